From an optimization exercise on the open Yosys and OpenROAD flow, aimed at small area and a short achievable clock period; shortcuts taken in it are not production practice. RTL that was checked went through simulation tests only; none was proved equivalent to the original. Runs are listed by start time; runs that overlapped did not see each other's results, and the first one shown may already differ from the original design. The series may have gaps, and a smaller design here may also do less where the tests do not look. Only the layout flow was run in runs 2 to 4; the RTL was not checked for function there. Power and IR drop assume default switching activity.

## config.mk

```make
export PLATFORM = sky130hd
export DESIGN_NAME = retire_stage
export DESIGN_NICKNAME = retire_stage
export VERILOG_FILES = /design/flow/design.v
export SDC_FILE = /design/flow/constraint.sdc
export NUM_CORES = 4
export LEC_CHECK = 0
export CAP_MARGIN = 20
export CORE_MARGIN = 2
export CORE_UTILIZATION = 40
export PLACE_DENSITY = 0.6
export SLEW_MARGIN = 20
```

## constraint.sdc

```tcl
create_clock -name core_clock -period 4.5 [get_ports {clk_i}]
set_input_delay 0.9000 -clock core_clock [delete_from_list [all_inputs] [get_ports {clk_i}]]
set_output_delay 0.9000 -clock core_clock [all_outputs]
set_load 0.01 [all_outputs]
```

## design.v

```verilog
`default_nettype none
package rob_pkg;
    typedef logic [3-1:0] rob_id_t;
    typedef logic [16-1:0] rob_data_t;
    typedef struct packed {
        logic      completed;
        rob_data_t data;
    } rob_entry_t;
    typedef struct packed {
        rob_id_t   id;
        rob_data_t data;
    } rob_commit_t;
endpackage
`default_nettype wire
`timescale 1ns/10ps
`default_nettype none
module rob_memory (
    input  wire logic                                 clk_i,
    input  wire logic                                 rst_ni,
    input  wire logic [4-1:0]             wr_valid_i,
    input  wire logic [4*3-1:0]   wr_id_i,
    input  wire logic [4*16-1:0] wr_data_i,
    input  rob_pkg::rob_id_t                          head_id_i,
    input  wire logic                                 clear_i,
    output logic                                      head_done_o,
    output rob_pkg::rob_data_t                        head_data_o
);
    logic [8-1:0] completed_q;
    rob_pkg::rob_data_t    data_q [8];
    for (genvar e = 0; e < 8; e++) begin : gen_entry
        logic [4-1:0] wr_sel;
        logic                     wr_any;
        rob_pkg::rob_data_t       wr_word;
        always_comb begin
            wr_word = '0;
            for (int p = 0; p < 4; p++) begin
                wr_sel[p] = wr_valid_i[p] &
                            (wr_id_i[p*3 +: 3] == rob_pkg::rob_id_t'(e));
                wr_word   = wr_word |
                            ({16{wr_sel[p]}} & wr_data_i[p*16 +: 16]);
            end
        end
        assign wr_any = |wr_sel;
        always_ff @(posedge clk_i) begin
            if (!rst_ni) begin
                completed_q[e] <= 1'b0;
            end else if (wr_any) begin
                completed_q[e] <= 1'b1;
            end else if (clear_i && head_id_i == rob_pkg::rob_id_t'(e)) begin
                completed_q[e] <= 1'b0;
            end
        end
        always_ff @(posedge clk_i) begin
            if (wr_any) begin
                data_q[e] <= wr_word;
            end
        end
    end
    assign head_done_o = completed_q[head_id_i];
    assign head_data_o = data_q[head_id_i];
endmodule
`default_nettype wire
`timescale 1ns/10ps
`default_nettype none
module retire_stage (
    input  wire logic clk_i,
    input  wire logic rst_ni,
    input  wire logic issue_valid_i,
    output logic      issue_ready_o,
    output logic      issue_id_valid_o,
    output rob_pkg::rob_id_t   issue_id_o,
    input  wire logic issue_id_ready_i,
    input  wire logic [4-1:0]             retire_valid_i,
    input  wire logic [4*3-1:0]   retire_id_i,
    input  wire logic [4*16-1:0] retire_data_i,
    output logic      commit_valid_o,
    output rob_pkg::rob_id_t   commit_id_o,
    output rob_pkg::rob_data_t commit_data_o,
    input  wire logic commit_ready_i
);
    rob_pkg::rob_id_t   last_id_q;    
    rob_pkg::rob_id_t   prev_head_q;  
    rob_pkg::rob_id_t   head_id;
    logic               full_q;
    logic               empty_q;
    logic               issue_valid_q;
    logic               issue_in_ready;
    logic               alloc;
    logic               commit_valid_q;
    logic               commit_in_ready;
    logic               head_done;
    logic               head_ready;
    logic               pop;
    rob_pkg::rob_data_t head_data;
    rob_pkg::rob_data_t commit_data_q;
    assign issue_in_ready = ~issue_valid_q | issue_id_ready_i;
    assign issue_ready_o  = ~full_q & issue_in_ready;
    assign alloc          = issue_valid_i & issue_ready_o;
    assign head_id = prev_head_q + 1'b1;
    rob_memory rob_memory0 (
        .clk_i       (clk_i),
        .rst_ni      (rst_ni),
        .wr_valid_i  (retire_valid_i),
        .wr_id_i     (retire_id_i),
        .wr_data_i   (retire_data_i),
        .head_id_i   (head_id),
        .clear_i     (pop),
        .head_done_o (head_done),
        .head_data_o (head_data)
    );
    assign head_ready      = ~empty_q & head_done;
    assign commit_in_ready = ~commit_valid_q | commit_ready_i;
    assign pop             = head_ready & commit_in_ready;
    always_ff @(posedge clk_i) begin
        if (!rst_ni) begin
            last_id_q      <= '1;
            prev_head_q    <= '1;
            full_q         <= 1'b0;
            empty_q        <= 1'b1;
            issue_valid_q  <= 1'b0;
            commit_valid_q <= 1'b0;
        end else begin
            if (alloc) begin
                last_id_q <= last_id_q + 1'b1;
            end
            if (pop) begin
                prev_head_q <= head_id;
            end
            if (alloc && !pop) begin
                empty_q <= 1'b0;
                full_q  <= (rob_pkg::rob_id_t'(last_id_q + 1'b1) == prev_head_q);
            end else if (pop && !alloc) begin
                full_q  <= 1'b0;
                empty_q <= (head_id == last_id_q);
            end
            if (issue_in_ready) begin
                issue_valid_q <= alloc;
            end
            if (commit_in_ready) begin
                commit_valid_q <= head_ready;
            end
        end
    end
    always_ff @(posedge clk_i) begin
        if (commit_in_ready) begin
            commit_data_q <= head_data;
        end
    end
    assign issue_id_valid_o = issue_valid_q;
    assign issue_id_o       = last_id_q;
    assign commit_valid_o   = commit_valid_q;
    assign commit_id_o      = prev_head_q;
    assign commit_data_o    = commit_data_q;
endmodule
`default_nettype wire
```

## run.sh

```bash
#!/bin/bash
# synth_recipe.tcl (not shown) runs the flow's synth.tcl, then flattens the netlist and writes it again
# the make line also repeats each setting of config.mk as NAME=value (left out here)
make -C /OpenROAD-flow-scripts/flow DESIGN_CONFIG=/design/flow/config.mk WORK_HOME=/design/flow/orfs CLKGATE_MAP_FILE= SYNTH_SCRIPT=/design/flow/synth_recipe.tcl finish
```

==> results of run 1 <==
-- power by group through the flow --
stage | clock [mW] | sequential [mW] | combinational [mW]
6_report | 1.56 | 1.97 | 1.12
5_1_grt | 1.64 | 1.99 | 1.18
4_1_cts | 1.58 | 1.97 | 1.10
3_5_place_dp | 0 | 2.00 | 1.10
3_3_place_gp | 0 | 2.00 | 1.09
2_1_floorplan | 0 | 2.02 | 0.579
-- through the flow --
step	hold WS, ns	util [%]	area (um^2)	total power, mW	worst slack, ns
3_3_place_gp	0.500	46.6	10600	3.10	0.919
4_1_cts	0.514	49.4	11200	4.65	1.30
5_1_grt	0.550	49.4	11200	4.82	1.20
2_1_floorplan	0.471	-	9240	2.60	1.76
6_report	0.513	49.4	11200	4.65	1.45
3_5_place_dp	0.504	46.6	10600	3.10	0.864
-- cells in the mapped netlist (4+ instances only) --
library cell	n	share of area (%)
nand3_1	7	0.38
a21oi_1	9	0.49
o21a_1	17	1.4
nor2_1	37	1.5
clkbuf_1	77	3.1
a22o_1	6	0.57
dfxtp_1	18	3.9
clkbuf_2	18	0.97
nor3_1	8	0.43
nand2_1	159	6.5
xnor2_1	7	0.66
or4_1	8	0.65
ha_1	7	0.95
o21ai_0	4	0.22
nand2b_1	14	0.95
a22oi_1	278	23
a221o_1	9	0.97
a222oi_1	15	1.6
edfxtp_1	144	47
mux2_2	11	1.3
inv_1	7	0.28
buf_1	16	0.65
-- final cells by class --
class                   count  area share, %
flip-flops and latches    162           41.9
multi-input cells         622           36.8
repair buffers            148           12.4
clock buffers              17           3.80
well taps                 285           3.19
clock inverters            15           1.76
inverters                   7          0.235
-- state kept, by name (all words and copies together), names as in the netlist --
register                 count
rob_memory0.completed_q      8
last_id_q                    3
full_q                       1
rob_memory0.data_q         128
prev_head_q                  3
commit_data_q               16
issue_valid_q                1
empty_q                      1
commit_valid_q               1
-- layer usage --
| layer | global-route usage, % | part of all wire (%) |
|---|---|---|
| met5 | 0 | 0 |
| met4 | 15.4 | 5.1 |
| met3 | 6.39 | 12 |
| met2 | 43.4 | 45 |
| met1 | 39.2 | 38 |
-- how the worst max path moves through the flow --
stage,start,end,slack [ns],cells after the start
3_5_place_dp,retire_id_i[3],rob_memory0.data_q[6][1],0.86,4
3_3_place_gp,retire_id_i[9],rob_memory0.data_q[6][6],0.92,4
2_1_floorplan,commit_ready_i,empty_q,1.76,7
4_1_cts,retire_id_i[3],rob_memory0.data_q[6][12],1.30,4
5_1_grt,prev_head_q[0],empty_q,1.20,9
6_report,prev_head_q[0],empty_q,1.45,9
-- cell families after synthesis --
logic type	Yosys count	synth area share (%)
AOI/OAI and AO/OA	345	28.5
and+or+nand+nor	245	11.4
DFF	162	50.7
buffers and inverters	122	5.35
muxes	15	2.04
xor gates and xnor gates	10	1.03
adders and majority gates	7	0.948
-- worst min-delay path: stages (launching register included) --
cell	delay, ns
dfxtp_1	0.34
nand2_1	0.06
a21boi_0	0.07
==> run notes, run 1 <==
Starting Density approximately two fifths; Final #Nets roughly 1100; Die Span X ~160 um; clk latency of the worst-skew pair about 0.43 ns; Distinct cells, synth 47; DR vias around 8600; Final HPWL DP ~23000 um; ys flop type edfxtp_1; combinational power share 24.1%; antenna violations before repair 0; Synth Instances approximately 900; hold_sp full_q; MaxCap Viol Count 0; core area between 20000 and 25000 um^2; NetSw 1.39 mW; Critical Path RT ~4.8 ns; R2R Path Start prev_head_q[0]; Hold/Removal Path Class register to register; initial drt markers 1539; sw frac 29.8%; P&R area growth vs syn 21.0%; final hold vios 0; Tightest Pin Transition roughly 1.2 ns; largest vdd supply drop about 0.00023 V; clock share of power about a third; Seq cells post-synth 162; WP buf/inv 1; Critical Path AT between 3 and 4 ns; post-cts sizing count 0; placed insts around 1200; CP startpoint kind register; LEAKAGE a little over 4 nW; first-pass GRT wire length 51800 um; Placer Congestion 0.923; max_slew headroom roughly a fifth; Fmax achieved about 330 MHz; number of flops mapped to enable cells by yosys about 140; Hold Path Depth 2; Mean Syn Cell Area 10.2 um^2; most numerous cell on the critical path ha_1; commonest non-fill, non-tap cell in the layout a22oi_1; CTS tree done; CTS root buffer clkbuf_16; Min-Delay Endpoint full_q; I/O pin cnt 110; critical path's largest stage delay ~0.59 ns; placement row count 55; Clock Sinks roughly 160; Reg clk slew, reported paths 0.07 ns; highest-count cells in the layout ignoring fill and taps 278 x a22oi_1, 159 x nand2_1, 144 x edfxtp_1; register area share after synthesis about half; largest net degree at the start of global routing 23; Syn Std Cell Area 9240 um^2; Synthesized Nets around 1000; Slew Limit Fails 0; Worst setup EP type register; R2R cell count 9; total negative slack 0 ns; Top delay family on crit path multiplexers; reg-to-reg slack, setup between 1 and 1.5 ns; P_int 3.26 mW; ant diodes 0; Die H ~160 um; PortBufs ~110; Routed Antenna Nets 0; Finished Layout Cells 1256; drt drc 0; H-tree levels 4; final WL roughly 35000 um; routed vias/inst around 6.8; total track usage 28.9%; die area between 20000 and 25000 um^2; Slowest-stage cell, CP dfxtp_1; hold-fix buffer count after cts 0; clk_skew roughly 0.012 ns; per-cell routed wire length 28.1 um; Synth async-reset ratio 0%; PD cells ~420 nW/um^2; Critical R2R Capture empty_q; storage element area approximately 4700 um^2; final setup vio count 0; RSZ-0062 raised after global routing no; CP Max Fanout 10; multi-input logic area 4110 um^2; Worst Setup Path Type register to register; Reg power frac 42.4%; Final min period just over 3 ns; vias in the first global route a little over 8000; setup bufs post-CTS 0; warnings from Yosys 3; outcome complete, no violations; drt pass-1 iters 7; critical path, cell by cell inv_1, ha_1, mux4_2, mux2i_1, or2_2, ha_1, nor2_1, nand2_1, o311ai_0; cts bufs inserted 17; Final Cycle Share about two thirds; Fillers ~2000; share of cells above drive strength 1 roughly 10%; final global-route overflow total 0; Clock Tree Buf Depth 2
==> inputs of run 2 (changes only) <==
--- a/design.v
+++ b/design.v
@@ -22,9 +22,8 @@
     input  wire logic [4*16-1:0] wr_data_i,
-    input  rob_pkg::rob_id_t                          head_id_i,
+    input  wire logic [8-1:0]                head_sel_i,
     input  wire logic                                 clear_i,
     output logic                                      head_done_o,
-    output rob_pkg::rob_data_t                        head_data_o
+    output logic [8*16-1:0]         data_o
 );
     logic [8-1:0] completed_q;
-    rob_pkg::rob_data_t    data_q [8];
     for (genvar e = 0; e < 8; e++) begin : gen_entry
@@ -32,11 +31,7 @@
         logic                     wr_any;
-        rob_pkg::rob_data_t       wr_word;
-        always_comb begin
-            wr_word = '0;
-            for (int p = 0; p < 4; p++) begin
-                wr_sel[p] = wr_valid_i[p] &
-                            (wr_id_i[p*3 +: 3] == rob_pkg::rob_id_t'(e));
-                wr_word   = wr_word |
-                            ({16{wr_sel[p]}} & wr_data_i[p*16 +: 16]);
-            end
+        rob_pkg::rob_data_t       data_q;
+        rob_pkg::rob_data_t       data_d;
+        for (genvar p = 0; p < 4; p++) begin : gen_port
+            assign wr_sel[p] = wr_valid_i[p] &
+                               (wr_id_i[p*3 +: 3] == rob_pkg::rob_id_t'(e));
         end
@@ -48,3 +43,3 @@
                 completed_q[e] <= 1'b1;
-            end else if (clear_i && head_id_i == rob_pkg::rob_id_t'(e)) begin
+            end else if (clear_i && head_sel_i[e]) begin
                 completed_q[e] <= 1'b0;
@@ -52,10 +47,31 @@
         end
+        rob_select #(.N(4)) wr_mux (
+            .sel_i  (wr_sel),
+            .hold_i (~wr_any),
+            .data_i (wr_data_i),
+            .q_i    (data_q),
+            .d_o    (data_d)
+        );
         always_ff @(posedge clk_i) begin
-            if (wr_any) begin
-                data_q[e] <= wr_word;
-            end
+            data_q <= data_d;
+        end
+        assign data_o[e*16 +: 16] = data_q;
+    end
+    assign head_done_o = |(completed_q & head_sel_i);
+endmodule
+module rob_select #(
+    parameter int N = 4
+) (
+    input  wire logic [N-1:0]            sel_i,
+    input  wire logic                    hold_i,
+    input  wire logic [N*16-1:0] data_i,
+    input  rob_pkg::rob_data_t           q_i,
+    output rob_pkg::rob_data_t           d_o
+);
+    always_comb begin
+        d_o = {16{hold_i}} & q_i;
+        for (int i = 0; i < N; i++) begin
+            d_o = d_o | ({16{sel_i[i]}} & data_i[i*16 +: 16]);
         end
     end
-    assign head_done_o = completed_q[head_id_i];
-    assign head_data_o = data_q[head_id_i];
 endmodule
@@ -93,3 +109,6 @@
     logic               pop;
-    rob_pkg::rob_data_t head_data;
+    logic [8-1:0] head_sel;
+    logic [8-1:0] load_sel;
+    logic [8*16-1:0] mem_data;
+    rob_pkg::rob_data_t commit_data_d;
     rob_pkg::rob_data_t commit_data_q;
@@ -99,2 +118,5 @@
     assign head_id = prev_head_q + 1'b1;
+    for (genvar e = 0; e < 8; e++) begin : gen_head
+        assign head_sel[e] = (head_id == rob_pkg::rob_id_t'(e));
+    end
     rob_memory rob_memory0 (
@@ -105,6 +127,6 @@
         .wr_data_i   (retire_data_i),
-        .head_id_i   (head_id),
+        .head_sel_i  (head_sel),
         .clear_i     (pop),
         .head_done_o (head_done),
-        .head_data_o (head_data)
+        .data_o      (mem_data)
     );
@@ -143,6 +165,12 @@
     end
+    assign load_sel = head_sel & {8{commit_in_ready}};
+    rob_select #(.N(8)) commit_mux (
+        .sel_i  (load_sel),
+        .hold_i (~commit_in_ready),
+        .data_i (mem_data),
+        .q_i    (commit_data_q),
+        .d_o    (commit_data_d)
+    );
     always_ff @(posedge clk_i) begin
-        if (commit_in_ready) begin
-            commit_data_q <= head_data;
-        end
+        commit_data_q <= commit_data_d;
     end
--- a/config.mk
+++ b/config.mk
@@ -12 +12,2 @@
 export SLEW_MARGIN = 20
+export SYNTH_HIERARCHICAL = 1
==> run 2 against run 1 <==
Worst setup slack lost 0.010 ns. Via count grew 1.2%. Routed wire length shrank 0.36%. Largest power group unchanged.
==> run notes, run 2 <==
MaxCap Viol Count 0; total negative slack 0 ns; Worst setup EP type output port; cts bufs inserted 17; drt drc 0; total power between 4 and 5 mW; Slew Limit Fails 0; clk latency of the worst-skew pair about 0.44 ns; Clock Sinks about 160; drt pass-1 iters 11; Reg clk slew, reported paths approximately 0.07 ns; clk_skew between 0.008 and 0.009 ns; sw frac roughly 30%; final setup vio count 0; PortBufs around 110; Fillers a little under 2000; vias in the first global route around 8400; largest net degree at the start of global routing 22; Final HPWL DP between 20000 and 25000 um; Synth async-reset ratio 0%; combinational power share 24.1%; Largest regs rob_memory0.gen_entry.data_q x128, commit_data_q x16, rob_memory0.completed_q x8; CP startpoint kind primary input; Clock Tree Buf Depth 2; top post-synthesis cells by count 162 x dfxtp_1, 148 x a22oi_1, 145 x nand2_1; die area approximately 22000 um^2; Fmax achieved between 300 and 400 MHz; P&R area growth vs syn 22.0%; Top reg by flops rob_memory0.gen_entry.data_q; final global-route overflow total 0; Critical Path RT about 3.6 ns; total track usage a little under a third; NetSw around 1.4 mW; Routed Antenna Nets 0; commonest non-fill, non-tap cell in the layout dfxtp_1; routed vias/inst about 7.2; ys flop type dfxtp_1; pre-CTS setup slack roughly 1.3 ns; Final Cycle Share between 60% and 70%; CTS root buffer clkbuf_16; clock share of power 33.7%; Final Util around 50%; Distinct cells, synth 47; I/O pin cnt 110; placement row count between 50 and 60; initial drt markers around 2400; Mean Syn Cell Area a little under 10 um^2; Final min period just over 3 ns; Final WS setup 1.44 ns; CTS tree done; Final #Nets slightly above 1000; Hold Path Depth 2; number of flops mapped to enable cells by yosys 0; Tightest Pin Transition around 1.1 ns; PD cells about 460 nW/um^2; Synthesized Nets ~940; P_int between 3 and 4 mW; per-cell routed wire length between 20 and 30 um; H-tree levels 4; R2R cell count 11; Seq cells post-synth 162; ant diodes 0; max reg flops approximately 130; register area share after synthesis between 30% and 40%; RSZ-0062 raised after global routing no; Worst Setup Path Type primary input to output port; CP Max Fanout 5; Reg power frac a little over two fifths; final WL between 30000 and 40000 um; post-cts sizing count 0; LEAKAGE around 4.0 nW; Starting Density slightly above 40%; Die Span X around 150 um; Die H ~150 um; Hold/Removal Path Class register to register; hold-fix buffer count after cts 0; largest cells by area after synthesis dfxtp_1 39%, a222oi_1 17%, a22oi_1 13%; warnings from Yosys 10; setup bufs post-CTS 0; max_slew headroom between 20 and 25%; largest vdd supply drop ~0.00023 V; Syn Std Cell Area roughly 8400 um^2; final hold vios 0; first-pass GRT wire length between 50000 and 60000 um; DR vias around 8700; Placer Congestion 0.907; outcome complete, no violations; Critical Path AT approximately 2.2 ns; Synth Instances approximately 840; antenna violations before repair 0; share of cells above drive strength 1 between 10 and 15%; highest-count cells in the layout ignoring fill and taps 162 x dfxtp_1, 148 x a22oi_1, 145 x nand2_1; count leader, synth dfxtp_1; Synth top area share roughly two fifths; core area a little over 20000 um^2; area leader, netlist dfxtp_1
[run 2: changes by cell type in the layout (fill, tap and decap cells not counted), sizes merged, moves of 12 or more]
| cell | previous run | this run |
|---|---|---|
| o21a | 17 | 0 |
| dfxtp | 18 | 162 |
| a22oi | 278 | 148 |
| nor2 | 37 | 4 |
| a221oi | 0 | 16 |
| nand2 | 159 | 145 |
| and4bb | 0 | 12 |
| nand3 | 7 | 22 |
| edfxtp | 144 | 0 |
| a222oi | 15 | 144 |
| and4b | 0 | 12 |
[run 2: power groups by stage]
stage / registers (mW) / logic, mW / clock network [mW]
6_report: 1.98 / 1.13 / 1.59
5_1_grt: 2.02 / 1.21 / 1.65
4_1_cts: 1.98 / 1.11 / 1.60
3_5_place_dp: 2.01 / 1.11 / 0
3_3_place_gp: 2.01 / 1.10 / 0
2_1_floorplan: 1.98 / 0.613 / 0
[run 2: worst max-delay path: stages]
cell	delay, ns
clkdlybuf4s50_1	0.42
nor2b_1	0.29
nor2_1	0.07
clkdlybuf4s50_1	0.48
[run 2: modules after synthesis, one instance, submodules excluded, excerpt]
module	cells	times used	area [um^2]	flops+latches
retire_stage	100	1	1030	26
rob_memory	210	1	3410	136
[run 2: path summary, 6_finish.rpt]
kind / startpoint / to / slack, ns
min reg2reg: rob_memory0.completed_q[3] / rob_memory0.completed_q[3] / 0.46
max: issue_id_ready_i / issue_ready_o / 1.44
min: rob_memory0.completed_q[3] / rob_memory0.completed_q[3] / 0.46
max reg2reg: prev_head_q[0] / empty_q / 1.62
[run 2: per-stage QoR]
| stage | hold WS, ns | std cells | instance area (um^2) |
|---|---|---|---|
| floorplan | 0.435 | 843 | 8350 |
| global placement | 0.452 | 1179 | 9540 |
| detailed placement | 0.455 | 1180 | 9560 |
| CTS | 0.465 | 1212 | 10200 |
| global route | 0.486 | 1212 | 10200 |
| finish | 0.464 | 1212 | 10200 |
[run 2: metal layers]
metal / GRT usage (%) / wire length (um) / vias up
met3: 6.90 / 4660 / 89
met2: 47.8 / 15500 / 677
met1: 43.5 / 13900 / 4164
met5: 0 / 0 / -
li1: - / - / 3758
met4: 12.1 / 1120 / 0
[run 2: cell type report]
type                       instances  area, um^2  area share, %
sequential                       162        3240           31.8
clock inverter                    12         179           1.76
inverter                          10        37.5          0.368
multi-input combinational        599        4620           45.3
clock buffer                      20         457           4.48
tap                              270         338           3.31
timing repair buffer             139        1320           13.0
[run 2: cells by family (layout without fill, tap and decap cells)]
logic type / Yosys count / after routing / share of synthesized area (%)
XOR/XNOR: 7 / 7 / 0.824
flip-flops: 162 / 162 / 38.8
adder cells (fa/ha/maj): 7 / 7 / 1.05
AO/OA/AOI/OAI: 344 / 344 / 36.6
AND/OR/NAND/NOR: 241 / 241 / 16.4
buffers and inverters: 82 / 181 / 6.38
==> inputs of run 3 (changes only) <==
--- a/design.v
+++ b/design.v
@@ -12,2 +12,10 @@
     } rob_commit_t;
+    function automatic rob_id_t id_next(input rob_id_t id);
+        logic carry;
+        carry = 1'b1;
+        for (int i = 0; i < 3; i++) begin
+            id_next[i] = id[i] ^ carry;
+            carry      = carry & id[i];
+        end
+    endfunction
 endpackage
@@ -28,2 +36,10 @@
     logic [8-1:0] completed_q;
+    logic [8-1:0] port_sel [4];
+    for (genvar p = 0; p < 4; p++) begin : gen_dec
+        rob_decode dec (
+            .valid_i (wr_valid_i[p]),
+            .id_i    (wr_id_i[p*3 +: 3]),
+            .sel_o   (port_sel[p])
+        );
+    end
     for (genvar e = 0; e < 8; e++) begin : gen_entry
@@ -34,4 +50,3 @@
         for (genvar p = 0; p < 4; p++) begin : gen_port
-            assign wr_sel[p] = wr_valid_i[p] &
-                               (wr_id_i[p*3 +: 3] == rob_pkg::rob_id_t'(e));
+            assign wr_sel[p] = port_sel[p][e];
         end
@@ -70,7 +85,45 @@
 );
+    localparam int T = N + 1;
+    localparam int G = (T + 2) / 3;
+    logic [T-1:0]             sel;
+    logic [T*16-1:0] data;
+    rob_pkg::rob_data_t       grp_n [G];
+    assign sel  = {sel_i, hold_i};
+    assign data = {data_i, q_i};
+    for (genvar g = 0; g < G; g++) begin : gen_grp
+        localparam int K = (3*g + 3 <= T) ? 3 : T - 3*g;
+        rob_aoi #(.K(K)) aoi (
+            .sel_i  (sel[3*g +: K]),
+            .data_i (data[3*g*16 +: K*16]),
+            .y_no   (grp_n[g])
+        );
+    end
     always_comb begin
-        d_o = {16{hold_i}} & q_i;
-        for (int i = 0; i < N; i++) begin
-            d_o = d_o | ({16{sel_i[i]}} & data_i[i*16 +: 16]);
-        end
+        d_o = '0;
+        for (int g = 0; g < G; g++) begin
+            d_o = d_o | ~grp_n[g];
+        end
+    end
+endmodule
+module rob_aoi #(
+    parameter int K = 3
+) (
+    input  wire logic [K-1:0]             sel_i,
+    input  wire logic [K*16-1:0] data_i,
+    output rob_pkg::rob_data_t            y_no
+);
+    always_comb begin
+        y_no = '1;
+        for (int i = 0; i < K; i++) begin
+            y_no = y_no & ~({16{sel_i[i]}} & data_i[i*16 +: 16]);
+        end
+    end
+endmodule
+module rob_decode (
+    input  wire logic              valid_i,
+    input  rob_pkg::rob_id_t       id_i,
+    output logic [8-1:0]  sel_o
+);
+    for (genvar e = 0; e < 8; e++) begin : gen_sel
+        assign sel_o[e] = valid_i & (id_i == rob_pkg::rob_id_t'(e));
     end
@@ -99,2 +152,3 @@
     rob_pkg::rob_id_t   head_id;
+    rob_pkg::rob_id_t   last_id_inc;
     logic               full_q;
@@ -117,3 +171,4 @@
     assign alloc          = issue_valid_i & issue_ready_o;
-    assign head_id = prev_head_q + 1'b1;
+    assign head_id     = rob_pkg::id_next(prev_head_q);
+    assign last_id_inc = rob_pkg::id_next(last_id_q);
     for (genvar e = 0; e < 8; e++) begin : gen_head
@@ -145,3 +200,3 @@
             if (alloc) begin
-                last_id_q <= last_id_q + 1'b1;
+                last_id_q <= last_id_inc;
             end
@@ -152,3 +207,3 @@
                 empty_q <= 1'b0;
-                full_q  <= (rob_pkg::rob_id_t'(last_id_q + 1'b1) == prev_head_q);
+                full_q  <= (last_id_inc == prev_head_q);
             end else if (pop && !alloc) begin
==> flow/run.sh (new file) <==
#!/bin/bash
# Layout flow: the standard flow (standard.sh) with two changes
#  - logic is mapped by ABC with an area-oriented script (flow/abc_area.script);
#    flip-flops are mapped before ABC, so the registers are the standard ones
#  - the port buffers are plain buf_1 cells
# Each tool's output goes to the log files ORFS writes under orfs/logs, and
# the whole run's output to flow_run.log here.
set -euo pipefail
here=$(pwd)
{
  printf 'proc abc {args} {\n'
  printf '  set i [lsearch $args -script]\n'
  printf '  if {$i >= 0} { lset args [expr {$i + 1}] %s }\n' "$here/flow/abc_area.script"
  printf '  yosys abc {*}$args\n'
  printf '}\n'
  cat "$here/synth_recipe.tcl"
} > "$here/own_synth.tcl"
sed "s|SYNTH_SCRIPT=[^ ]*|SYNTH_SCRIPT=$here/own_synth.tcl|" standard.sh > own_standard.sh
grep -q "SYNTH_SCRIPT=$here/own_synth.tcl" own_standard.sh
export BUFFER_PORTS_ARGS="-buffer_cell sky130_fd_sc_hd__buf_1"
bash own_standard.sh finish > flow_run.log 2>&1
==> flow/abc_area.script (new file) <==
&get -n
&st
&dch
&nf -a
&put
==> standard.sh (new file) <==
#!/bin/bash
# synth_recipe.tcl (not shown) runs the flow's synth.tcl, then flattens the netlist and writes it again
# the make line also repeats each setting of config.mk as NAME=value (left out here)
make -C /OpenROAD-flow-scripts/flow DESIGN_CONFIG=/design/flow/config.mk WORK_HOME=/design/flow/orfs CLKGATE_MAP_FILE= SYNTH_SCRIPT=/design/flow/synth_recipe.tcl "${@:-finish}"
--- a/config.mk
+++ b/config.mk
@@ -10,3 +10,5 @@
 export CORE_UTILIZATION = 40
+export CTS_BUF_LIST = sky130_fd_sc_hd__clkbuf_2 sky130_fd_sc_hd__clkbuf_4 sky130_fd_sc_hd__clkbuf_8
 export PLACE_DENSITY = 0.6
+export SETUP_SLACK_MARGIN = 2.2
 export SLEW_MARGIN = 20
removed: run.sh
==> run 3 against run 2 <==
Still clean on timing, DRC and antenna. Fmax up 33%. Via count increased by 2.1%. Sequential power about the same.
==> run notes, run 3 <==
first-pass GRT wire length roughly 50000 um; initial drt markers between 2000 and 2500; Synth top area share a little over two fifths; Routed Antenna Nets 0; vias in the first global route ~8400; Critical Path AT ~2.7 ns; Final #Nets about 1000; number of flops mapped to enable cells by yosys 0; critical path's largest stage delay 0.56 ns; warnings from Yosys 15; RSZ-0062 raised after global routing no; Worst Setup Path Type primary input to register; antenna violations before repair 0; clk_skew between 0.01 and 0.015 ns; H-tree levels 4; max_slew headroom approximately half; placement row count 50; P&R area growth vs syn 28.9%; most numerous cell on the critical path buf_4; Clock Sinks around 160; clk latency of the worst-skew pair around 0.46 ns; Worst setup EP type register; ant diodes 0; die area ~20000 um^2; CP startpoint kind primary input; routed vias/inst about 7.5; core area 18600 um^2; highest-count cells in the layout ignoring fill and taps 176 x a222oi_1, 159 x dfxtp_1, 130 x nand2_1, 130 x a22oi_1, 95 x buf_1; Final Util between 50% and 60%; Fmax achieved 435 MHz; R2R Path Start prev_head_q[0]; LEAKAGE about 3.8 nW; top post-synthesis cells by count 176 x a222oi_1, 162 x dfxtp_1, 132 x a22oi_1; Distinct cells, synth 31; Synthesized Nets between 800 and 900; register area share after synthesis 43.0%; commonest non-fill, non-tap cell in the layout a222oi_1; count leader, synth a222oi_1; Mean Syn Cell Area 10.2 um^2; Top reg by flops rob_memory0.gen_entry.data_q; total power ~4.2 mW; total negative slack 0 ns; Reg clk slew, reported paths ~0.080 ns; ys flop type dfxtp_1; CP Max Fanout 17; PortBufs 109; Final HPWL DP between 20000 and 25000 um; CTS tree done; Slew Limit Fails 0; Syn Std Cell Area about 7500 um^2; hold_sp rob_memory0.gen_entry[1].data_q[9]; end of the critical path rob_memory0.gen_entry[7].data_q[15]; largest net degree at the start of global routing 21; per-cell routed wire length roughly 30 um; I/O pin cnt 110; Largest regs rob_memory0.gen_entry.data_q x128, commit_data_q x16, rob_memory0.completed_q x8; share of cells above drive strength 1 between 10% and 20%; R2R cell count 12; Seq cells post-synth 162; Starting Density 40.6%; Final min period between 2 and 2.5 ns; drt drc 0; Placer Congestion 0.907; Hold/Removal Path Class register to register; WP buf/inv 3; largest vdd supply drop about 0.00019 V; CTS root buffer clkbuf_8; critical path, cell by cell clkbuf_2, and4_1, buf_4, nor4_4, buf_4, a222oi_1, nand2_1; Top delay family on crit path simple AND/OR/NAND/NOR gates; cts bufs inserted 17; Critical Path RT a little under 5 ns; crit path launch retire_id_i[2]; DR vias about 8900; max reg flops around 130; Die H 141 um; Slowest-stage cell, CP nor4_4; Synth async-reset ratio 0%; MaxCap Viol Count 0; Tightest Pin Transition 0.752 ns; Final Cycle Share 51.1%; largest cells by area after synthesis dfxtp_1 43%, a222oi_1 23%, a22oi_1 13%; Synth Instances roughly 740; Die Span X around 140 um; Clock Tree Buf Depth 2; outcome complete, no violations; final setup vio count 0; Stages on worst setup path 7; Critical R2R Capture full_q; PD cells approximately 430 nW/um^2; area leader, netlist dfxtp_1; final global-route overflow total 0; drt pass-1 iters 14; total track usage about a third; final hold vios 0; final WL roughly 35000 um; reg-to-reg slack, setup 2.34 ns
## run 3: cell types whose count changed after synthesis, moves of 15 or more
cell	previous run	this run
buf_2	29	0
nand2_1	145	130
a222oi_1	144	176
a22oi_1	148	132
buf_6	21	0
clkbuf_2	16	0
## run 3: how the worst min path moves through the flow
stage,to,cells past startpoint
floorplan,empty_q,2
global placement,empty_q,2
detailed placement,empty_q,2
CTS,empty_q,2
global route,commit_data_q[9],2
finish,commit_data_q[9],2
## run 3: modules after synthesis (local to each module, per instance), excerpt
| module | cells | flip-flops and latches | times used |
|---|---|---|---|
| rob_memory | 165 | 136 | 1 |
| retire_stage | 91 | 26 | 1 |
| rob_decode | 8 | 0 | 4 |
## run 3: final cells by class
type                    count  area (um^2)
clock inverters             8          101
flip-flops and latches    162         3250
clock buffers              24          305
inverters                   7         26.3
well taps                 234          293
fillers                  1681         8860
multi-input cells         568         4800
repair buffers            175          938
## run 3: where the power goes
part	internal, mW	switching (mW)
Combinational	0.489	0.598
Clock	0.562	0.548
Sequential	1.77	0.195
Total	2.82	1.34
## run 3: metrics by stage
| step | cells | hold slack (ns) | setup slack, ns | area (um^2) |
|---|---|---|---|---|
| 6_report | 1178 | 0.491 | 2.20 | 9720 |
| 5_1_grt | 1178 | 0.511 | 2.20 | 9720 |
| 3_5_place_dp | 1119 | 0.467 | 1.12 | 8950 |
| 3_3_place_gp | 1119 | 0.461 | 1.22 | 8950 |
| 2_1_floorplan | 736 | 0.437 | 2.20 | 7940 |
| 4_1_cts | 1166 | 0.478 | 2.17 | 9560 |
## run 3: cells by family after synthesis
kind of cell             after synthesis  share of synthesized area, %
AO/OA/AOI/OAI                        341                          40.0
AND/OR/NAND/NOR                      211                          14.3
flip-flops                           162                          43.0
XOR/XNOR                               8                          1.11
buffers and inverters                  7                         0.349
adder cells (fa/ha/maj)                7                          1.16
## run 3: metal layers
layer / up-vias / GRT usage [%] / share of wire (%)
met3: 115 / 8.47 / 13
met4: 0 / 16.4 / 3.9
met2: 731 / 50.7 / 45
met1: 4285 / 44.4 / 39
li1: 3743 / - / -
met5: - / 0 / 0
## run 3: repair_timing
item,in CTS,in global routing
endpoints found under the hold margin,0,0
setup buffers,15,11
setup endpoints to repair,108,113
hold buffers,0,0
gates cloned,0,1
pin swaps,8,9
resized for setup,38,24
## run 3: tightest hold or removal path: cells and delay by family (launching register included)
family	cells	cell delay, ns
compound gates	1	0.07
flops	1	0.34
simple gates	1	0.06
==> inputs of run 4 (changes only) <==
--- a/design.v
+++ b/design.v
@@ -64,3 +64,3 @@
             .sel_i  (wr_sel),
-            .hold_i (~wr_any),
+            .hold_i (completed_q[e]),
             .data_i (wr_data_i),
--- a/config.mk
+++ b/config.mk
@@ -8,2 +8,4 @@
 export CAP_MARGIN = 20
+export CELL_PAD_IN_SITES_DETAIL_PLACEMENT = 1
+export CELL_PAD_IN_SITES_GLOBAL_PLACEMENT = 1
 export CORE_MARGIN = 2
==> run 4 against run 3 <==
Via count rose by 1.6%. Hold slack got worse by 0.0024 ns. Die area fell by 0.13%. Sequential power down 15%. Critical path depth is 2 lower. Global-route usage increased by 3.7 points. First-iteration DRC count fell by 15%. Non-clock buffer count down 12. Synthesized cell count stayed put. Critical endpoint is now rob_memory0.gen_entry[1].data_q[2]. Still clean on timing, DRC and antenna. Cell area fell by 2.8%. Largest power group unchanged.
==> run notes, run 4 <==
H-tree levels 4; placed insts approximately 1100; LEAKAGE roughly 3.8 nW; Routed Antenna Nets 0; register area share after synthesis a little over two fifths; top post-synthesis cells by count 176 x a222oi_1, 162 x dfxtp_1, 132 x a22oi_1; max layer used met4; Tightest Pin Transition around 1.1 ns; largest cells by area after synthesis dfxtp_1 43%, a222oi_1 23%, a22oi_1 13%; final global-route overflow total 0; warnings from Yosys 15; mux cell area share after synthesis 0%; routed length on met2 ~17000 um; ys flop type dfxtp_1; Critical Path RT a little under 5 ns; DR vias between 9000 and 10000; Adder-Cell Fraction of Synth Area roughly 1.2%; max_slew headroom 26.1%; met1 wire length between 10000 and 15000 um; Starting Density around 41%; R2R cell count 7; Hold/Removal Path Class register to register; vias in the first global route 8839; cts bufs inserted 17; highest-count cells in the layout ignoring fill and taps 176 x a222oi_1, 157 x dfxtp_1, 132 x a22oi_1; count leader, synth a222oi_1; Distinct cells, synth 30; Final Cycle Share 52.6%; Final HPWL DP between 20000 and 25000 um; final setup vio count 0; post-synthesis compound-gate area fraction roughly two fifths; share of cells above drive strength 1 15.1%; simple logic cell fraction of the synthesized area between 10 and 15%; CTS tree done; Fmax achieved ~420 MHz; Synthesized Nets roughly 830; clk_skew 0.0129 ns; Worst setup EP type register; xor-xnor portion of the synthesized cell area 1.11%; final WL about 38000 um; Fillers around 2100; Reg clk slew, reported paths ~0.10 ns; Seq cells post-synth between 150 and 200; Critical Path AT ~2.8 ns; per-cell routed wire length between 30 and 40 um; pre-CTS setup slack 1.43 ns; largest vdd supply drop ~0.00017 V; RSZ-0062 raised after global routing yes; initial drt markers ~2000; Syn Std Cell Area 7530 um^2; Largest regs rob_memory0.gen_entry.data_q x128, commit_data_q x16, rob_memory0.completed_q x8; Final min period 2.37 ns; drt pass-1 iters 11; PD cells approximately 370 nW/um^2; Final WS setup about 2.1 ns; routed vias/inst roughly 7.7; max reg flops around 130; Die H 141 um; clk latency of the worst-skew pair between 0.4 and 0.5 ns; die area 19900 um^2; Clock Tree Buf Depth 2; main combinational cell family by area after synthesis compound AO/OA/AOI/OAI gates; Synth top area share between 40% and 50%; area leader, netlist dfxtp_1; Worst Setup Path Type primary input to register; Finished Layout Cells 1166; Synth async-reset ratio 0%; ant diodes 0; first-pass GRT wire length ~55000 um; commonest non-fill, non-tap cell in the layout a222oi_1; total negative slack 0 ns; I/O pin cnt between 100 and 150; storage element area roughly 3300 um^2; PortBufs 109; Slew Limit Fails 0; Placer Congestion between 0.8 and 0.9; placement row count 50; core area between 15000 and 20000 um^2; largest net degree at the start of global routing 19; antenna violations before repair 0; Die Span X 141 um; metal3 WL 4830 um; Hold Path Depth 2; outcome complete, no violations; Mean Syn Cell Area 10.2 um^2; worst hold slack just under 0.5 ns; multi-input logic area about 4600 um^2; P&R area growth vs syn 25.5%; Final #Nets a little over 1000; CP startpoint kind primary input; Synth Instances around 740; Clock Sinks about 160; final hold vios 0; CTS root buffer clkbuf_8; drt drc 0; total track usage 37.1%; number of flops mapped to enable cells by yosys 0; Top reg by flops rob_memory0.gen_entry.data_q; reg-to-reg slack, setup 2.31 ns; CP Max Fanout 10; MaxCap Viol Count 0
run 4: repair_timing:
item | 4_1_cts | 5_1_grt
gates resized for setup | 27 | 20
hold endpoints to repair | 0 | 0
endpoints found under the setup margin | 25 | 11
pin swaps | 3 | 6
setup buffers | 14 | 2
cloned | 1 | 0
hold buffers | 0 | 0
run 4: stage by stage:
step | cell area, um^2 | total power [mW] | util, %
after floorplan | 7660 | 1.99 | -
after global placement | 8800 | 2.33 | 47.3
after detailed placement | 8800 | 2.36 | 47.3
after CTS | 9400 | 3.50 | 50.6
after global routing | 9450 | 3.65 | 50.9
final | 9450 | 3.53 | 50.9
run 4: worst paths after layout:
kind,end,startpoint
max reg2reg,commit_data_q[10],prev_head_q[0]
min,commit_data_q[12],rob_memory0.gen_entry[1].data_q[12]
max,rob_memory0.gen_entry[1].data_q[2],retire_id_i[3]
min reg2reg,commit_data_q[12],rob_memory0.gen_entry[1].data_q[12]
run 4: logic make-up (layout without fill, tap and decap cells):
logic type,count (synthesis),after routing
compound gates,341,341
simple gates,211,212
flops,162,162
xor+xnor,8,8
fa+ha+maj,7,7
buf+inv,7,202
run 4: where the power goes:
part	internal (mW)	total [mW]	switching [mW]
Clock	0.507	1.12	0.615
Sequential	1.58	1.68	0.108
Combinational	0.261	0.724	0.463
run 4: modules after synthesis (local to each module, per instance), a selection:
module	cells	copies in the design	flip-flops and latches	area, um^2
rob_memory	165	1	136	2940
rob_decode	8	4	0	77.6
retire_stage	91	1	26	997
run 4: area by class of cell:
cell class / count / share of cell area, %
clock inverters: 15 / 1.83
well taps: 234 / 3.10
clock buffers: 17 / 2.48
flip-flops and latches: 162 / 34.4
multi-input cells: 568 / 49.2
inverters: 7 / 0.278
repair buffers: 163 / 8.71
run 4: worst max-delay path: stages:
cell      delay [ns]
buf_1           0.39
nor4bb_4        0.93
buf_4           0.33
a222oi_1        0.11
nand2_1         0.11
run 4: per-layer routing:
metal	up-vias	track usage, %
li1	3724	-
met1	4453	48.6
met2	703	57.5
met3	135	8.66
met4	0	18.5
met5	-	0
==> inputs of run 5 (changes only) <==
--- a/design.v
+++ b/design.v
@@ -153,3 +153,6 @@
     rob_pkg::rob_id_t   last_id_inc;
-    logic               full_q;
+    logic               full_d;
+    logic               not_full_q;    
+    logic               issue_free_q;  
+    logic               issue_valid_d;
     logic               empty_q;
@@ -169,3 +172,3 @@
     assign issue_in_ready = ~issue_valid_q | issue_id_ready_i;
-    assign issue_ready_o  = ~full_q & issue_in_ready;
+    assign issue_ready_o  = issue_free_q | (not_full_q & issue_id_ready_i);
     assign alloc          = issue_valid_i & issue_ready_o;
@@ -190,2 +193,11 @@
     assign pop             = head_ready & commit_in_ready;
+    always_comb begin
+        full_d = ~not_full_q;
+        if (alloc && !pop) begin
+            full_d = (last_id_inc == prev_head_q);
+        end else if (pop && !alloc) begin
+            full_d = 1'b0;
+        end
+    end
+    assign issue_valid_d = issue_in_ready ? alloc : issue_valid_q;
     always_ff @(posedge clk_i) begin
@@ -194,3 +206,4 @@
             prev_head_q    <= '1;
-            full_q         <= 1'b0;
+            not_full_q     <= 1'b1;
+            issue_free_q   <= 1'b1;
             empty_q        <= 1'b1;
@@ -207,10 +220,8 @@
                 empty_q <= 1'b0;
-                full_q  <= (last_id_inc == prev_head_q);
             end else if (pop && !alloc) begin
-                full_q  <= 1'b0;
                 empty_q <= (head_id == last_id_q);
             end
-            if (issue_in_ready) begin
-                issue_valid_q <= alloc;
-            end
+            not_full_q    <= ~full_d;
+            issue_free_q  <= ~full_d & ~issue_valid_d;
+            issue_valid_q <= issue_valid_d;
             if (commit_in_ready) begin
--- a/config.mk
+++ b/config.mk
@@ -8,4 +8,2 @@
 export CAP_MARGIN = 20
-export CELL_PAD_IN_SITES_DETAIL_PLACEMENT = 1
-export CELL_PAD_IN_SITES_GLOBAL_PLACEMENT = 1
 export CORE_MARGIN = 2
@@ -14,3 +12,3 @@
 export PLACE_DENSITY = 0.6
-export SETUP_SLACK_MARGIN = 2.2
+export SETUP_SLACK_MARGIN = 2.3
 export SLEW_MARGIN = 20
==> run 5 against run 4 <==
Critical path type unchanged. Final cell count increased by 0.17%. Core utilization increased by 0.47 points. Critical path depth decreased by 1. Sequential power about the same. Power increased by 3.1%. Non-clock buffer count decreased by 2.
==> run notes, run 5 <==
clock share of power around 34%; reg-to-reg slack, setup 2.33 ns; Clock Tree Buf Depth 2; Top reg by flops rob_memory0.gen_entry.data_q; Synth top area share around 43%; largest cells by area after synthesis dfxtp_1 43%, a222oi_1 23%, a22oi_1 13%; Synthesized Nets ~830; CTS tree done; antenna violations before repair 0; placement row count 50; Mean Syn Cell Area around 10 um^2; Top delay family on crit path simple AND/OR/NAND/NOR gates; NetSw 1.13 mW; register area share after synthesis 43.1%; combinational power share approximately a fifth; first-pass GRT wire length slightly above 50000 um; final global-route overflow total 0; H-tree levels 4; pre-CTS setup slack ~1.6 ns; drt drc 0; clk_skew roughly 0.012 ns; CP Max Fanout 17; Die H 142 um; clk latency of the worst-skew pair ~0.48 ns; hold_sp empty_q; Clock Sinks approximately 160; final setup vio count 0; Worst setup EP type register; die area 20000 um^2; vias in the first global route 8693; Slowest-stage cell, CP and4b_1; Hold/Removal Path Class register to register; PD cells roughly 380 nW/um^2; share of cells above drive strength 1 15.8%; critical path, cell by cell buf_1, and4b_1, or4_1, o21a_1; final hold vios 0; Syn Std Cell Area approximately 7600 um^2; sw frac a little under a third; Critical Path AT between 2 and 3 ns; outcome complete, no violations; drt pass-1 iters 14; MaxCap Viol Count 0; core area 18600 um^2; multi-input logic area around 4700 um^2; Slew Limit Fails 0; Final HPWL DP about 21000 um; Reg power frac between 40% and 50%; CTS root buffer clkbuf_8; Synth Instances 741; Final #Nets between 1000 and 1500; Critical R2R Capture empty_q; RSZ-0062 raised after global routing yes; commonest non-fill, non-tap cell in the layout a222oi_1; Placer Congestion 0.888; Hold Path Depth 2; storage element area around 3300 um^2; R2R Path Start prev_head_q[0]; Reg clk slew, reported paths ~0.090 ns; initial drt markers 2000; total track usage between 30% and 40%; P_int roughly 2.5 mW; Die Span X between 100 and 150 um; max_slew headroom 36.9%; largest vdd supply drop a little under 0.0002 V; worst hold slack 0.484 ns; Routed Antenna Nets 0; count leader, synth a222oi_1; R2R cell count 9; max reg flops between 100 and 150; final WL between 30000 and 40000 um; Final WS setup ~2.3 ns; fin area approximately 9600 um^2; Fmax achieved between 400 and 500 MHz; DR vias around 9000; Worst Setup Path Type primary input to register; Starting Density 40.6%; cts bufs inserted 17; Seq cells post-synth ~160; ys flop type dfxtp_1; area leader, netlist dfxtp_1; placed cell areas 8840 um^2; warnings from Yosys 15; Final Cycle Share ~50%; WP buf/inv 1; Largest regs rob_memory0.gen_entry.data_q x128, commit_data_q x16, rob_memory0.completed_q x8; total negative slack 0 ns; Min-Delay Endpoint empty_q; per-cell routed wire length 29.6 um; Final Util between 50% and 60%; Tightest Pin Transition 0.946 ns; LEAKAGE ~3.9 nW; CP startpoint kind primary input; Fillers approximately 1700; largest net degree at the start of global routing 20; Synth async-reset ratio 0%; Critical Path RT 4.88 ns; P&R area growth vs syn 26.4%; highest-count cells in the layout ignoring fill and taps 176 x a222oi_1, 158 x dfxtp_1, 132 x a22oi_1; Distinct cells, synth 31; Final min period between 2 and 2.5 ns; ant diodes 0; critical path's largest stage delay between 0.5 and 0.6 ns; top post-synthesis cells by count 176 x a222oi_1, 163 x dfxtp_1, 133 x a22oi_1; PortBufs 109; routed vias/inst around 7.7; number of flops mapped to enable cells by yosys 0; hold-fix buffer count after cts 0; I/O pin cnt 110
run 5: logic make-up (layout without fill, tap and decap cells):
family	count (synthesis)	count (layout)	synth area share [%]
simple gates	211	211	14.4
xor+xnor	8	8	1.12
compound gates	343	343	39.7
buf+inv	8	201	0.397
fa+ha+maj	8	8	1.32
flops	163	163	43.1
run 5: worst max path at each step:
stage / from / endpoint / slack [ns] / depth (start not counted)
floorplan: retire_id_i[4] / rob_memory0.completed_q[1] / 2.32 / 3
global placement: retire_id_i[2] / rob_memory0.completed_q[3] / 1.68 / 5
detailed placement: retire_id_i[2] / rob_memory0.completed_q[3] / 1.63 / 5
CTS: issue_id_ready_i / issue_ready_o / 2.25 / 4
global route: prev_head_q[0] / empty_q / 2.22 / 9
finish: retire_id_i[8] / rob_memory0.completed_q[3] / 2.26 / 4
run 5: per-layer routing:
metal | global-route usage [%] | vias up | part of all wire [%]
li1 | - | 3740 | -
met1 | 41.7 | 4372 | 36
met2 | 52.9 | 719 | 46
met3 | 9.58 | 127 | 13
met4 | 16.4 | 0 | 4.7
met5 | 0 | - | 0
run 5: worst reg2reg max path, stage by stage (launching register included):
cell and delay (ns):
dfxtp_4 0.38, ha_4 0.20, xnor2_4 0.24, and2_4 0.19, a22oi_1 0.08, nand4_1 0.14, nand2b_1 0.12, nor2_4 0.20
ha_4 0.23, o41ai_2 0.31
run 5: power by group through the flow:
stage	Clock [mW]	Sequential, mW	Combinational [mW]
after detailed placement	0	1.73	0.634
after global placement	0	1.72	0.622
after global routing	1.28	1.71	0.763
after floorplan	0	1.72	0.300
after CTS	1.22	1.69	0.673
final	1.22	1.70	0.723
run 5: what timing repair did:
| item | in CTS | in global routing |
|---|---|---|
| setup buffers | 10 | 6 |
| gates resized for setup | 37 | 22 |
| hold endpoints to repair | 0 | 0 |
| endpoints found under the setup margin | 28 | 15 |
| pin swaps | 2 | 12 |
run 5: through the flow:
stage,instances,power (mW)
floorplan,741,2.02
global placement,1120,2.34
detailed placement,1120,2.36
CTS,1162,3.59
global route,1168,3.76
finish,1168,3.64
run 5: Yosys stat by module (local to each module, per instance), excerpt:
module	flops+latches	times used
rob_decode	0	4
rob_memory	136	1
retire_stage	27	1
run 5: layout make-up:
cell class,instances,area share (%)
sequential,163,34.2
tap,234,3.06
clock buffer,20,2.81
multi-input combinational,570,49.0
clock inverter,12,1.87
inverter,8,0.327
timing repair buffer,161,8.71
==> inputs of run 6 (changes only) <==
--- a/design.v
+++ b/design.v
@@ -126,5 +126,25 @@
 );
+    logic [3:0] lo;
+    logic [1:0] hi;
+    rob_predecode predec (
+        .valid_i (valid_i),
+        .id_i    (id_i),
+        .lo_o    (lo),
+        .hi_o    (hi)
+    );
     for (genvar e = 0; e < 8; e++) begin : gen_sel
-        assign sel_o[e] = valid_i & (id_i == rob_pkg::rob_id_t'(e));
-    end
+        assign sel_o[e] = hi[e / 4] & lo[e % 4];
+    end
+endmodule
+module rob_predecode (
+    input  wire logic              valid_i,
+    input  rob_pkg::rob_id_t       id_i,
+    output logic [3:0]             lo_o,
+    output logic [1:0]             hi_o
+);
+    for (genvar k = 0; k < 4; k++) begin : gen_lo
+        assign lo_o[k] = (id_i[1:0] == 2'(k));
+    end
+    assign hi_o[0] = valid_i & ~id_i[2];
+    assign hi_o[1] = valid_i &  id_i[2];
 endmodule
==> run 6 against run 5 <==
Still clean. Synthesized cell count rose by 3.2%. Critical endpoint is now issue_ready_o. Clock power fell by 6%. Non-clock buffer count rose by 4. Sequential power barely moved. Routed wire length fell by 0.32%. Critical path type is now primary input to output port. Die area rose by 0.39%. Area after synthesis rose by 0.40%.
==> run notes, run 6 <==
max reg flops approximately 130; hold-fix buffer count after cts 0; Top reg by flops rob_memory0.gen_entry.data_q; critical path's largest stage delay 0.13 ns; Slowest-stage cell, CP a21oi_4; Largest regs rob_memory0.gen_entry.data_q x128, commit_data_q x16, rob_memory0.completed_q x8; CTS tree done; share of cells above drive strength 1 between 10% and 20%; ys flop type dfxtp_1; vias in the first global route just over 8000; critical path, cell by cell buf_8, a21oi_4, clkinv_2, buf_6; Die H approximately 140 um; top post-synthesis cells by count 176 x a222oi_1, 163 x dfxtp_1, 133 x a22oi_1; RSZ-0062 raised after global routing yes; cts bufs inserted 17; Seq cells post-synth approximately 160; CP startpoint kind primary input; die area between 20000 and 25000 um^2; Fmax achieved 449 MHz; Final WS setup 2.27 ns; antenna violations before repair 0; LEAKAGE 3.69 nW; warnings from Yosys 15; ant diodes 0; Clock Tree Buf Depth 2; Synth async-reset ratio 0%; final hold vios 0; Tightest Pin Transition just over 1 ns; Clock Sinks between 150 and 200; CP Max Fanout 2; count leader, synth a222oi_1; initial drt markers roughly 2100; max layer used met4; max_slew headroom between 30% and 40%; Routed Antenna Nets 0; Synthesized Nets 858; Placer Congestion 0.857; H-tree levels 4; Die Span X 142 um; final WL between 30000 and 40000 um; Final #Nets 1042; drt pass-1 iters 15; clk latency of the worst-skew pair 0.47 ns; core area between 15000 and 20000 um^2; register area share after synthesis between 40% and 50%; PD cells between 300 and 400 nW/um^2; pre-CTS setup slack 1.74 ns; first-pass GRT wire length 50000 um; per-cell routed wire length just under 30 um; met1 wire length roughly 13000 um; DR vias between 8000 and 9000; Syn Std Cell Area 7600 um^2; Mean Syn Cell Area 9.93 um^2; routed vias/inst 7.31; Slew Limit Fails 0; MaxCap Viol Count 0; commonest non-fill, non-tap cell in the layout a222oi_1; highest-count cells in the layout ignoring fill and taps 176 x a222oi_1, 158 x dfxtp_1, 130 x a22oi_1; Hold/Removal Path Class register to register; outcome complete, no violations; routed length on met2 around 15000 um; area leader, netlist dfxtp_1; P&R area growth vs syn 23.2%; final global-route overflow total 0; PortBufs approximately 110; Worst Setup Path Type primary input to output port; drt drc 0; total negative slack 0 ns; largest net degree at the start of global routing 23; final setup vio count 0; clk_skew about 0.014 ns; Synth top area share 42.9%; I/O pin cnt 110; CTS root buffer clkbuf_8; Critical Path RT about 3.6 ns; Worst setup EP type output port; Critical Path AT between 1 and 1.5 ns; metal3 WL between 5000 and 6000 um; largest vdd supply drop about 0.00018 V; Final Cycle Share around half; Reg clk slew, reported paths around 0.090 ns; Synth Instances approximately 770; Final min period ~2.2 ns; placement row count 50; number of flops mapped to enable cells by yosys 0; Starting Density about two fifths; Distinct cells, synth 27; total track usage around a third; largest cells by area after synthesis dfxtp_1 43%, a222oi_1 23%, a22oi_1 13%; Final HPWL DP just over 20000 um
-- run 6: cell types whose count changed in the layout (fill, tap and decap cells not counted), moves of 6 or more --
cell,change
and4b_1,-9
buf_1,+9
and2_0,+20
and2_1,+15
buf_2,-9
nor4bb_4,-12
nor2b_1,+12
clkinvlp_4,+6
-- run 6: cell families after synthesis --
group | after synthesis | share of synthesized area [%]
and+or+nand+nor | 235 | 14.7
buffers and inverters | 8 | 0.395
AOI/OAI and AO/OA | 343 | 39.5
DFF | 163 | 42.9
adders and majority gates | 8 | 1.32
xor gates and xnor gates | 8 | 1.12
-- run 6: layout make-up --
type | instances | area (um^2)
fill | 1778 | 9340
multi-input combinational | 594 | 4480
sequential | 163 | 3270
timing repair buffer | 165 | 860
tap | 234 | 293
clock buffer | 17 | 234
clock inverter | 15 | 185
inverter | 8 | 35.0
-- run 6: critical path, delay by kind of cell --
kind / cells / cell delay, ns
compound gates: 1 / 0.13
buf+inv: 3 / 0.30
-- run 6: repair_timing --
| item | CTS | global route |
|---|---|---|
| gates resized for setup | 32 | 28 |
| setup buffers | 11 | 4 |
| pin swaps | 4 | 11 |
| endpoints found under the setup margin | 28 | 29 |
-- run 6: metal layers --
metal	up-vias	track usage (%)
met1	4127	45.5
met5	-	0
li1	3747	-
met3	99	11.4
met4	0	12.5
met2	769	48.9
-- run 6: Yosys stat by module (local to each module, per instance), excerpt --
| module | cells inside | copies in the design | cell area [um^2] |
|---|---|---|---|
| rob_predecode | 6 | 4 | 35.0 |
| rob_memory | 165 | 1 | 2940 |
| rob_decode | 8 | 4 | 50.0 |
| retire_stage | 96 | 1 | 1040 |
-- run 6: stage by stage --
stage	power (mW)	utilization (%)	hold WS, ns	area, um^2	std cells
after global placement	2.34	46.3	0.468	8660	1149
final	3.55	50.1	0.494	9370	1196
after floorplan	2.02	-	0.435	7650	765
after CTS	3.51	49.5	0.487	9260	1192
after detailed placement	2.34	46.3	0.471	8660	1149
after global routing	3.67	50.1	0.509	9370	1196
-- run 6: final timing paths --
| check | startpoint | end | slack (ns) | cells past startpoint |
|---|---|---|---|---|
| worst max register to register | prev_head_q[0] | empty_q | 2.35 | 9 |
| worst min register to register | rob_memory0.gen_entry[1].data_q[4] | commit_data_q[4] | 0.49 | 2 |
| worst min-delay path | rob_memory0.gen_entry[1].data_q[4] | commit_data_q[4] | 0.49 | 2 |
| worst max-delay path | issue_id_ready_i | issue_ready_o | 2.27 | 4 |
-- run 6: power breakdown --
group          switching, mW  leakage, nW  internal, mW  total (mW)
registers              0.119         1.34          1.59        1.71
clock network          0.599        0.183         0.551        1.15
logic                  0.431         2.17         0.266       0.697
total                   1.15         3.69          2.40        3.55
==> inputs of run 7 (changes only) <==
--- a/config.mk
+++ b/config.mk
@@ -9,5 +9,5 @@
 export CORE_MARGIN = 2
-export CORE_UTILIZATION = 40
+export CORE_UTILIZATION = 30
 export CTS_BUF_LIST = sky130_fd_sc_hd__clkbuf_2 sky130_fd_sc_hd__clkbuf_4 sky130_fd_sc_hd__clkbuf_8
-export PLACE_DENSITY = 0.6
+export PLACE_DENSITY = 0.45
 export SETUP_SLACK_MARGIN = 2.3
==> run 7 against run 6 <==
First-iteration DRC count down 13%. Core utilization decreased by 12 points. Still clean. Sequential cell count unchanged. Synthesized cell count is the same. Largest power group unchanged. Highest routed layer unchanged. Routed wire length up 11%. Critical path type unchanged. Area after synthesis is the same. Cell area up 1.1%. Hold slack lost 0.011 ns. Global-route usage shrank 4.9 points.
==> run notes, run 7 <==
Worst setup EP type output port; reg-to-reg slack, setup ~2.3 ns; Final Util 37.8%; core area about 25000 um^2; Critical Path RT roughly 3.6 ns; share of cells above drive strength 1 about an eighth; P&R area growth vs syn 24.6%; first-pass GRT wire length between 50000 and 60000 um; Final #Nets approximately 1000; Starting Density between 30 and 40%; Routed Antenna Nets 0; largest vdd supply drop 0.000183 V; Reg clk slew, reported paths 0.10 ns; Die H between 150 and 200 um; final hold vios 0; DR vias 8587; count leader, synth a222oi_1; area leader, netlist dfxtp_1; final WL 38100 um; max_slew headroom 19.7%; Hold/Removal Path Class register to register; placed cell areas 8780 um^2; Synth top area share 42.9%; number of flops mapped to enable cells by yosys 0; largest cells by area after synthesis dfxtp_1 43%, a222oi_1 23%, a22oi_1 13%; PortBufs about 110; Slowest-stage cell, CP a21oi_4; RSZ-0062 raised after global routing yes; total negative slack 0 ns; critical path's largest stage delay ~0.13 ns; Final Cycle Share 49.7%; most numerous cell on the critical path buf_6; Synth async-reset ratio 0%; Clock Tree Buf Depth 2; placement row count between 50 and 60; Final WS setup roughly 2.3 ns; outcome complete, no violations; Min-Delay Endpoint commit_data_q[11]; antenna violations before repair 0; Hold Path Depth 2; CTS tree done; ys flop type dfxtp_1; Worst Setup Path Type primary input to output port; final setup vio count 0; Top reg by flops rob_memory0.gen_entry.data_q; Placer Congestion approximately 0.85; ant diodes 0; Clock Sinks ~160; CTS root buffer clkbuf_8; PD cells around 380 nW/um^2; initial drt markers approximately 1900; MaxCap Viol Count 0; per-cell routed wire length between 20 and 30 um; hold_sp rob_memory0.gen_entry[1].data_q[11]; routed vias/inst approximately 6.7; placed insts ~1200; vias in the first global route 8222; I/O pin cnt between 100 and 150; Distinct cells, synth 27; CP Max Fanout 3; highest-count cells in the layout ignoring fill and taps 176 x a222oi_1, 158 x dfxtp_1, 130 x nand2_1, 130 x a22oi_1, 107 x buf_1; largest net degree at the start of global routing 24; cts bufs inserted 17; Synth Instances roughly 770; Mean Syn Cell Area between 9 and 10 um^2; clk_skew approximately 0.022 ns; Fmax achieved around 450 MHz; Tightest Pin Transition around 1.2 ns; pre-CTS setup slack between 1.5 and 2 ns; Critical R2R Capture issue_free_q; Critical Path AT about 1.3 ns; LEAKAGE 3.71 nW; fin area 9470 um^2; critical path, cell by cell buf_6, a21oi_4, clkinv_2, buf_6; R2R cell count 11; top post-synthesis cells by count 176 x a222oi_1, 163 x dfxtp_1, 133 x a22oi_1; Final min period between 2 and 2.5 ns; commonest non-fill, non-tap cell in the layout a222oi_1; max reg flops 128; drt pass-1 iters 13; CP startpoint kind primary input; Largest regs rob_memory0.gen_entry.data_q x128, commit_data_q x16, rob_memory0.completed_q x8; final global-route overflow total 0; Finished Layout Cells approximately 1300; clk latency of the worst-skew pair roughly 0.48 ns; register area share after synthesis 42.9%; Syn Std Cell Area around 7600 um^2; Seq cells post-synth around 160; Synthesized Nets about 860; H-tree levels 4; Final HPWL DP 22700 um; drt drc 0; die area about 27000 um^2; total track usage around 28%; Die Span X 163 um; Fillers ~2600; Slew Limit Fails 0; R2R Path Start prev_head_q[0]; warnings from Yosys 15
==> run 7: cell counts after synthesis <==
Identical to the previous run, type by type.
==> run 7: where the power goes <==
part | internal (mW) | total [mW] | switching (mW)
sequential | 1.59 | 1.70 | 0.114
combinational | 0.262 | 0.709 | 0.446
clock | 0.594 | 1.20 | 0.602
total | 2.44 | 3.61 | 1.16
==> run 7: per-layer routing <==
layer	global-route usage, %	wire, um	up-vias
li1	-	-	3740
met1	40.7	15900	4183
met2	43.5	16800	594
met3	6.07	4510	70
met4	7.04	890	0
met5	0	0	-
==> run 7: cells by family after synthesis <==
family	after synthesis	share of synthesized area [%]
AOI/OAI and AO/OA	343	39.5
and+or+nand+nor	235	14.7
DFF	163	42.9
xor gates and xnor gates	8	1.12
buffers and inverters	8	0.395
adders and majority gates	8	1.32
==> run 7: stage by stage <==
step           hold slack (ns)  power (mW)
2_1_floorplan            0.435        2.02
3_3_place_gp             0.472        2.37
3_5_place_dp             0.472        2.37
4_1_cts                  0.489        3.58
5_1_grt                  0.505        3.75
6_report                 0.483        3.61
==> run 7: how the worst max path moves through the flow <==
stage / from / to / slack, ns
6_report: issue_id_ready_i / issue_ready_o / 2.26
5_1_grt: prev_head_q[0] / issue_free_q / 2.23
4_1_cts: issue_id_ready_i / issue_ready_o / 2.24
3_5_place_dp: commit_ready_i / commit_data_q[0] / 1.72
3_3_place_gp: retire_id_i[8] / rob_memory0.completed_q[7] / 1.77
2_1_floorplan: retire_valid_i[0] / rob_memory0.completed_q[1] / 2.30
==> run 7: timing repair <==
item,4_1_cts,5_1_grt
endpoints found under the hold margin,0,0
setup buffers,4,8
resized for setup,33,22
endpoints found under the setup margin,28,18
pin swaps,3,9
hold buffers,0,0
==> run 7: area by class of cell <==
cell class / count / area, um^2 / area share (%)
Tap cell: 330 / 413 / 4.36
Clock inverter: 11 / 151 / 1.60
Timing Repair Buffer: 162 / 841 / 8.88
Multi-Input combinational cell: 594 / 4490 / 47.4
Clock buffer: 21 / 277 / 2.92
Sequential cell: 163 / 3270 / 34.6
Inverter: 8 / 31.3 / 0.330
==> run 7: worst max-delay path, delay by kind of cell <==
kind            cells  cell delay (ns)
compound gates      1             0.13
buf+inv             3             0.31
==> run 7: per-module statistics from Yosys (local to each module, per instance), excerpt <==
module | copies in the design | cell area, um^2 | flip-flops and latches | cells
rob_decode | 4 | 50.0 | 0 | 8
retire_stage | 1 | 1040 | 27 | 96
rob_predecode | 4 | 35.0 | 0 | 6
rob_memory | 1 | 2940 | 136 | 165
==> inputs of run 8 (changes only) <==
--- a/design.v
+++ b/design.v
@@ -177,3 +177,2 @@
     logic               issue_valid_d;
-    logic               empty_q;
     logic               issue_valid_q;
@@ -210,3 +209,3 @@
     );
-    assign head_ready      = ~empty_q & head_done;
+    assign head_ready      = head_done;
     assign commit_in_ready = ~commit_valid_q | commit_ready_i;
@@ -228,3 +227,2 @@
             issue_free_q   <= 1'b1;
-            empty_q        <= 1'b1;
             issue_valid_q  <= 1'b0;
@@ -237,7 +235,2 @@
                 prev_head_q <= head_id;
-            end
-            if (alloc && !pop) begin
-                empty_q <= 1'b0;
-            end else if (pop && !alloc) begin
-                empty_q <= (head_id == last_id_q);
             end
==> run 8 against run 7 <==
Clock skew down 0.0053 ns. Final cell count fell by 1.6%. Synthesized cell count fell by 1.6%. Power up 6.7%. Die area is 1.6% lower. Critical path type is now primary input to register. Critical endpoint is now rob_memory0.completed_q[7]. Sequential cell count is 1 lower. Routed wire length shrank 0.60%. First-iteration DRC count up 2.6%. Largest power group unchanged. Worst setup slack improved by 0.043 ns. Core utilization is 0.23 points lower.
==> run notes, run 8 <==
per-cell routed wire length around 30 um; outcome complete, no violations; final setup vio count 0; Die Span X between 150 and 200 um; LEAKAGE roughly 3.6 nW; placement row count between 50 and 60; area leader, netlist dfxtp_1; number of flops mapped to enable cells by yosys 0; Critical Path RT 4.85 ns; Critical Path AT around 2.5 ns; Top reg by flops rob_memory0.gen_entry.data_q; vias in the first global route between 7000 and 8000; Seq cells post-synth 162; Distinct cells, synth 23; warnings from Yosys 15; Tightest Pin Transition between 1 and 1.5 ns; share of cells above drive strength 1 between 10% and 20%; Final HPWL DP around 23000 um; final global-route overflow total 0; top post-synthesis cells by count 176 x a222oi_1, 162 x dfxtp_1, 136 x nand2_1; Final min period 2.19 ns; RSZ-0062 raised after global routing yes; Worst setup EP type register; final hold vios 0; Hold/Removal Path Class register to register; ant diodes 0; Starting Density a little under a third; I/O pin cnt 110; Final #Nets between 1000 and 1500; Clock Tree Buf Depth 2; largest cells by area after synthesis dfxtp_1 43%, a222oi_1 24%, a22oi_1 13%; total negative slack 0 ns; largest net degree at the start of global routing 19; Slew Limit Fails 0; die area ~26000 um^2; clk_skew around 0.017 ns; Fmax achieved 456 MHz; total track usage 28.3%; highest-count cells in the layout ignoring fill and taps 176 x a222oi_1, 155 x dfxtp_1, 136 x nand2_1; Synth async-reset ratio 0%; PortBufs 109; Mean Syn Cell Area just under 10 um^2; placed cell areas roughly 8600 um^2; antenna violations before repair 0; register area share after synthesis 43.4%; max_slew headroom a little under a third; Syn Std Cell Area roughly 7500 um^2; PD cells ~420 nW/um^2; commonest non-fill, non-tap cell in the layout a222oi_1; cts bufs inserted 17; CTS root buffer clkbuf_8; Synthesized Nets about 840; largest vdd supply drop about 0.00023 V; clk latency of the worst-skew pair between 0.4 and 0.5 ns; CTS tree done; Reg clk slew, reported paths about 0.090 ns; count leader, synth a222oi_1; Placer Congestion between 0.8 and 0.9; max reg flops 128; H-tree levels 4; Synth Instances ~750; final WL between 30000 and 40000 um; Die H ~160 um; Synth top area share between 40% and 50%; CP startpoint kind primary input; drt pass-1 iters 9; Clock Sinks 162; core area approximately 24000 um^2; routed vias/inst 6.74; ys flop type dfxtp_1; DR vias 8549; Worst Setup Path Type primary input to register; Final Cycle Share between 40% and 50%; drt drc 0; total power 3.85 mW; MaxCap Viol Count 0; P&R area growth vs syn 22.8%; Largest regs rob_memory0.gen_entry.data_q x128, commit_data_q x16, rob_memory0.completed_q x8; fin area around 9000 um^2; Routed Antenna Nets 0; CP Max Fanout 9; initial drt markers between 1500 and 2000; first-pass GRT wire length about 54000 um
## run 8: what timing repair did
action	4_1_cts	5_1_grt
setup buffers	3	3
resized for setup	13	23
gates cloned	1	0
pin swaps	2	2
endpoints found under the hold margin	0	0
hold buffers	0	0
setup endpoints to repair	30	24
## run 8: cell families after synthesis
family,synth area share (%)
compound gates,39.3
simple gates,15.1
flops,43.4
xor+xnor,0.821
fa+ha+maj,1.00
buf+inv,0.201
mux,0.134
## run 8: power by group
part	switching [mW]	internal, mW	leakage [nW]
clock network	0.626	0.455	0.192
logic	0.655	0.358	2.08
registers	0.146	1.61	1.34
## run 8: final timing paths
check	startpoint	slack (ns)	cells after the start	end
max reg2reg	prev_head_q[0]	2.38	7	commit_data_q[0]
max	retire_id_i[2]	2.31	6	rob_memory0.completed_q[7]
min reg2reg	rob_memory0.gen_entry[1].data_q[0]	0.49	2	commit_data_q[0]
min	rob_memory0.gen_entry[1].data_q[0]	0.49	2	commit_data_q[0]
## run 8: per-layer routing
metal | GRT usage [%] | up-vias | part of all wire (%)
met5 | 0 | - | 0
li1 | - | 3687 | -
met4 | 8.53 | 0 | 2.4
met1 | 40.7 | 4198 | 43
met2 | 41.0 | 607 | 43
met3 | 7.89 | 57 | 12
## run 8: worst max-delay path: stages
cell	delay, ns
buf_1	0.08
and2_0	0.18
and2_1	0.38
buf_4	0.30
or4_1	0.51
o21a_1	0.19
## run 8: stage by stage
step	hold slack, ns	std cells	util [%]	worst slack (ns)
4_1_cts	0.494	1265	37.4	2.31
5_1_grt	0.523	1268	37.6	2.29
3_5_place_dp	0.471	1229	35.4	1.74
2_1_floorplan	0.448	753	-	2.30
3_3_place_gp	0.470	1229	35.4	1.77
6_report	0.493	1268	37.6	2.31
## run 8: cell type report
class                      count  area, um^2
fill                        2592       15200
clock buffer                  17         234
multi-input combinational    588        4320
timing repair buffer         158         796
sequential                   162        3260
inverter                       4        15.0
clock inverter                15         148
tap                          324         405
## run 8: per-module statistics from Yosys (local to each module, per instance), a selection
module	flip-flops and latches	area, um^2	copies in the design
retire_stage	26	910	1
rob_decode	0	50.0	4
rob_memory	136	2940	1
rob_predecode	0	35.0	4
==> inputs of run 9 (changes only) <==
--- a/design.v
+++ b/design.v
@@ -175,3 +175,3 @@
     logic               not_full_q;    
-    logic               issue_free_q;  
+    logic               issue_busy_q;  
     logic               issue_valid_d;
@@ -191,3 +191,8 @@
     assign issue_in_ready = ~issue_valid_q | issue_id_ready_i;
-    assign issue_ready_o  = issue_free_q | (not_full_q & issue_id_ready_i);
+    rob_ready_gate issue_ready_gate (
+        .busy_i  (issue_busy_q),
+        .avail_i (not_full_q),
+        .ready_i (issue_id_ready_i),
+        .ready_o (issue_ready_o)
+    );
     assign alloc          = issue_valid_i & issue_ready_o;
@@ -226,3 +231,3 @@
             not_full_q     <= 1'b1;
-            issue_free_q   <= 1'b1;
+            issue_busy_q   <= 1'b0;
             issue_valid_q  <= 1'b0;
@@ -237,3 +242,3 @@
             not_full_q    <= ~full_d;
-            issue_free_q  <= ~full_d & ~issue_valid_d;
+            issue_busy_q  <= full_d | issue_valid_d;
             issue_valid_q <= issue_valid_d;
@@ -261,2 +266,19 @@
 endmodule
+module rob_ready_gate (
+    input  wire logic busy_i,
+    input  wire logic avail_i,
+    input  wire logic ready_i,
+    output logic      ready_o
+);
+    logic avail_ready_n;
+    rob_nand2 nand_in  (.a_i(avail_i), .b_i(ready_i),       .y_o(avail_ready_n));
+    rob_nand2 nand_out (.a_i(busy_i),  .b_i(avail_ready_n), .y_o(ready_o));
+endmodule
+module rob_nand2 (
+    input  wire logic a_i,
+    input  wire logic b_i,
+    output logic      y_o
+);
+    assign y_o = ~(a_i & b_i);
+endmodule
 `default_nettype wire
--- a/config.mk
+++ b/config.mk
@@ -11,4 +11,5 @@
 export CTS_BUF_LIST = sky130_fd_sc_hd__clkbuf_2 sky130_fd_sc_hd__clkbuf_4 sky130_fd_sc_hd__clkbuf_8
+export CTS_CLUSTER_SIZE = 30
 export PLACE_DENSITY = 0.45
-export SETUP_SLACK_MARGIN = 2.3
+export SETUP_SLACK_MARGIN = 2.35
 export SLEW_MARGIN = 20
==> run 9 against run 8 <==
Via count decreased by 0.46%. Area after synthesis about the same. Clock skew down 0.0025 ns. Hold slack got worse by 0.0042 ns. Global-route usage is 0.92 points lower. Synthesized cell count rose by 0.13%. Register-to-register slack worse by 0.02 ns. Die area barely moved. Critical path type unchanged. Critical endpoint is now rob_memory0.completed_q[0].
==> run notes, run 9 <==
R2R Path Start prev_head_q[0]; I/O pin cnt 110; PD cells 437 nW/um^2; DR vias between 8000 and 9000; Synthesized Nets about 850; drt drc 0; Worst setup EP type register; Hold Path Depth 2; clock share of power 31.1%; Seq cells post-synth 162; placed insts ~1200; total track usage 27.4%; Clock Tree Buf Depth 2; Final min period roughly 2.2 ns; Slowest-stage cell, CP or4_1; cts bufs inserted 17; worst hold slack approximately 0.49 ns; Synth async-reset ratio 0%; hold_sp rob_memory0.gen_entry[1].data_q[11]; ys flop type dfxtp_1; Clock Sinks 162; Starting Density around 30%; Synth top area share about 43%; CP Max Fanout 10; Slew Limit Fails 0; placed cell areas around 8500 um^2; P_int 2.65 mW; count leader, synth a222oi_1; Placer Congestion 0.823; placement row count 57; CP startpoint kind primary input; multi-input logic area 4350 um^2; largest vdd supply drop between 0.0002 and 0.00025 V; storage element area around 3300 um^2; combinational power share between 20 and 25%; H-tree levels 4; max_slew headroom 22.1%; Routed Antenna Nets 0; clk latency of the worst-skew pair around 0.46 ns; crit path launch retire_valid_i[1]; clk_skew ~0.014 ns; Min-Delay Endpoint commit_data_q[11]; drt pass-1 iters 11; highest-count cells in the layout ignoring fill and taps 176 x a222oi_1, 156 x dfxtp_1, 138 x nand2_1; per-cell routed wire length slightly below 30 um; Die H ~160 um; reg-to-reg slack, setup 2.36 ns; RSZ-0062 raised after global routing yes; largest cells by area after synthesis dfxtp_1 43%, a222oi_1 24%, a22oi_1 13%; Distinct cells, synth 23; critical path's largest stage delay roughly 0.6 ns; Critical Path RT roughly 4.9 ns; hold-fix buffer count after cts 0; final setup vio count 0; antenna violations before repair 1; LEAKAGE 3.61 nW; Final Util about 38%; R2R cell count 9; Hold/Removal Path Class register to register; Tightest Pin Transition about 1.2 ns; P&R area growth vs syn 23.3%; initial drt markers 1848; Synth Instances 754; CTS root buffer clkbuf_8; Fillers between 2000 and 3000; sw frac approximately 34%; fin area approximately 9200 um^2; Critical R2R Capture not_full_q; commonest non-fill, non-tap cell in the layout a222oi_1; Final WS setup around 2.3 ns; largest net degree at the start of global routing 19; final global-route overflow total 0; Reg clk slew, reported paths 0.09 ns; NetSw ~1.4 mW; Final #Nets 1011; vias in the first global route roughly 8000; Worst Setup Path Type primary input to register; PortBufs 109; Finished Layout Cells 1258; Largest regs rob_memory0.gen_entry.data_q x128, commit_data_q x16, rob_memory0.completed_q x8; Mean Syn Cell Area between 9 and 10 um^2; area leader, netlist dfxtp_1; Syn Std Cell Area between 7000 and 8000 um^2; total power about 4.0 mW; CTS tree done; core area approximately 24000 um^2; max reg flops roughly 130; Fmax achieved 458 MHz; Critical Path AT roughly 2.5 ns; Top reg by flops rob_memory0.gen_entry.data_q; die area 26200 um^2; top post-synthesis cells by count 176 x a222oi_1, 162 x dfxtp_1, 139 x nand2_1; Reg power frac a little over two fifths; share of cells above drive strength 1 12.0%; routed vias/inst approximately 6.8; total negative slack 0 ns; Final HPWL DP ~22000 um; final WL 37000 um; warnings from Yosys 15; Die Span X around 160 um; number of flops mapped to enable cells by yosys 0; register area share after synthesis 43.4%; Final Cycle Share approximately half; MaxCap Viol Count 0; first-pass GRT wire length roughly 53000 um; critical path, cell by cell buf_1, nor2b_1, and2_2, buf_4, or4_1, o21a_1; outcome complete, no violations; final hold vios 0; pre-CTS setup slack 1.73 ns
[run 9: cell families (layout without fill, tap and decap cells)]
group           count (synthesis)  in the layout  synth area share (%)
buf+inv                         4            182                 0.201
fa+ha+maj                       7              7                  1.14
other cells                     0              1                     0
simple gates                  245            245                  15.5
compound gates                330            330                  39.1
flops                         162            162                  43.4
xor+xnor                        6              7                 0.704
[run 9: layout make-up]
cell class	instances	share of cell area, %
diodes	1	0.0272
clock buffers	19	2.70
clock inverters	13	2.28
inverters	4	0.313
multi-input cells	589	47.2
flip-flops and latches	162	35.4
well taps	324	4.40
repair buffers	146	7.68
[run 9: power by group through the flow]
stage	logic, mW	clock network, mW	registers (mW)
final	1.00	1.25	1.77
after global routing	1.07	1.34	1.78
after CTS	0.976	1.28	1.76
after detailed placement	0.870	0	1.79
after global placement	0.862	0	1.80
after floorplan	0.453	0	1.75
[run 9: metal layers]
layer	global-route usage, %	wire [um]	share of wire (%)
met5	0	0	0
met4	7.64	824	2.2
met3	5.75	4210	11
met2	41.9	16500	45
met1	38.9	15400	42
[run 9: Yosys stat by module (local to each module, per instance), excerpt]
module | cell area [um^2] | flip-flops and latches | times used
rob_decode | 50.0 | 0 | 4
rob_nand2 | 3.75 | 0 | 2
retire_stage | 896 | 26 | 1
rob_predecode | 35.0 | 0 | 4
rob_memory | 2940 | 136 | 1
[run 9: critical path: cells and delay by family]
| family | cells | cell delay [ns] |
|---|---|---|
| buffers and inverters | 2 | 0.34 |
| AO/OA/AOI/OAI | 1 | 0.21 |
| AND/OR/NAND/NOR | 3 | 1.09 |
[run 9: timing repair]
action | in CTS | in global routing
gates cloned | 1 | 0
pin swaps | 4 | 4
setup buffers | 8 | 2
gates resized for setup | 30 | 11
setup endpoints to repair | 24 | 31
[run 9: worst max-delay path by stage]
stage / endpoint / slack [ns] / cells after the start
global placement: rob_memory0.completed_q[0] / 1.76 / 6
global route: not_full_q / 2.24 / 9
finish: rob_memory0.completed_q[0] / 2.32 / 6
floorplan: not_full_q / 2.32 / 5
CTS: not_full_q / 2.34 / 9
detailed placement: commit_data_q[14] / 1.73 / 7
==> inputs of run 10 (changes only) <==
--- a/design.v
+++ b/design.v
@@ -37,2 +37,4 @@
     logic [8-1:0] port_sel [4];
+    logic [3:0]            port_lo  [4];
+    logic [1:0]            port_hi  [4];
     for (genvar p = 0; p < 4; p++) begin : gen_dec
@@ -41,2 +43,4 @@
             .id_i    (wr_id_i[p*3 +: 3]),
+            .lo_o    (port_lo[p]),
+            .hi_o    (port_hi[p]),
             .sel_o   (port_sel[p])
@@ -46,2 +50,4 @@
         logic [4-1:0] wr_sel;
+        logic [4-1:0] wr_hi;
+        logic [4-1:0] wr_lo;
         logic                     wr_any;
@@ -51,4 +57,10 @@
             assign wr_sel[p] = port_sel[p][e];
-        end
-        assign wr_any = |wr_sel;
+            assign wr_hi[p]  = port_hi[p][e / 4];
+            assign wr_lo[p]  = port_lo[p][e % 4];
+        end
+        rob_any wr_any_gate (
+            .a_i   (wr_hi),
+            .b_i   (wr_lo),
+            .any_o (wr_any)
+        );
         always_ff @(posedge clk_i) begin
@@ -124,2 +136,4 @@
     input  rob_pkg::rob_id_t       id_i,
+    output logic [3:0]             lo_o,
+    output logic [1:0]             hi_o,
     output logic [8-1:0]  sel_o
@@ -128,2 +142,4 @@
     logic [1:0] hi;
+    assign lo_o = lo;
+    assign hi_o = hi;
     rob_predecode predec (
@@ -149,2 +165,9 @@
     assign hi_o[1] = valid_i &  id_i[2];
+endmodule
+module rob_any (
+    input  wire logic [4-1:0] a_i,
+    input  wire logic [4-1:0] b_i,
+    output logic                          any_o
+);
+    assign any_o = |(a_i & b_i);
 endmodule
--- a/flow/run.sh
+++ b/flow/run.sh
@@ -5,2 +5,3 @@
 #  - the port buffers are plain buf_1 cells
+#  - clock tree synthesis adds no dummy load cells
 # Each tool's output goes to the log files ORFS writes under orfs/logs, and
@@ -20,2 +21,3 @@
 export BUFFER_PORTS_ARGS="-buffer_cell sky130_fd_sc_hd__buf_1"
+export CTS_ARGS="-sink_clustering_enable -repair_clock_nets -dont_use_dummy_load -buf_list {sky130_fd_sc_hd__clkbuf_2 sky130_fd_sc_hd__clkbuf_4 sky130_fd_sc_hd__clkbuf_8}"
 bash own_standard.sh finish > flow_run.log 2>&1
--- a/config.mk
+++ b/config.mk
@@ -11,3 +11,2 @@
 export CTS_BUF_LIST = sky130_fd_sc_hd__clkbuf_2 sky130_fd_sc_hd__clkbuf_4 sky130_fd_sc_hd__clkbuf_8
-export CTS_CLUSTER_SIZE = 30
 export PLACE_DENSITY = 0.45
==> run 10 against run 9 <==
Largest power group unchanged. Largest cell class unchanged. Global-route usage grew 0.40 points. Hold slack lost 0.015 ns. Die area grew 1.2%. Power shrank 9.8%. Critical endpoint is now commit_data_q[4].
==> run notes, run 10 <==
Mean Syn Cell Area slightly below 10 um^2; total track usage between 20% and 30%; clk latency of the worst-skew pair approximately 0.46 ns; CTS tree done; Distinct cells, synth 22; Critical Path AT ~2.5 ns; number of flops mapped to enable cells by yosys 0; MaxCap Viol Count 0; Routed Antenna Nets 0; I/O pin cnt 110; Largest regs rob_memory0.gen_entry.data_q x128, commit_data_q x16, rob_memory0.completed_q x8; CP startpoint kind primary input; Critical Path RT roughly 4.8 ns; Final HPWL DP about 22000 um; Clock Sinks ~160; Synth Instances 770; final WL 37400 um; Seq cells post-synth 162; largest net degree at the start of global routing 24; hold-fix buffer count after cts 0; Synthesized Nets approximately 860; outcome complete, no violations; hold_sp rob_memory0.gen_entry[1].data_q[8]; commonest non-fill, non-tap cell in the layout a222oi_1; final setup vio count 0; LEAKAGE 3.50 nW; register area share after synthesis a little over two fifths; placed insts 1233; routed vias/inst between 6 and 7; Reg clk slew, reported paths approximately 0.070 ns; Worst setup EP type register; max reg flops approximately 130; Min-Delay Endpoint commit_data_q[8]; largest cells by area after synthesis dfxtp_1 43%, a222oi_1 23%, a22oi_1 15%; R2R Path Start prev_head_q[0]; initial drt markers 1700; Hold Path Depth 2; final global-route overflow total 0; largest vdd supply drop ~0.00017 V; Synth async-reset ratio 0%; Die H ~160 um; RSZ-0062 raised after global routing yes; clk_skew 0.0258 ns; Hold/Removal Path Class register to register; final hold vios 0; count leader, synth a222oi_1; per-cell routed wire length ~30 um; reg-to-reg slack, setup ~2.3 ns; Final Cycle Share 48.6%; ys flop type dfxtp_1; Synth top area share ~43%; max_slew headroom between 20 and 30%; PortBufs between 100 and 150; Finished Layout Cells 1261; first-pass GRT wire length roughly 54000 um; total power about 3.6 mW; Placer Congestion approximately 0.8; ant diodes 0; Slew Limit Fails 0; worst hold slack 0.473 ns; vias in the first global route about 8100; warnings from Yosys 17; cts bufs inserted 17; die area about 26000 um^2; drt pass-1 iters 10; Syn Std Cell Area 7560 um^2; top post-synthesis cells by count 176 x a222oi_1, 162 x dfxtp_1, 148 x a22oi_1; drt drc 0; Critical R2R Capture not_full_q; core area 25000 um^2; P&R area growth vs syn 19.9%; antenna violations before repair 0; share of cells above drive strength 1 around a tenth; Tightest Pin Transition about 1.1 ns; area leader, netlist dfxtp_1; Starting Density a little under a third; Final min period between 2 and 2.5 ns; CTS root buffer clkbuf_8; CP Max Fanout 23; Top reg by flops rob_memory0.gen_entry.data_q; Fmax achieved ~460 MHz; Final #Nets around 1000; Worst Setup Path Type primary input to register; highest-count cells in the layout ignoring fill and taps 176 x a222oi_1, 158 x dfxtp_1, 146 x nand2_1; total negative slack 0 ns; PD cells roughly 400 nW/um^2; R2R cell count 9; placement row count 58; DR vias ~8500; Clock Tree Buf Depth 2; H-tree levels 4; Die Span X 163 um
## run 10: changes by cell type in the layout (fill, tap and decap cells not counted), moves of 3 or more
cell	change
nand2_1	+8
or4_1	-8
and2_1	-8
buf_4	-6
a22oi_1	+15
clkinv_2	-3
clkinv_4	-4
and2_0	+8
bufinv_16	-5
## run 10: metal layers
metal | GRT usage (%) | part of all wire (%)
met4 | 9.90 | 3.2
met3 | 6.01 | 10
met2 | 41.7 | 44
met1 | 39.1 | 43
met5 | 0 | 0
## run 10: cells by family after synthesis
group / after synthesis / share of synthesized area, %
and+or+nand+nor: 245 / 14.9
AOI/OAI and AO/OA: 346 / 40.2
xor gates and xnor gates: 6 / 0.696
DFF: 162 / 42.9
buffers and inverters: 4 / 0.199
adders and majority gates: 7 / 1.13
## run 10: layout make-up
type | instances | area, um^2
fillers | 2611 | 15900
multi-input cells | 605 | 4430
flip-flops and latches | 162 | 3250
repair buffers | 143 | 703
well taps | 330 | 413
clock buffers | 17 | 234
inverters | 4 | 27.5
## run 10: what timing repair did
action,CTS,global route
endpoints found under the hold margin,0,0
endpoints found under the setup margin,84,60
gates cloned,1,0
pin swaps,2,4
setup buffers,10,0
resized for setup,34,18
## run 10: through the flow
stage	utilization, %	worst slack, ns	cell area (um^2)
final	36.3	2.31	9060
after detailed placement	34.5	1.70	8610
after global routing	36.3	2.22	9060
after CTS	36.2	2.35	9040
after global placement	34.4	1.58	8580
after floorplan	-	2.32	7590
## run 10: report_power, final
part | internal [mW] | leakage [nW] | switching [mW] | total, mW
clock | 0.334 | 0.122 | 0.501 | 0.835
sequential | 1.60 | 1.33 | 0.146 | 1.75
combinational | 0.374 | 2.04 | 0.671 | 1.05
## run 10: Yosys stat by module, one instance, submodules excluded, a selection
module | times used | cells | flip-flops and latches
retire_stage | 1 | 83 | 26
rob_any | 8 | 3 | 0
rob_decode | 4 | 8 | 0
rob_memory | 1 | 157 | 136
rob_nand2 | 2 | 1 | 0
rob_predecode | 4 | 6 | 0
## run 10: how the worst max path moves through the flow
stage / slack, ns / start / end
5_1_grt: 2.22 / prev_head_q[1] / not_full_q
3_3_place_gp: 1.58 / retire_valid_i[0] / rob_memory0.gen_entry[2].data_q[5]
2_1_floorplan: 2.32 / commit_ready_i / not_full_q
4_1_cts: 2.35 / retire_id_i[2] / rob_memory0.gen_entry[7].data_q[0]
3_5_place_dp: 1.70 / retire_valid_i[0] / rob_memory0.gen_entry[3].data_q[4]
6_report: 2.31 / commit_ready_i / commit_data_q[4]
## run 10: critical path, cell delays in order
cell and delay [ns]:
buf_1 0.10, nor2b_4 0.19, buf_6 0.32, nor2b_1 0.12
buf_4 0.24, a222oi_1 0.48, nand3_1 0.12
==> inputs of run 11 (changes only) <==
--- a/flow/run.sh
+++ b/flow/run.sh
@@ -1,3 +1,3 @@
 #!/bin/bash
-# Layout flow: the standard flow (standard.sh) with two changes
+# Layout flow: the standard flow (standard.sh) with three changes
 #  - logic is mapped by ABC with an area-oriented script (flow/abc_area.script);
--- a/config.mk
+++ b/config.mk
@@ -12,3 +12,3 @@
 export PLACE_DENSITY = 0.45
-export SETUP_SLACK_MARGIN = 2.35
+export SETUP_SLACK_MARGIN = 2.3
 export SLEW_MARGIN = 20
==> run 11 against run 10 <==
Critical path depth is 2 lower. Non-clock buffer count is the same. Global-route usage is essentially flat. Die area did not move. Synthesized cell count is the same. Clock skew is essentially flat. Critical endpoint is now rob_memory0.gen_entry[3].data_q[14]. Register-to-register slack got worse by 0.02 ns. Routed wire length up 0.11%. First-iteration DRC count shrank 0.82%. Final cell count is the same. Sequential cell count is the same.
==> run notes, run 11 <==
pre-CTS setup slack about 1.7 ns; Synth async-reset ratio 0%; ys flop type dfxtp_1; fin area between 9000 and 10000 um^2; total track usage 27.7%; Starting Density a little under a third; critical path, cell by cell buf_1, nor2b_1, and2_1, a222oi_1, nand2_1; Top reg by flops rob_memory0.gen_entry.data_q; Syn Std Cell Area about 7600 um^2; number of flops mapped to enable cells by yosys 0; count leader, synth a222oi_1; worst hold slack 0.471 ns; top post-synthesis cells by count 176 x a222oi_1, 162 x dfxtp_1, 148 x a22oi_1; register area share after synthesis 42.9%; total negative slack 0 ns; ant diodes 0; Distinct cells, synth 22; hold-fix buffer count after cts 0; Final min period about 2.2 ns; total power around 3.6 mW; outcome complete, no violations; antenna violations before repair 0; RSZ-0062 raised after global routing yes; Synth top area share 42.9%; Largest regs rob_memory0.gen_entry.data_q x128, commit_data_q x16, rob_memory0.completed_q x8; drt drc 0; Finished Layout Cells 1261; PortBufs 109; Mean Syn Cell Area a little under 10 um^2; Final Util 36.3%; H-tree levels 4; Fmax achieved around 450 MHz; CP startpoint kind primary input; Final #Nets slightly above 1000; initial drt markers ~1700; share of cells above drive strength 1 a little under 9%; largest vdd supply drop 0.000170 V; DR vias 8470; clk_skew roughly 0.026 ns; commonest non-fill, non-tap cell in the layout a222oi_1; Critical Path RT a little under 5 ns; drt pass-1 iters 10; placement row count 58; Synth Instances 770; CTS tree done; max_slew headroom about 30%; Routed Antenna Nets 0; final hold vios 0; Synthesized Nets roughly 860; Clock Tree Buf Depth 2; CTS root buffer clkbuf_8; Seq cells post-synth around 160; final global-route overflow total 0; per-cell routed wire length between 20 and 30 um; Tightest Pin Transition roughly 1.0 ns; largest cells by area after synthesis dfxtp_1 43%, a222oi_1 23%, a22oi_1 15%; Critical Path AT between 2 and 3 ns; first-pass GRT wire length between 50000 and 60000 um; Slowest-stage cell, CP and2_1; largest net degree at the start of global routing 24; Placer Congestion 0.821; mux cell area share after synthesis 0%; placed insts 1233; MaxCap Viol Count 0; critical path's largest stage delay between 0.8 and 0.9 ns; Die H between 150 and 200 um; simple logic cell fraction of the synthesized area between 10% and 20%; post-synthesis compound-gate area fraction about two fifths; PD cells around 400 nW/um^2; Reg clk slew, reported paths about 0.080 ns; Worst setup EP type register; xor-xnor portion of the synthesized cell area less than 1%; cts bufs inserted 17; warnings from Yosys 17; Final HPWL DP roughly 22000 um; I/O pin cnt 110; vias in the first global route a little over 8000; clk latency of the worst-skew pair 0.46 ns; Adder-Cell Fraction of Synth Area ~1.1%; routed vias/inst roughly 6.7; final WL between 30000 and 40000 um; placed cell areas between 8000 and 9000 um^2; Hold/Removal Path Class register to register; Final WS setup ~2.3 ns; Worst Setup Path Type primary input to register; Slew Limit Fails 0; Top delay family on crit path simple AND/OR/NAND/NOR gates; Final Cycle Share about half; main combinational cell family by area after synthesis compound AO/OA/AOI/OAI gates; area leader, netlist dfxtp_1; P&R area growth vs syn 19.8%; die area about 26000 um^2; LEAKAGE roughly 3.5 nW; Die Span X between 150 and 200 um; Clock Sinks between 150 and 200; CP Max Fanout 16; highest-count cells in the layout ignoring fill and taps 176 x a222oi_1, 159 x dfxtp_1, 147 x a22oi_1; max reg flops 128; final setup vio count 0; WP buf/inv 1; core area roughly 25000 um^2
[run 11: final timing paths]
path	slack, ns	cells past startpoint	end	from
setup / recovery	2.29	5	rob_memory0.gen_entry[3].data_q[14]	retire_valid_i[1]
setup reg to reg	2.32	7	not_full_q	rob_memory0.completed_q[0]
hold / removal	0.47	2	commit_data_q[8]	rob_memory0.gen_entry[1].data_q[8]
hold reg to reg	0.47	2	commit_data_q[8]	rob_memory0.gen_entry[1].data_q[8]
[run 11: worst register-to-register path, stage by stage (launching register included)]
cell      delay [ns]
dfxtp_1         1.02
a22oi_1         0.24
nand4_1         0.25
nand2b_4        0.10
clkinv_8        0.06
buf_12          0.12
nor2_1          0.05
a211o_1         0.25
[run 11: area by class of cell]
type                       count  area (um^2)
clock buffer                  17          234
fill                        2611        15900
inverter                       4         27.5
multi-input combinational    605         4420
sequential                   162         3250
tap                          330          413
timing repair buffer         143          711
[run 11: modules after synthesis (local to each module, per instance), excerpt]
module         cell area, um^2  flip-flops and latches  cells
retire_stage               896                      26     83
rob_any                   18.8                       0      3
rob_memory                2880                     136    157
rob_nand2                 3.75                       0      1
rob_decode                50.0                       0      8
rob_predecode             35.0                       0      6
[run 11: layer usage]
metal	part of all wire [%]	GRT usage, %	routed length (um)
met1	42	38.8	15900
met2	44	41.6	16400
met3	11	6.49	4000
met4	3.2	10.2	1190
met5	0	0	0
[run 11: cells by family (layout without fill, tap and decap cells)]
logic type / Yosys count / count (layout)
AO/OA/AOI/OAI: 346 / 346
flip-flops: 162 / 162
XOR/XNOR: 6 / 7
buffers and inverters: 4 / 164
adder cells (fa/ha/maj): 7 / 7
AND/OR/NAND/NOR: 245 / 245
[run 11: power by group]
| part | total [mW] | internal (mW) | switching [mW] |
|---|---|---|---|
| Combinational | 1.04 | 0.371 | 0.669 |
| Sequential | 1.75 | 1.60 | 0.146 |
| Clock | 0.832 | 0.334 | 0.498 |
[run 11: timing repair]
| action | CTS | global route |
|---|---|---|
| resized for setup | 25 | 12 |
| hold endpoints to repair | 0 | 0 |
| endpoints found under the setup margin | 57 | 58 |
| pin swaps | 1 | 2 |
| setup buffers | 9 | 0 |
| gates cloned | 1 | 0 |
==> inputs of run 12 (changes only) <==
--- a/config.mk
+++ b/config.mk
@@ -12,3 +12,3 @@
 export PLACE_DENSITY = 0.45
-export SETUP_SLACK_MARGIN = 2.3
+export SETUP_SLACK_MARGIN = 2.4
 export SLEW_MARGIN = 20
==> run 12 against run 11 <==
Routed wire length fell by 0.13%. Clock-buffer cell count did not move. Critical path depth rose by 4. Clock power barely moved. Power rose by 0.59%. Cell area rose by 0.32%. Sequential cell count did not move. Clock skew rose by 0.0017 ns. Hold slack got worse by 0.0011 ns.
==> run notes, run 12 <==
ant diodes 0; outcome complete, no violations; final hold vios 0; number of flops mapped to enable cells by yosys 0; Critical Path AT approximately 2.5 ns; Final HPWL DP 22100 um; max_slew headroom a little over 30%; Final Cycle Share a little under half; area leader, netlist dfxtp_1; Starting Density 30.3%; register area share after synthesis approximately 43%; Synth Instances just under 800; Synth top area share between 40% and 50%; CTS root buffer clkbuf_8; CTS tree done; ys flop type dfxtp_1; PortBufs 109; Largest regs rob_memory0.gen_entry.data_q x128, commit_data_q x16, rob_memory0.completed_q x8; end of the critical path not_full_q; final WL 37400 um; Final min period 2.14 ns; Final #Nets ~1000; total negative slack 0 ns; Slew Limit Fails 0; LEAKAGE 3.51 nW; Syn Std Cell Area about 7600 um^2; routed vias/inst a little under 7; Distinct cells, synth 22; first-pass GRT wire length 54100 um; Die H 163 um; Worst Setup Path Type register to register; critical path, cell by cell ha_4, xor2_4, and2_4, a22oi_2, nand4_1, nand2b_4, clkinv_8, maj3_2, a211o_1; Seq cells post-synth between 150 and 200; clk_skew between 0.02 and 0.03 ns; largest cells by area after synthesis dfxtp_1 43%, a222oi_1 23%, a22oi_1 15%; max reg flops 128; final setup vio count 0; MaxCap Viol Count 0; critical path's largest stage delay 0.38 ns; Slowest-stage cell, CP dfxtp_4; CP startpoint kind register; drt pass-1 iters 11; placement row count a little under 60; drt drc 0; crit path launch prev_head_q[0]; commonest non-fill, non-tap cell in the layout a222oi_1; Synthesized Nets ~860; Critical Path RT between 4 and 5 ns; Worst setup EP type register; Die Span X about 160 um; clk latency of the worst-skew pair 0.46 ns; share of cells above drive strength 1 between 10% and 20%; placed cell areas between 8000 and 9000 um^2; Clock Tree Buf Depth 2; vias in the first global route about 8100; R2R cell count 9; PD cells 401 nW/um^2; per-cell routed wire length between 20 and 30 um; cts bufs inserted 17; fin area around 9000 um^2; highest-count cells in the layout ignoring fill and taps 176 x a222oi_1, 157 x dfxtp_1, 146 x nand2_1; reg-to-reg slack, setup between 2 and 2.5 ns; I/O pin cnt 110; Synth async-reset ratio 0%; CP Max Fanout 5; DR vias 8505; Tightest Pin Transition 1.04 ns; final global-route overflow total 0; RSZ-0062 raised after global routing yes; Hold/Removal Path Class register to register; Clock Sinks ~160; total track usage between 20% and 30%; Reg clk slew, reported paths 0.10 ns; hold-fix buffer count after cts 0; Fmax achieved around 470 MHz; top post-synthesis cells by count 176 x a222oi_1, 162 x dfxtp_1, 148 x a22oi_1; Critical R2R Capture not_full_q; largest vdd supply drop ~0.00017 V; largest net degree at the start of global routing 24; die area around 26000 um^2; count leader, synth a222oi_1; Routed Antenna Nets 0; Mean Syn Cell Area 9.81 um^2; core area 25000 um^2; R2R Path Start prev_head_q[0]; Top reg by flops rob_memory0.gen_entry.data_q; P&R area growth vs syn 20.2%; H-tree levels 4; initial drt markers around 1800; Placer Congestion between 0.8 and 0.9; warnings from Yosys 17; antenna violations before repair 0
## run 12: metal layers
metal,up-vias,track usage (%),routed length (um)
met5,-,0,0
met2,562,41.9,16600
met1,4163,39.1,15800
li1,3706,-,-
met3,74,5.93,3970
met4,0,9.73,1070
## run 12: what timing repair did
action,4_1_cts,5_1_grt
gates cloned,1,0
pin swaps,3,5
setup buffers,10,1
gates resized for setup,39,17
setup endpoints to repair,118,62
## run 12: report_power, final
part / switching (mW) / internal, mW / leakage [nW] / total (mW)
clock network: 0.498 / 0.335 / 0.122 / 0.833
registers: 0.146 / 1.60 / 1.34 / 1.75
logic: 0.675 / 0.385 / 2.05 / 1.06
total: 1.32 / 2.32 / 3.51 / 3.64
## run 12: cells by family after synthesis
logic type	share of synthesized area [%]
compound gates	40.2
flops	42.9
fa+ha+maj	1.13
xor+xnor	0.696
buf+inv	0.199
simple gates	14.9
## run 12: worst max-delay path: cells and delay by family, from the launching register on
kind / cells / cell delay, ns
adders and majority gates: 2 / 0.49
and+or+nand+nor: 3 / 0.54
AOI/OAI and AO/OA: 2 / 0.40
xor gates and xnor gates: 1 / 0.17
DFF: 1 / 0.38
buffers and inverters: 1 / 0.06
## run 12: worst min path at each step
stage          slack, ns  depth (start not counted)                          startpoint                to
6_report            0.47                          2  rob_memory0.gen_entry[1].data_q[8]  commit_data_q[8]
5_1_grt             0.51                          2  rob_memory0.gen_entry[1].data_q[3]  commit_data_q[3]
3_3_place_gp        0.46                          2  rob_memory0.gen_entry[1].data_q[7]  commit_data_q[7]
2_1_floorplan       0.45                          2  rob_memory0.gen_entry[1].data_q[0]  commit_data_q[0]
3_5_place_dp        0.47                          2  rob_memory0.gen_entry[1].data_q[1]  commit_data_q[1]
4_1_cts             0.47                          2  rob_memory0.gen_entry[1].data_q[8]  commit_data_q[8]
## run 12: per-module statistics from Yosys (local to each module, per instance), a selection
module | flip-flops and latches | area [um^2] | cells
retire_stage | 26 | 896 | 83
rob_any | 0 | 18.8 | 3
rob_decode | 0 | 50.0 | 8
rob_memory | 136 | 2880 | 157
rob_nand2 | 0 | 3.75 | 1
rob_predecode | 0 | 35.0 | 6
## run 12: per-stage QoR
| step | total power [mW] | utilization (%) | hold slack, ns | worst slack, ns | cells |
|---|---|---|---|---|---|
| finish | 3.64 | 36.4 | 0.470 | 2.36 | 1262 |
| global route | 3.81 | 36.4 | 0.506 | 2.24 | 1262 |
| CTS | 3.62 | 36.2 | 0.474 | 2.36 | 1261 |
| detailed placement | 2.68 | 34.5 | 0.472 | 1.70 | 1233 |
| global placement | 2.68 | 34.4 | 0.463 | 1.58 | 1231 |
| floorplan | 2.21 | - | 0.448 | 2.32 | 770 |
## run 12: area by class of cell
cell class | instances | area, um^2
clock buffers | 17 | 234
fillers | 2613 | 15900
inverters | 4 | 27.5
multi-input cells | 605 | 4440
flip-flops and latches | 162 | 3250
well taps | 330 | 413
repair buffers | 144 | 718
==> inputs of run 13 (changes only) <==
--- a/config.mk
+++ b/config.mk
@@ -12,3 +12,3 @@
 export PLACE_DENSITY = 0.45
-export SETUP_SLACK_MARGIN = 2.4
+export SETUP_SLACK_MARGIN = 2.5
 export SLEW_MARGIN = 20
==> run 13 against run 12 <==
Still clean on timing, DRC and antenna. Routed wire length rose by 1.5%. Worst setup slack worse by 0.047 ns. Clock-buffer cell count stayed put. Area after synthesis unchanged. Via count is 0.92% higher. Clock power hardly changed. Sequential share of layout area is 0.056 points higher. Final cell count is 0.48% lower. Synthesized cell count unchanged. Power up 0.14%.
==> run notes, run 13 <==
MaxCap Viol Count 0; Clock Tree Buf Depth 2; Fmax achieved roughly 460 MHz; share of cells above drive strength 1 between 10% and 20%; antenna violations before repair 0; final hold vios 0; placement row count 58; worst hold slack 0.484 ns; Synth async-reset ratio 0%; Mean Syn Cell Area a little under 10 um^2; Final Cycle Share approximately half; die area 26500 um^2; Placer Congestion between 0.8 and 0.9; Final HPWL DP approximately 21000 um; I/O pin cnt 110; ant diodes 0; P&R area growth vs syn 20.2%; hold_sp rob_memory0.gen_entry[1].data_q[7]; largest cells by area after synthesis dfxtp_1 43%, a222oi_1 23%, a22oi_1 15%; Starting Density 30.3%; PortBufs roughly 110; core area 25000 um^2; Hold/Removal Path Class register to register; CTS root buffer clkbuf_8; Worst setup EP type register; drt pass-1 iters 9; crit path launch prev_head_q[0]; Synthesized Nets roughly 860; Final #Nets roughly 1000; post-synthesis compound-gate area fraction about two fifths; Reg clk slew, reported paths 0.09 ns; area leader, netlist dfxtp_1; Syn Std Cell Area roughly 7600 um^2; Die Span X roughly 160 um; Clock Sinks 162; Final min period between 2 and 2.5 ns; mux cell area share after synthesis 0%; Seq cells post-synth about 160; Synth top area share between 40% and 50%; final setup vio count 0; Synth Instances 770; max_slew headroom about a third; Most Crowded Layer GR met2; largest net degree at the start of global routing 27; final global-route overflow total 0; simple logic cell fraction of the synthesized area around 15%; routed vias/inst 6.83; warnings from Yosys 17; total track usage approximately 28%; drt drc 0; Die H around 160 um; CTS tree done; initial drt markers between 1500 and 2000; Routed Antenna Nets 0; Worst Setup Path Type register to register; clk latency of the worst-skew pair 0.46 ns; LEAKAGE 3.51 nW; Slew Limit Fails 0; total negative slack 0 ns; Adder-Cell Fraction of Synth Area 1.13%; outcome complete, no violations; max reg flops approximately 130; R2R Path Start prev_head_q[0]; register area share after synthesis 42.9%; per-cell routed wire length slightly above 30 um; count leader, synth a222oi_1; commonest non-fill, non-tap cell in the layout a222oi_1; DR vias between 8000 and 9000; xor-xnor portion of the synthesized cell area 0.695%; number of flops mapped to enable cells by yosys 0; highest-count cells in the layout ignoring fill and taps 176 x a222oi_1, 156 x dfxtp_1, 147 x a22oi_1; Top reg by flops rob_memory0.gen_entry.data_q; final WL roughly 38000 um; CP startpoint kind register; Critical Path RT approximately 4.9 ns; cts bufs inserted 17; PD cells ~400 nW/um^2; ys flop type dfxtp_1; Critical Path AT around 2.5 ns; met2 GRT Util 43.0%; H-tree levels 4; GR Layer Usage met1 a little under 40%; largest vdd supply drop between 0.00015 and 0.0002 V; M3 GR Usage 5.98%; RSZ-0062 raised after global routing yes; first-pass GRT wire length 54100 um; Distinct cells, synth 22; top post-synthesis cells by count 176 x a222oi_1, 162 x dfxtp_1, 148 x a22oi_1; clk_skew around 0.027 ns; vias in the first global route between 8000 and 9000; hold-fix buffer count after cts 0; CP Max Fanout 5; Tightest Pin Transition between 0.9 and 1 ns; Largest regs rob_memory0.gen_entry.data_q x128, commit_data_q x16, rob_memory0.completed_q x8; main combinational cell family by area after synthesis compound AO/OA/AOI/OAI gates
==> run 13: path summary, 6_finish.rpt <==
path / slack (ns) / cells past startpoint / end
hold reg to reg: 0.48 / 2 / commit_data_q[7]
setup / recovery: 2.31 / 9 / not_full_q
setup reg to reg: 2.31 / 9 / not_full_q
hold / removal: 0.48 / 2 / commit_data_q[7]
==> run 13: stage by stage <==
stage                     util [%]  power [mW]  cells  cell area (um^2)  setup slack, ns
after floorplan                  -        2.21    770              7590             2.32
after global placement        34.2        2.69   1227              8550             1.79
after detailed placement      34.2        2.69   1227              8550             1.74
after CTS                     36.1        3.61   1252              9000             2.33
after global routing          36.4        3.80   1256              9080             2.25
final                         36.4        3.65   1256              9080             2.31
==> run 13: worst max-delay path, cell delays in order, from the launching register on <==
cell and delay (ns):
dfxtp_4 0.39, ha_4 0.18, xor2_4 0.25, nor2b_1 0.13
a22oi_1 0.17, nand4_1 0.22, nand2b_4 0.17, clkinv_8 0.06
maj3_2 0.30, a211o_1 0.23
==> run 13: power breakdown <==
part	switching, mW	internal, mW
clock network	0.498	0.334
logic	0.683	0.381
registers	0.146	1.60
==> run 13: per-module statistics from Yosys, one instance, submodules excluded, a selection <==
module / times used / cells / flip-flops and latches / area [um^2]
rob_memory: 1 / 157 / 136 / 2880
retire_stage: 1 / 83 / 26 / 896
rob_decode: 4 / 8 / 0 / 50.0
rob_predecode: 4 / 6 / 0 / 35.0
rob_any: 8 / 3 / 0 / 18.8
rob_nand2: 2 / 1 / 0 / 3.75
==> run 13: area by class of cell <==
| class | count | area [um^2] |
|---|---|---|
| Fill cell | 2650 | 15900 |
| Multi-Input combinational cell | 605 | 4460 |
| Sequential cell | 162 | 3260 |
| Timing Repair Buffer | 138 | 682 |
| Tap cell | 330 | 413 |
| Clock buffer | 17 | 234 |
| Inverter | 4 | 27.5 |
==> run 13: logic make-up after synthesis <==
kind of cell / count (synthesis)
compound gates: 346
simple gates: 245
flops: 162
fa+ha+maj: 7
xor+xnor: 6
buf+inv: 4
==> run 13: timing repair <==
item                                    CTS  global route
gates resized for setup                  64            18
gates cloned                              1             0
hold endpoints to repair                  0             0
setup buffers                             7             4
endpoints found under the setup margin  159            56
pin swaps                                 6             4
==> run 13: per-layer routing <==
layer  routed length, um  vias up
met5                   0        -
met4                1120        0
met3                4200       75
met2               16800      552
met1               15800     4261
li1                    -     3695
==> inputs of run 14 (changes only) <==
--- a/config.mk
+++ b/config.mk
@@ -12,3 +12,3 @@
 export PLACE_DENSITY = 0.45
-export SETUP_SLACK_MARGIN = 2.5
+export SETUP_SLACK_MARGIN = 2.6
 export SLEW_MARGIN = 20
==> run 14 against run 13 <==
Final cell count grew 1.3%. Synthesized cell count did not move. Fmax increased by 0.73%. Clock skew rose by 0.0017 ns. Sequential share of layout area down 1.2 points. Die area stayed put. Global-route usage grew 0.52 points. Critical endpoint unchanged. Largest cell class unchanged.
==> run notes, run 14 <==
count leader, synth a222oi_1; placed insts roughly 1200; largest vdd supply drop ~0.00023 V; Synth top area share roughly 43%; antenna violations before repair 0; Placer Congestion about 0.83; R2R cell count 9; area leader, netlist dfxtp_1; Hold/Removal Path Class register to register; Stages on worst setup path 9; cts bufs inserted 17; ant diodes 0; Worst setup EP type register; Distinct cells, synth 22; commonest non-fill, non-tap cell in the layout a222oi_1; reg-to-reg slack, setup about 2.3 ns; PortBufs around 110; CTS tree done; sw frac 36.1%; Top delay family on crit path simple AND/OR/NAND/NOR gates; Fillers 2562; number of flops mapped to enable cells by yosys 0; Critical Path RT 4.85 ns; Routed Antenna Nets 0; core area approximately 25000 um^2; storage element area ~3300 um^2; combinational power share ~34%; Seq cells post-synth about 160; NetSw 1.43 mW; Finished Layout Cells ~1300; Mean Syn Cell Area about 9.8 um^2; P&R area growth vs syn 25.3%; worst hold slack slightly below 0.5 ns; Critical R2R Capture not_full_q; per-cell routed wire length 30.4 um; top post-synthesis cells by count 176 x a222oi_1, 162 x dfxtp_1, 148 x a22oi_1; Final #Nets 1035; Starting Density about 30%; Clock Sinks 162; clk latency of the worst-skew pair ~0.46 ns; final hold vios 0; Syn Std Cell Area about 7600 um^2; Slew Limit Fails 0; routed vias/inst roughly 6.8; DR vias 8685; share of cells above drive strength 1 between 15 and 20%; critical path's largest stage delay around 0.38 ns; Die H roughly 160 um; ys flop type dfxtp_1; MaxCap Viol Count 0; R2R Path Start prev_head_q[0]; max_slew headroom around 50%; largest cells by area after synthesis dfxtp_1 43%, a222oi_1 23%, a22oi_1 15%; I/O pin cnt 110; LEAKAGE ~3.7 nW; hold-fix buffer count after cts 0; CP Max Fanout 4; WP buf/inv 1; final global-route overflow total 0; Fmax achieved around 460 MHz; Worst Setup Path Type register to register; critical path, cell by cell ha_4, xor2_2, and2_4, a22oi_2, nand4_1, nand2b_4, clkinv_8, maj3_2, a211o_1; drt drc 0; P_int 2.53 mW; Top reg by flops rob_memory0.gen_entry.data_q; Synth Instances 770; Final min period roughly 2.2 ns; CP startpoint kind register; final WL ~39000 um; Slowest-stage cell, CP dfxtp_4; Synth async-reset ratio 0%; PD cells around 420 nW/um^2; CTS root buffer clkbuf_8; initial drt markers ~1600; outcome complete, no violations; largest net degree at the start of global routing 19; clk_skew just under 0.03 ns; multi-input logic area between 4000 and 5000 um^2; Reg power frac 44.7%; Final Cycle Share about 48%; crit path launch prev_head_q[0]; Final HPWL DP 21000 um; Synthesized Nets between 800 and 900; warnings from Yosys 17; placement row count 58; highest-count cells in the layout ignoring fill and taps 176 x a222oi_1, 144 x nand2_1, 144 x a22oi_1; Tightest Pin Transition 0.745 ns; Reg clk slew, reported paths roughly 0.090 ns; register area share after synthesis between 40 and 50%; Largest regs rob_memory0.gen_entry.data_q x128, commit_data_q x16, rob_memory0.completed_q x8; H-tree levels 4; Die Span X ~160 um; total track usage between 20 and 30%; max reg flops roughly 130; total negative slack 0 ns; final setup vio count 0; end of the critical path not_full_q; Critical Path AT ~2.5 ns; clock share of power between 20% and 30%; first-pass GRT wire length roughly 55000 um; vias in the first global route 8293; die area approximately 26000 um^2; drt pass-1 iters 8; total power between 3 and 4 mW; RSZ-0062 raised after global routing yes; Clock Tree Buf Depth 2
[run 14: cell counts after synthesis]
No cell type changed its count.
[run 14: Yosys stat by module (local to each module, per instance), a selection]
module         cells  times used  flip-flops and latches
rob_predecode      6           4                       0
retire_stage      83           1                      26
rob_nand2          1           2                       0
rob_decode         8           4                       0
rob_memory       157           1                     136
rob_any            3           8                       0
[run 14: stage by stage]
stage          utilization (%)  cell area, um^2  setup WS (ns)
3_3_place_gp              34.1             8510           1.62
3_5_place_dp              34.1             8520           1.66
4_1_cts                   37.0             9230           2.34
2_1_floorplan                -             7600           2.32
6_report                  37.9             9470           2.33
5_1_grt                   37.9             9470           2.24
[run 14: metal layers]
metal | vias up | global-route usage (%) | wire length [um]
li1 | 3728 | - | -
met1 | 4259 | 39.5 | 16000
met2 | 593 | 42.7 | 16800
met3 | 105 | 6.49 | 4200
met4 | 0 | 12.5 | 1680
met5 | - | 0 | 0
[run 14: final cells by class]
cell class / instances / share of cell area, %
inverter: 4 / 0.291
clock buffer: 17 / 2.47
timing repair buffer: 152 / 9.85
sequential: 162 / 34.7
multi-input combinational: 607 / 48.4
tap: 330 / 4.36
[run 14: power groups by stage]
stage / clock [mW] / sequential [mW] / combinational (mW)
after floorplan: 0 / 1.75 / 0.462
after global placement: 0 / 1.79 / 0.913
after detailed placement: 0 / 1.78 / 0.908
after CTS: 0.845 / 1.76 / 1.15
after global routing: 0.905 / 1.79 / 1.43
final: 0.829 / 1.77 / 1.36
[run 14: timing repair]
action | in CTS | in global routing
setup buffers | 22 | 8
resized for setup | 97 | 60
endpoints found under the setup margin | 174 | 101
pin swaps | 14 | 18
cloned | 4 | 1
[run 14: cell families after synthesis]
| group | share of synthesized area [%] |
|---|---|
| adders and majority gates | 1.13 |
| AOI/OAI and AO/OA | 40.2 |
| and+or+nand+nor | 14.9 |
| buffers and inverters | 0.199 |
| xor gates and xnor gates | 0.696 |
| DFF | 42.9 |
[run 14: worst min path at each step]
stage / cells past startpoint / slack, ns / startpoint / endpoint
2_1_floorplan: 2 / 0.45 / rob_memory0.gen_entry[1].data_q[0] / commit_data_q[0]
3_3_place_gp: 2 / 0.47 / rob_memory0.gen_entry[1].data_q[13] / commit_data_q[13]
3_5_place_dp: 2 / 0.48 / rob_memory0.gen_entry[1].data_q[10] / commit_data_q[10]
4_1_cts: 2 / 0.48 / rob_memory0.gen_entry[1].data_q[5] / commit_data_q[5]
5_1_grt: 2 / 0.50 / rob_memory0.gen_entry[1].data_q[5] / commit_data_q[5]
6_report: 2 / 0.48 / rob_memory0.gen_entry[1].data_q[9] / commit_data_q[9]
[run 14: worst register-to-register path: stages (launching register included)]
cell      delay [ns]
dfxtp_4         0.38
ha_4            0.19
xor2_2          0.19
and2_4          0.18
a22oi_2         0.18
nand4_1         0.20
nand2b_4        0.17
clkinv_8        0.06
maj3_2          0.30
a211o_1         0.22

separate check: timing with driven ports:
Ports are ideal in the flow. The routed layouts listed here were re-timed in OpenROAD.
Step 1 sets driving cells, clkbuf_16 on the clock port and buf_2 on the other inputs (assumed; they add their load-dependent delay and slew).
Step 2 adds t to the input delays and takes it off the output delays; t is the mean of the earliest and latest rising clock arrival at the registers after step 1. Input paths then give back, and output paths get back, about the clock's delay inside the block.
a / b / c = no drivers / after step 1 / after step 2; a / b = the first two.
run	t (ns)	setup WS [ns]	hold slack, ns	worst setup path after step 2	latest minus earliest clock arrival (ns)
run 1	0.478	1.454 / 1.454 / 1.109	0.513 / 0.513 / 0.513	input to register	0.012 / 0.012
run 2	0.479	1.444 / 1.421 / 1.172	0.464 / 0.464 / 0.464	input to register	0.011 / 0.010
run 3	0.494	2.200 / 2.213 / 1.719	0.491 / 0.491 / 0.491	input to register	0.016 / 0.016
run 4	0.514	2.131 / 2.149 / 1.634	0.489 / 0.489 / 0.489	input to register	0.015 / 0.015
run 5	0.512	2.258 / 2.233 / 1.763	0.484 / 0.484 / 0.484	input to register	0.013 / 0.012
run 6	0.506	2.271 / 2.231 / 1.832	0.494 / 0.494 / 0.494	input to register	0.015 / 0.015
run 7	0.516	2.264 / 2.231 / 1.780	0.483 / 0.483 / 0.483	input to register	0.022 / 0.023
run 8	0.498	2.307 / 2.301 / 1.831	0.493 / 0.493 / 0.493	input to register	0.019 / 0.020
run 9	0.502	2.318 / 2.344 / 1.841	0.488 / 0.488 / 0.488	input to register	0.014 / 0.015
run 10	0.493	2.314 / 2.336 / 1.846	0.473 / 0.473 / 0.473	input to register	0.031 / 0.031
run 11	0.493	2.285 / 2.308 / 1.815	0.471 / 0.471 / 0.471	input to register	0.029 / 0.029
run 12	0.490	2.361 / 2.347 / 1.928	0.470 / 0.470 / 0.470	input to register	0.031 / 0.032
run 13	0.495	2.314 / 2.314 / 2.095	0.484 / 0.484 / 0.484	input to register	0.034 / 0.034
run 14	0.490	2.330 / 2.330 / 2.121	0.483 / 0.483 / 0.483	input to register	0.030 / 0.030
After both steps every run listed still meets setup and hold. For run 4, which loses most, drivers alone change the setup slack by +0.018 ns; drivers and shift together by -0.497 ns.
